What follows belongs to an exercise in optimizing a design on an open flow for small area, a short achievable clock period and few clock cycles; a production flow would make more cautious choices.
Function was checked by simulation only, so behaviour that the tests miss may differ from the original.
Runs are listed by start time; runs that overlapped did not see each other's results, and the first one shown may already differ from the original design.
Some runs may be left out. An edit can pass the tests and still lose a function that they never use.

===== flow/config.mk =====
export PLATFORM = sky130hd
export DESIGN_NAME = region_slot_table_core
export DESIGN_NICKNAME = region_slot_table_core
export VERILOG_FILES = /design/flow/design.v
export SDC_FILE = /design/flow/constraint.sdc
export NUM_CORES = 4
export LEC_CHECK = 0
export CAP_MARGIN = 20
export CORE_MARGIN = 2
export CORE_UTILIZATION = 40
export SLEW_MARGIN = 20

===== flow/constraint.sdc =====
create_clock -name core_clock -period 6.0 [get_ports {clk_i}]
set_input_delay 1.2000 -clock core_clock [delete_from_list [all_inputs] [get_ports {clk_i}]]
set_output_delay 1.2000 -clock core_clock [all_outputs]
set_load 0.01 [all_outputs]

===== flow/design.v =====
package rslot_pkg;
  localparam int POS_W    = 16;
  localparam int CMD_W    = 2;
  localparam int STATUS_W = 3;
  localparam int SLOT_W   = 6;
  localparam int OCC_W    = 7;
  localparam int RADIUS_W = 7;
  localparam logic [RADIUS_W-1:0] RADIUS_RST = 7'd8;
  typedef enum logic [CMD_W-1:0] {
    CMD_LOOKUP = 2'd0,
    CMD_LOAD   = 2'd1,
    CMD_UNLOAD = 2'd2,
    CMD_EVICT  = 2'd3
  } cmd_e;
  typedef enum logic [STATUS_W-1:0] {
    ST_OK      = 3'd0,
    ST_PRESENT = 3'd1,
    ST_ABSENT  = 3'd2,
    ST_FULL    = 3'd3,
    ST_EVICTED = 3'd4,
    ST_NONE    = 3'd5
  } status_e;
  typedef struct packed {
    logic capture;
    logic commit;
    logic sweep_rd;
    logic finish;
  } ctrl_t;
  typedef struct packed {
    logic sweep_end;
  } dp_stat_t;
endpackage
import rslot_pkg::*;
module rslot_ctrl (
  input  logic                          clk_i,
  input  logic                          rst_ni,
  input  logic                          start,
  input  logic [rslot_pkg::CMD_W-1:0]   command_i,
  input  rslot_pkg::dp_stat_t           stat_i,
  output rslot_pkg::ctrl_t              ctrl_o,
  output logic                          busy
);
  typedef enum logic [4:0] {
    S_IDLE   = 5'b00001,
    S_EXEC   = 5'b00010,
    S_SWEEP  = 5'b00100,
    S_DRAIN  = 5'b01000,
    S_FINISH = 5'b10000
  } state_e;
  state_e state_q, state_d;
  always_comb begin
    state_d = state_q;
    ctrl_o  = '0;
    case (state_q)
      S_IDLE: begin
        if (start) begin
          ctrl_o.capture = 1'b1;
          state_d = (command_i == CMD_EVICT) ? S_SWEEP : S_EXEC;
        end
      end
      S_EXEC: begin
        ctrl_o.commit = 1'b1;
        state_d = S_IDLE;
      end
      S_SWEEP: begin
        ctrl_o.sweep_rd = 1'b1;
        if (stat_i.sweep_end) begin
          state_d = S_DRAIN;
        end
      end
      S_DRAIN: begin
        state_d = S_FINISH;
      end
      S_FINISH: begin
        ctrl_o.finish = 1'b1;
        state_d = S_IDLE;
      end
      default: begin
        state_d = S_IDLE;
      end
    endcase
  end
  always_ff @(posedge clk_i or negedge rst_ni) begin
    if (!rst_ni) begin
      state_q <= S_IDLE;
    end else begin
      state_q <= state_d;
    end
  end
  assign busy = (state_q != S_IDLE);
endmodule
import rslot_pkg::*;
module rslot_dp #(
  parameter int SLOTS = 64
) (
  input  logic                                 clk_i,
  input  logic                                 rst_ni,
  input  rslot_pkg::ctrl_t                     ctrl_i,
  output rslot_pkg::dp_stat_t                  stat_o,
  input  logic                                 cfg_we_i,
  input  logic [rslot_pkg::RADIUS_W-1:0]       cfg_wdata_i,
  input  logic [rslot_pkg::CMD_W-1:0]          command_i,
  input  logic signed [rslot_pkg::POS_W-1:0]   pos_x_i,
  input  logic signed [rslot_pkg::POS_W-1:0]   pos_y_i,
  input  logic signed [rslot_pkg::POS_W-1:0]   center_x_i,
  input  logic signed [rslot_pkg::POS_W-1:0]   center_y_i,
  output logic                                 valid_o,
  output logic [rslot_pkg::STATUS_W-1:0]       status_o,
  output logic [rslot_pkg::SLOT_W-1:0]         slot_o,
  output logic signed [rslot_pkg::POS_W-1:0]   out_x_o,
  output logic signed [rslot_pkg::POS_W-1:0]   out_y_o,
  output logic [rslot_pkg::OCC_W-1:0]          occupied_count_o,
  output logic                                 last_o
);
  localparam int IW = $clog2(SLOTS);
  localparam int CW = $clog2(SLOTS + 1);
  localparam int DW = POS_W + 2;
  function automatic logic [IW-1:0] first_set(input logic [SLOTS-1:0] v);
    logic [IW-1:0] r;
    r = '0;
    for (int i = SLOTS - 1; i >= 0; i = i - 1) begin
      if (v[i]) r = IW'(i);
    end
    first_set = r;
  endfunction
  logic [RADIUS_W-1:0] radius_q;
  logic [SLOTS-1:0]         used_q, used_d;
  logic [CW-1:0]            cnt_q, cnt_d;
  logic signed [POS_W-1:0]  cam_x_q [SLOTS];
  logic signed [POS_W-1:0]  cam_y_q [SLOTS];
  logic signed [POS_W-1:0]  mem_x [SLOTS];
  logic signed [POS_W-1:0]  mem_y [SLOTS];
  logic [CMD_W-1:0]         cmd_q;
  logic signed [POS_W-1:0]  pos_x_q, pos_y_q, cx_q, cy_q;
  logic [SLOTS-1:0]         match_q, match_d;
  logic [IW-1:0]            addr_q;
  logic                     rd_vld_q;
  logic [IW-1:0]            rd_idx_q;
  logic signed [POS_W-1:0]  rd_x_q, rd_y_q;
  logic                     pend_vld_q;
  logic [IW-1:0]            pend_idx_q;
  logic signed [POS_W-1:0]  pend_x_q, pend_y_q;
  logic [CW-1:0]            pend_cnt_q;
  logic                     valid_q, valid_d;
  logic [STATUS_W-1:0]      status_q, status_d;
  logic [SLOT_W-1:0]        slot_q, slot_d;
  logic signed [POS_W-1:0]  out_x_q, out_x_d, out_y_q, out_y_d;
  logic [OCC_W-1:0]         occ_q, occ_d;
  logic                     last_q, last_d;
  logic                     hit_any, free_any;
  logic [IW-1:0]            hit_idx, free_idx, res_idx;
  logic                     wr_slot, clr_slot, res_hit;
  logic [STATUS_W-1:0]      res_st;
  logic signed [DW-1:0]     dx, dy, r_s;
  logic                     far, evict_hit;
  always_ff @(posedge clk_i or negedge rst_ni) begin
    if (!rst_ni) begin
      radius_q <= RADIUS_RST;
    end else if (cfg_we_i) begin
      radius_q <= cfg_wdata_i;
    end
  end
  always_comb begin
    for (int i = 0; i < SLOTS; i = i + 1) begin
      match_d[i] = used_q[i] && (cam_x_q[i] == pos_x_i) && (cam_y_q[i] == pos_y_i);
    end
  end
  always_ff @(posedge clk_i) begin
    if (ctrl_i.capture) begin
      cmd_q   <= command_i;
      pos_x_q <= pos_x_i;
      pos_y_q <= pos_y_i;
      cx_q    <= center_x_i;
      cy_q    <= center_y_i;
      match_q <= match_d;
    end
  end
  assign hit_any  = |match_q;
  assign free_any = ~&used_q;
  assign hit_idx  = first_set(match_q);
  assign free_idx = first_set(~used_q);
  always_comb begin
    wr_slot  = 1'b0;
    clr_slot = 1'b0;
    res_hit  = 1'b1;
    res_idx  = hit_idx;
    res_st   = ST_OK;
    case (cmd_q)
      CMD_LOOKUP: begin
        if (!hit_any) begin
          res_st  = ST_ABSENT;
          res_hit = 1'b0;
        end
      end
      CMD_LOAD: begin
        if (hit_any) begin
          res_st = ST_PRESENT;
        end else if (free_any) begin
          wr_slot = ctrl_i.commit;
          res_idx = free_idx;
        end else begin
          res_st  = ST_FULL;
          res_hit = 1'b0;
        end
      end
      CMD_UNLOAD: begin
        if (hit_any) begin
          clr_slot = ctrl_i.commit;
        end else begin
          res_st  = ST_ABSENT;
          res_hit = 1'b0;
        end
      end
      default: begin
        res_st  = ST_NONE;
        res_hit = 1'b0;
      end
    endcase
  end
  always_ff @(posedge clk_i) begin
    if (wr_slot) begin
      cam_x_q[free_idx] <= pos_x_q;
      cam_y_q[free_idx] <= pos_y_q;
      mem_x[free_idx]   <= pos_x_q;
      mem_y[free_idx]   <= pos_y_q;
    end
  end
  always_ff @(posedge clk_i) begin
    if (ctrl_i.sweep_rd) begin
      rd_x_q <= mem_x[addr_q];
      rd_y_q <= mem_y[addr_q];
    end
    rd_idx_q <= addr_q;
  end
  always_ff @(posedge clk_i or negedge rst_ni) begin
    if (!rst_ni) begin
      addr_q   <= '0;
      rd_vld_q <= 1'b0;
    end else begin
      rd_vld_q <= ctrl_i.sweep_rd;
      if (ctrl_i.capture) begin
        addr_q <= '0;
      end else if (ctrl_i.sweep_rd) begin
        addr_q <= addr_q + IW'(1);
      end
    end
  end
  assign stat_o.sweep_end = (addr_q == IW'(SLOTS - 1));
  assign dx  = DW'(rd_x_q) - DW'(cx_q);
  assign dy  = DW'(rd_y_q) - DW'(cy_q);
  assign r_s = {{(DW - RADIUS_W){1'b0}}, radius_q};
  assign far = (dx > r_s) || (dx < -r_s) || (dy > r_s) || (dy < -r_s);
  assign evict_hit = rd_vld_q && used_q[rd_idx_q] && far;
  always_comb begin
    used_d = used_q;
    cnt_d  = cnt_q;
    if (wr_slot) begin
      used_d[free_idx] = 1'b1;
      cnt_d = cnt_q + CW'(1);
    end
    if (clr_slot) begin
      used_d[hit_idx] = 1'b0;
      cnt_d = cnt_q - CW'(1);
    end
    if (evict_hit) begin
      used_d[rd_idx_q] = 1'b0;
      cnt_d = cnt_q - CW'(1);
    end
  end
  always_ff @(posedge clk_i or negedge rst_ni) begin
    if (!rst_ni) begin
      used_q     <= '0;
      cnt_q      <= '0;
      pend_vld_q <= 1'b0;
      valid_q    <= 1'b0;
    end else begin
      used_q  <= used_d;
      cnt_q   <= cnt_d;
      valid_q <= valid_d;
      if (ctrl_i.capture) begin
        pend_vld_q <= 1'b0;
      end else if (evict_hit) begin
        pend_vld_q <= 1'b1;
      end
    end
  end
  always_ff @(posedge clk_i) begin
    if (evict_hit) begin
      pend_idx_q <= rd_idx_q;
      pend_x_q   <= rd_x_q;
      pend_y_q   <= rd_y_q;
      pend_cnt_q <= cnt_d;
    end
  end
  always_comb begin
    valid_d  = ctrl_i.commit || (evict_hit && pend_vld_q) || ctrl_i.finish;
    status_d = ST_EVICTED;
    slot_d   = SLOT_W'(pend_idx_q);
    out_x_d  = pend_x_q;
    out_y_d  = pend_y_q;
    occ_d    = OCC_W'(pend_cnt_q);
    last_d   = 1'b1;
    if (ctrl_i.commit) begin
      status_d = res_st;
      slot_d   = res_hit ? SLOT_W'(res_idx) : '0;
      out_x_d  = res_hit ? pos_x_q : '0;
      out_y_d  = res_hit ? pos_y_q : '0;
      occ_d    = OCC_W'(cnt_d);
    end else if (evict_hit) begin
      last_d = 1'b0;
    end else if (!pend_vld_q) begin
      status_d = ST_NONE;
      slot_d   = '0;
      out_x_d  = '0;
      out_y_d  = '0;
      occ_d    = OCC_W'(cnt_q);
    end
  end
  always_ff @(posedge clk_i) begin
    if (valid_d) begin
      status_q <= status_d;
      slot_q   <= slot_d;
      out_x_q  <= out_x_d;
      out_y_q  <= out_y_d;
      occ_q    <= occ_d;
      last_q   <= last_d;
    end
  end
  assign valid_o          = valid_q;
  assign status_o         = status_q;
  assign slot_o           = slot_q;
  assign out_x_o          = out_x_q;
  assign out_y_o          = out_y_q;
  assign occupied_count_o = occ_q;
  assign last_o           = last_q;
endmodule
import rslot_pkg::*;
module region_slot_table_core #(
  parameter int SLOTS = 64
) (
  input  logic                                 clk_i,
  input  logic                                 rst_ni,
  input  logic                                 start,
  output logic                                 busy,
  input  logic [rslot_pkg::CMD_W-1:0]          command_i,
  input  logic signed [rslot_pkg::POS_W-1:0]   pos_x_i,
  input  logic signed [rslot_pkg::POS_W-1:0]   pos_y_i,
  input  logic signed [rslot_pkg::POS_W-1:0]   center_x_i,
  input  logic signed [rslot_pkg::POS_W-1:0]   center_y_i,
  input  logic                                 cfg_we_i,
  input  logic [rslot_pkg::RADIUS_W-1:0]       cfg_wdata_i,
  output logic                                 valid_o,
  output logic [rslot_pkg::STATUS_W-1:0]       status_o,
  output logic [rslot_pkg::SLOT_W-1:0]         slot_o,
  output logic signed [rslot_pkg::POS_W-1:0]   out_x_o,
  output logic signed [rslot_pkg::POS_W-1:0]   out_y_o,
  output logic [rslot_pkg::OCC_W-1:0]          occupied_count_o,
  output logic                                 last_o
);
  rslot_pkg::ctrl_t    ctrl;
  rslot_pkg::dp_stat_t dp_stat;
  rslot_ctrl u_ctrl (
    .clk_i     (clk_i),
    .rst_ni    (rst_ni),
    .start     (start),
    .command_i (command_i),
    .stat_i    (dp_stat),
    .ctrl_o    (ctrl),
    .busy      (busy)
  );
  rslot_dp #(
    .SLOTS (SLOTS)
  ) u_dp (
    .clk_i            (clk_i),
    .rst_ni           (rst_ni),
    .ctrl_i           (ctrl),
    .stat_o           (dp_stat),
    .cfg_we_i         (cfg_we_i),
    .cfg_wdata_i      (cfg_wdata_i),
    .command_i        (command_i),
    .pos_x_i          (pos_x_i),
    .pos_y_i          (pos_y_i),
    .center_x_i       (center_x_i),
    .center_y_i       (center_y_i),
    .valid_o          (valid_o),
    .status_o         (status_o),
    .slot_o           (slot_o),
    .out_x_o          (out_x_o),
    .out_y_o          (out_y_o),
    .occupied_count_o (occupied_count_o),
    .last_o           (last_o)
  );
endmodule

===== flow/run.sh =====
#!/bin/bash
# synth_recipe.tcl (not shown) runs the flow's synth.tcl, then flattens the netlist and writes it again
# the make line also repeats each setting of config.mk as NAME=value (left out here)
make -C /OpenROAD-flow-scripts/flow DESIGN_CONFIG=/design/flow/config.mk WORK_HOME=/design/flow/orfs CLKGATE_MAP_FILE= SYNTH_SCRIPT=/design/flow/synth_recipe.tcl finish

==> reports/qor.csv, run 1 <==
stage,metric,value,unit
status,status,timing/DRC/antenna clean,
clock_network,htree depth,5,
logic_synthesis,sequential area share after synthesis,0.6008,
timing,period utilization,0.9339,
critical_path,critical path startpoint,u_dp.rd_y_q[0]$_DFFE_PP_,
logic_synthesis,cell count after synthesis,7574,
cells_and_area,"commonest non-fill, non-tap cell in the layout",edfxtp_1,
timing,Slew Limit Fails,0,
timing,Final Critical Period,5.603,ns
timing,setup violators final,0,
clock_network,Post-CTS Setup Inserts,0,
critical_path,data required time of the worst path,6.70,ns
job,Max Cap Viol,0,
logic_synthesis,Syn Area/Cell,15.74,µm²
global_routing,initial antenna violation count,86,
die,die area,302400,µm²
clock_network,Clock Tree Buf Depth,4,
detailed_routing,1st-iter DRT viols,14860,
cells_and_area,final-layout fill cell count,25740,
cells_and_area,share of cells above drive strength 1,0.1958,
min_path,Hold Path Class,in2async,
timing,setup_tns,0,ns
detailed_routing,DRT Pass-1 Iters,6,
logic_synthesis,YS warnings,2,
global_routing,first-pass GRT wire length,691300,µm
die,Cell Rows,200,
logic_synthesis,Synth area leader,edfxtp_1,
timing,Least-Margin Pin Slew,1.270,ns
logic_synthesis,Synth async-reset ratio,0.03830,
die,# IOs,128,
global_routing,GRT Residual Overflow,0,
logic_synthesis,syn_nets,7750,
timing,Relative slew margins,0.1458,
detailed_routing,WL/cell,43.04,µm
clock_network,PostCTS Resize Cnt,0,
detailed_routing,vias per cell,6.596,
die,Die Width,549.9,µm
critical_path,Worst Path Max Fanout,8,
global_routing,vias in the first global route,75910,
placement,GP Congestion,1.049,
timing,Fin. Hold Viols,0,
detailed_routing,Final ANT Viol Nets,0,
clock_network,Root Buffer,clkbuf_16,
timing,final worst slack,0.3966,ns
clock_network,Num CTS Buffers,274,
logic_synthesis,post-synth top area share,0.5804,
cells_and_area,area growth from synthesis to layout,15.14,%
critical_path,worst setup path class,reg2reg,
die,Die H,549.9,µm
timing,max frequency,178.5,MHz
detailed_routing,# DRC,0,
logic_synthesis,"FF+latch count, synth",2402,
critical_path,critical path capture point type,register,
cells_and_area,Multi-input gate area,46190,µm²
critical_path,arrival time worst endpoint,6.30,ns
global_routing,largest net degree at the start of global routing,128,
detailed_routing,total number of vias,79970,
clock_network,CTS tree,done,
placement,Setup WS pre-CTS,0.4919,ns
die,Initial Util,0.4016,
critical_path,FF-to-FF Start,u_dp.rd_y_q[0]$_DFFE_PP_,
placement,Buffers on Ports,127,
clock_network,hold buffer count at cts,0,
global_routing,GR Util All Layers,0.3394,
logic_synthesis,largest cells by area after synthesis,"edfxtp_1 (58%), mux4_2 (13%), xnor2_1 (13%), nand4_1 (2.5%), xor2_1 (2.3%)",
clock_network,clock sink count,2402,
timing,RSZ-0062 raised after global routing,false,
detailed_routing,final WL,521800,µm
logic_synthesis,Synth Cell Area,119200,µm²
die,core area,296800,µm²
logic_synthesis,"EDFF count, synth",2304,
placement,dpl hpwl,370400,µm
logic_synthesis,Most used DFF post-synth,edfxtp_1,
cells_and_area,Storage cell area,71630,µm²
timing,clock skew,0.06823,ns
cells_and_area,most frequent cells in the layout,"edfxtp_1 (2304), xnor2_1 (1773), mux4_2 (692)",
critical_path,CP Launch Type,register,
clock_network,"Reg clk slew, reported paths",0.06,ns
logic_synthesis,synth unique cells,79,
clock_network,"Clk Latency, worst-skew pair",0.92,ns
cells_and_area,Final nets,8136,
-- Yosys cell counts (15+ instances only) --
cell type,count
edfxtp_1,2304
xnor2_1,1773
mux4_2,692
nand4_1,470
xor2_1,314
clkbuf_1,298
nor4_1,228
nor2_1,178
nand2_1,125
buf_1,118
a21oi_1,116
inv_1,111
ha_1,97
nand3_1,94
dfrtp_1,90
o21ai_0,67
a211oi_1,64
nor3_1,63
a22o_1,38
and3_1,29
and2_1,25
a21o_1,21
a221oi_1,20
a31oi_1,19
nor2b_1,15
-- flip-flops by register name (all words and copies together), names as in the netlist, 64 cells and up --
register      count
u_dp.cam_y_q    352
u_dp.match_q     64
u_dp.mem_x     1024
u_dp.mem_y      672
u_dp.used_q      64
-- metal layers --
layer / vias to the layer above / global-route usage / wire length [µm]
li1: 30340 / - / -
met2: 6635 / 0.4889 / 220600
met1: 41760 / 0.4576 / 194400
met4: 60 / 0.1932 / 36300
met5: - / 0 / 419
met3: 1181 / 0.09955 / 70030
-- metrics by stage --
step                        util  hold WS (ns)  area [µm²]  std cells
after floorplan                -        0.3454      119200       7574
after global placement    0.4330        0.4381      128500      11620
after detailed placement  0.4334        0.4412      128600      11620
after CTS                 0.4621        0.3761      137100      12090
after global routing      0.4622        0.4350      137200      12100
final                     0.4625        0.3713      137200      12120
-- layout make-up --
cell class,instances,area share
flip-flops and latches,2402,0.5219
multi-input cells,4639,0.3366
clock buffers,339,0.05310
repair buffers,530,0.03993
well taps,3939,0.03591
clock inverters,133,0.008989
inverters,113,0.003090
diodes,29,0.0005287
-- final timing paths --
check                                                     to  slack (ns)  cells past startpoint
worst max-delay path                 u_dp.occ_q[4]$_DFFE_PP_        0.40                     20
worst min-delay path            u_dp.radius_q[6]$_DFFE_PN0P_        0.37                      1
worst max register to register       u_dp.occ_q[4]$_DFFE_PP_        0.40                     20
worst min register to register    u_dp.pend_x_q[5]$_DFFE_PP_        0.45                      0
max in group asynchronous         u_dp.addr_q[3]$_DFFE_PN0P_        4.34                      2
min in group core_clock           u_dp.pend_x_q[5]$_DFFE_PP_        0.45                      0
-- logic make-up after synthesis --
kind of cell    Yosys count  synth area share
mux                     706            0.1320
fa+ha+maj                99           0.01052
buf+inv                 533           0.01683
simple gates           1290           0.06041
xor+xnor               2087            0.1533
flops                  2402            0.6008
compound gates          457           0.02618
-- worst max-delay path: stages (launching register included) --
cell and delay, ns:
edfxtp_1 0.41, inv_1 0.08, ha_1 0.17, inv_1 0.06, fa_1 0.42, a211oi_1 0.33, o21bai_1 0.12, a21oi_1 0.19
xnor2_1 0.19, ha_1 0.30, o21a_1 0.11, o22a_1 0.17, o41ai_1 0.08, a21oi_1 0.10, a2111o_1 0.35, or4_1 0.50
o41a_1 0.45, a211o_4 0.41, a2111oi_1 0.56, nor4_1 0.11, a211oi_1 0.30
Testbench counts, summed over its fixed seeds: cycles 47,993.
Power of run 1 is not shown: the default activity estimate is doubtful for this run.
==> inputs of run 2 (changes only) <==
==> flow/design.v (replaced) <==
package rslot_pkg;
  localparam int POS_W    = 16;
  localparam int CMD_W    = 2;
  localparam int STATUS_W = 3;
  localparam int SLOT_W   = 6;
  localparam int OCC_W    = 7;
  localparam int RADIUS_W = 7;
  localparam logic [RADIUS_W-1:0] RADIUS_RST = 7'd8;
  localparam logic [CMD_W-1:0] CMD_LOOKUP = 2'd0;
  localparam logic [CMD_W-1:0] CMD_LOAD   = 2'd1;
  localparam logic [CMD_W-1:0] CMD_UNLOAD = 2'd2;
  localparam logic [CMD_W-1:0] CMD_EVICT  = 2'd3;
  localparam logic [STATUS_W-1:0] ST_OK      = 3'd0;
  localparam logic [STATUS_W-1:0] ST_PRESENT = 3'd1;
  localparam logic [STATUS_W-1:0] ST_ABSENT  = 3'd2;
  localparam logic [STATUS_W-1:0] ST_FULL    = 3'd3;
  localparam logic [STATUS_W-1:0] ST_EVICTED = 3'd4;
  localparam logic [STATUS_W-1:0] ST_NONE    = 3'd5;
endpackage
import rslot_pkg::*;
module rslot_ctrl #(
  parameter int N = 64
) (
  input  logic [N-1:0] v_i,
  output logic [N-1:0] oh_o
);
  logic [N-1:0] below;
  always_comb begin
    below[0] = 1'b0;
    for (int i = 1; i < N; i = i + 1) begin
      below[i] = below[i-1] | v_i[i-1];
    end
  end
  assign oh_o = v_i & ~below;
endmodule
import rslot_pkg::*;
module rslot_dp (
  input  logic [rslot_pkg::POS_W-1:0] x_i,
  input  logic [rslot_pkg::POS_W-1:0] y_i,
  input  logic [rslot_pkg::POS_W-1:0] lx_i,
  input  logic [rslot_pkg::POS_W-1:0] hx_i,
  input  logic [rslot_pkg::POS_W-1:0] ly_i,
  input  logic [rslot_pkg::POS_W-1:0] hy_i,
  output logic [5:0]                  part_o
);
  function automatic logic ge8(input logic [7:0] a, input logic [7:0] b);
    logic [7:0] g, e;
    logic [3:0] g2, e2;
    logic [1:0] g4, e4;
    g = a & ~b;
    e = ~(a ^ b);
    for (int i = 0; i < 4; i = i + 1) begin
      g2[i] = g[2*i+1] | (e[2*i+1] & g[2*i]);
      e2[i] = e[2*i+1] & e[2*i];
    end
    for (int i = 0; i < 2; i = i + 1) begin
      g4[i] = g2[2*i+1] | (e2[2*i+1] & g2[2*i]);
      e4[i] = e2[2*i+1] & e2[2*i];
    end
    ge8 = g4[1] | (e4[1] & (g4[0] | e4[0]));
  endfunction
  function automatic logic [2:0] part(input logic [15:0] v, input logic [15:0] l,
                                      input logic [15:0] h);
    logic [15:0] u;
    logic        le;
    u       = {~v[15], v[14:0]};
    le      = ge8(h[7:0], u[7:0]);
    part[2] = (u[15:8] == l[15:8]) && ge8(u[7:0], l[7:0]);
    part[1] = le;
    part[0] = (u[15:8] == h[15:8]) && le;
  endfunction
  assign part_o = {part(x_i, lx_i, hx_i), part(y_i, ly_i, hy_i)};
endmodule
import rslot_pkg::*;
module region_slot_table_core #(
  parameter int SLOTS = 64
) (
  input  logic                                 clk_i,
  input  logic                                 rst_ni,
  input  logic                                 start,
  output logic                                 busy,
  input  logic [rslot_pkg::CMD_W-1:0]          command_i,
  input  logic signed [rslot_pkg::POS_W-1:0]   pos_x_i,
  input  logic signed [rslot_pkg::POS_W-1:0]   pos_y_i,
  input  logic signed [rslot_pkg::POS_W-1:0]   center_x_i,
  input  logic signed [rslot_pkg::POS_W-1:0]   center_y_i,
  input  logic                                 cfg_we_i,
  input  logic [rslot_pkg::RADIUS_W-1:0]       cfg_wdata_i,
  output logic                                 valid_o,
  output logic [rslot_pkg::STATUS_W-1:0]       status_o,
  output logic [rslot_pkg::SLOT_W-1:0]         slot_o,
  output logic signed [rslot_pkg::POS_W-1:0]   out_x_o,
  output logic signed [rslot_pkg::POS_W-1:0]   out_y_o,
  output logic [rslot_pkg::OCC_W-1:0]          occupied_count_o,
  output logic                                 last_o
);
  localparam int IW = $clog2(SLOTS);
  localparam int CW = $clog2(SLOTS + 1);
  localparam int NG = 16;            
  localparam int GS = SLOTS / NG;    
  localparam int GW = $clog2(NG);
  localparam int SW = $clog2(GS);
  function automatic logic [IW-1:0] enc64(input logic [SLOTS-1:0] oh);
    logic [IW-1:0] r;
    r = '0;
    for (int i = 0; i < SLOTS; i = i + 1) begin
      if (oh[i]) r = r | IW'(i);
    end
    enc64 = r;
  endfunction
  function automatic logic [SW-1:0] encg(input logic [GS-1:0] oh);
    logic [SW-1:0] r;
    r = '0;
    for (int i = 0; i < GS; i = i + 1) begin
      if (oh[i]) r = r | SW'(i);
    end
    encg = r;
  endfunction
  function automatic logic [GW-1:0] encgrp(input logic [NG-1:0] oh);
    logic [GW-1:0] r;
    r = '0;
    for (int i = 0; i < NG; i = i + 1) begin
      if (oh[i]) r = r | GW'(i);
    end
    encgrp = r;
  endfunction
  logic [RADIUS_W-1:0]      radius_q;
  logic [SLOTS-1:0]         used_q, used_d;
  logic [CW-1:0]            cnt_q, cnt_d;
  logic signed [POS_W-1:0]  cam_x_q [SLOTS];
  logic signed [POS_W-1:0]  cam_y_q [SLOTS];
  logic                     busy_q, busy_d;
  logic                     acc;
  logic                     a_vld_q, a_stall;
  logic [CMD_W-1:0]         a_cmd_q;
  logic signed [POS_W-1:0]  a_px_q, a_py_q;    
  logic [SLOTS-1:0]         m_d;
  logic                     a_go, ev_start, a_is_ev, a_is_ev_d;
  logic                     eq_ab;
  logic                     b_vld_q;
  logic [CMD_W-1:0]         b_cmd_q;
  logic signed [POS_W-1:0]  b_px_q, b_py_q;
  logic [SLOTS-1:0]         b_match_q;
  logic                     b_hit, free_any, b_ld, b_ul, b_wr, b_ulhit;
  logic [SLOTS-1:0]         free_oh, set_b, clr_b;
  localparam logic [1:0] EV_IDLE = 2'd0, EV_RUN = 2'd1, EV_FLUSH = 2'd3;
  logic [1:0]               ev_st_q, ev_st_d;
  logic [GW-1:0]            ev_p_q;      
  logic [NG-1:0]            ev_poh_q;    
  logic                     ev_pv_q;     
  logic [NG-1:0]            g_used, g_after, g_next;
  logic [POS_W-1:0]         hx_q, lx_q, hy_q, ly_q;
  logic                     nex_q, ney_q;
  logic [POS_W:0]           hx_d, lx_d, hy_d, ly_d;
  logic signed [POS_W-1:0]  mx [GS];
  logic signed [POS_W-1:0]  my [GS];
  logic [GS-1:0]            mused;
  logic                     dv_q, dlast_q;
  logic [GW-1:0]            dg_q;
  logic signed [POS_W-1:0]  dx_q [GS];
  logic signed [POS_W-1:0]  dy_q [GS];
  logic [GS-1:0]            dused_q;
  logic [5:0]               cpart [GS];
  logic [GS-1:0]            cfar;
  logic                     ev_q, elast_q;
  logic [GW-1:0]            eg_q;
  logic signed [POS_W-1:0]  ex_q [GS];
  logic signed [POS_W-1:0]  ey_q [GS];
  logic [GS-1:0]            efar_q, far_sel;
  logic                     ev_found, ev_more, ev_adv, ev_end, ev_done;
  logic [SLOTS-1:0]         clr_e;
  logic                     pend_vld_q;
  logic [SLOT_W-1:0]        pend_slot_q;
  logic signed [POS_W-1:0]  pend_x_q, pend_y_q;
  logic [OCC_W-1:0]         pend_occ_q;
  logic [SLOT_W-1:0]        ev_slot;
  logic signed [POS_W-1:0]  ev_x, ev_y;
  logic                     valid_q, valid_d;
  logic [STATUS_W-1:0]      status_q, status_d;
  logic [SLOT_W-1:0]        slot_q, slot_d;
  logic signed [POS_W-1:0]  out_x_q, out_x_d, out_y_q, out_y_d;
  logic [OCC_W-1:0]         occ_q, occ_d;
  logic                     last_q, last_d;
  always_ff @(posedge clk_i or negedge rst_ni) begin
    if (!rst_ni) begin
      radius_q <= RADIUS_RST;
    end else if (cfg_we_i) begin
      radius_q <= cfg_wdata_i;
    end
  end
  assign acc = start & ~busy_q;
  assign a_is_ev  = (a_cmd_q == CMD_EVICT);
  assign a_stall  = a_vld_q && (ev_st_q != EV_IDLE) && (a_is_ev || !ev_done);
  assign a_go     = a_vld_q && !a_is_ev && !a_stall;
  assign ev_start = a_vld_q && a_is_ev && (ev_st_q == EV_IDLE);
  always_ff @(posedge clk_i or negedge rst_ni) begin
    if (!rst_ni) begin
      a_vld_q <= 1'b0;
      busy_q  <= 1'b0;
    end else begin
      a_vld_q <= acc | a_stall;
      busy_q  <= busy_d;
    end
  end
  assign a_is_ev_d = acc ? (command_i == CMD_EVICT) : a_is_ev;
  assign busy_d    = (acc | a_stall) && (ev_st_d != EV_IDLE) && (a_is_ev_d || (ev_st_d != EV_FLUSH));
  always_ff @(posedge clk_i) begin
    if (!busy_q) begin
      a_cmd_q <= command_i;
      a_px_q  <= (command_i == CMD_EVICT) ? center_x_i : pos_x_i;
      a_py_q  <= (command_i == CMD_EVICT) ? center_y_i : pos_y_i;
    end
  end
  assign eq_ab = (a_px_q == b_px_q) && (a_py_q == b_py_q);
  always_comb begin
    for (int i = 0; i < SLOTS; i = i + 1) begin
      m_d[i] = (used_q[i] && !clr_b[i] && (cam_x_q[i] == a_px_q) && (cam_y_q[i] == a_py_q)) ||
               (set_b[i] && eq_ab);
    end
  end
  always_ff @(posedge clk_i or negedge rst_ni) begin
    if (!rst_ni) begin
      b_vld_q <= 1'b0;
    end else begin
      b_vld_q <= a_go;
    end
  end
  always_ff @(posedge clk_i) begin
    b_cmd_q   <= a_cmd_q;
    b_px_q    <= a_px_q;
    b_py_q    <= a_py_q;
    b_match_q <= m_d;
  end
  rslot_ctrl #(.N(SLOTS)) u_free (
    .v_i  (~used_q),
    .oh_o (free_oh)
  );
  assign b_hit    = |b_match_q;
  assign free_any = ~&used_q;
  assign b_ld     = b_vld_q && (b_cmd_q == CMD_LOAD);
  assign b_ul     = b_vld_q && (b_cmd_q == CMD_UNLOAD);
  assign b_wr     = b_ld && !b_hit && free_any;
  assign b_ulhit  = b_ul && b_hit;
  assign set_b    = b_wr ? free_oh : '0;
  assign clr_b    = b_ul ? b_match_q : '0;
  always_ff @(posedge clk_i) begin
    for (int i = 0; i < SLOTS; i = i + 1) begin
      if (b_ld && !used_q[i]) begin
        cam_x_q[i] <= b_px_q;
        cam_y_q[i] <= b_py_q;
      end
    end
  end
  always_comb begin
    for (int j = 0; j < GS; j = j + 1) begin
      mx[j]    = '0;
      my[j]    = '0;
      mused[j] = 1'b0;
      for (int g = 0; g < NG; g = g + 1) begin
        if (ev_poh_q[g]) begin
          mx[j]    = mx[j] | cam_x_q[g * GS + j];
          my[j]    = my[j] | cam_y_q[g * GS + j];
          mused[j] = mused[j] | used_q[g * GS + j];
        end
      end
    end
  end
  for (genvar j = 0; j < GS; j = j + 1) begin : g_chk
    rslot_dp u_chk (
      .x_i    (dx_q[j]),
      .y_i    (dy_q[j]),
      .lx_i   (lx_q),
      .hx_i   (hx_q),
      .ly_i   (ly_q),
      .hy_i   (hy_q),
      .part_o (cpart[j])
    );
  end
  function automatic logic near(input logic [2:0] p, input logic ne);
    near = (p[2] && (p[1] || ne)) || (p[0] && ne);
  endfunction
  always_comb begin
    for (int j = 0; j < GS; j = j + 1) begin
      cfar[j] = dv_q && dused_q[j] && !(near(cpart[j][5:3], nex_q) && near(cpart[j][2:0], ney_q));
    end
  end
  rslot_ctrl #(.N(GS)) u_sel (
    .v_i  (efar_q),
    .oh_o (far_sel)
  );
  assign ev_found = (ev_st_q == EV_RUN) && (|efar_q);
  assign ev_more  = |(efar_q & ~far_sel);
  assign ev_adv   = (ev_st_q == EV_RUN) && !ev_more;
  assign ev_end   = (ev_st_q == EV_RUN) && ev_q && elast_q && !ev_more;
  assign ev_done  = (ev_end && !ev_found) || (ev_st_q == EV_FLUSH);
  always_comb begin
    for (int g = 0; g < NG; g = g + 1) begin
      g_used[g] = |used_q[g * GS +: GS];
    end
    g_after[0] = 1'b0;
    for (int g = 1; g < NG; g = g + 1) begin
      g_after[g] = g_after[g-1] | ev_poh_q[g-1];
    end
  end
  rslot_ctrl #(.N(NG)) u_next (
    .v_i  (g_used & g_after),
    .oh_o (g_next)
  );
  always_comb begin
    ev_st_d = ev_st_q;
    case (ev_st_q)
      EV_IDLE:  if (ev_start) ev_st_d = EV_RUN;
      EV_RUN:   if (ev_end) ev_st_d = ev_found ? EV_FLUSH : EV_IDLE;
      default:  ev_st_d = EV_IDLE;
    endcase
  end
  always_ff @(posedge clk_i or negedge rst_ni) begin
    if (!rst_ni) begin
      ev_st_q    <= EV_IDLE;
      ev_p_q     <= '0;
      ev_poh_q   <= '0;
      ev_pv_q    <= 1'b0;
      dv_q       <= 1'b0;
      ev_q       <= 1'b0;
      efar_q     <= '0;
      pend_vld_q <= 1'b0;
    end else begin
      ev_st_q <= ev_st_d;
      if (ev_start) begin
        ev_p_q   <= '0;
        ev_poh_q <= NG'(1);
        ev_pv_q  <= 1'b1;
        dv_q     <= 1'b0;
        ev_q     <= 1'b0;
        efar_q   <= '0;
      end else if (ev_adv) begin
        ev_p_q   <= encgrp(g_next);
        ev_poh_q <= g_next;
        ev_pv_q  <= |(g_used & g_after);
        dv_q     <= ev_pv_q;
        ev_q     <= dv_q;
        efar_q   <= cfar;
      end else if (ev_found) begin
        efar_q   <= efar_q & ~far_sel;
      end
      if (ev_found) begin
        pend_vld_q <= 1'b1;
      end else if (ev_done) begin
        pend_vld_q <= 1'b0;
      end
    end
  end
  always_ff @(posedge clk_i) begin
    if (ev_start) begin
      lx_q  <= lx_d[POS_W] ? '0 : lx_d[POS_W-1:0];
      hx_q  <= hx_d[POS_W] ? '1 : hx_d[POS_W-1:0];
      nex_q <= (lx_d[POS_W] ? 8'h00 : lx_d[POS_W-1:8]) != (hx_d[POS_W] ? 8'hff : hx_d[POS_W-1:8]);
      ly_q  <= ly_d[POS_W] ? '0 : ly_d[POS_W-1:0];
      hy_q  <= hy_d[POS_W] ? '1 : hy_d[POS_W-1:0];
      ney_q <= (ly_d[POS_W] ? 8'h00 : ly_d[POS_W-1:8]) != (hy_d[POS_W] ? 8'hff : hy_d[POS_W-1:8]);
    end
    if (ev_adv) begin
      dg_q    <= ev_p_q;
      dlast_q <= !(|(g_used & g_after));
      dused_q <= mused;
      eg_q    <= dg_q;
      elast_q <= dlast_q;
      for (int j = 0; j < GS; j = j + 1) begin
        dx_q[j] <= mx[j];
        dy_q[j] <= my[j];
        ex_q[j] <= dx_q[j];
        ey_q[j] <= dy_q[j];
      end
    end
  end
  assign lx_d = {1'b0, ~a_px_q[POS_W-1], a_px_q[POS_W-2:0]} - {{(POS_W + 1 - RADIUS_W){1'b0}}, radius_q};
  assign hx_d = {1'b0, ~a_px_q[POS_W-1], a_px_q[POS_W-2:0]} + {{(POS_W + 1 - RADIUS_W){1'b0}}, radius_q};
  assign ly_d = {1'b0, ~a_py_q[POS_W-1], a_py_q[POS_W-2:0]} - {{(POS_W + 1 - RADIUS_W){1'b0}}, radius_q};
  assign hy_d = {1'b0, ~a_py_q[POS_W-1], a_py_q[POS_W-2:0]} + {{(POS_W + 1 - RADIUS_W){1'b0}}, radius_q};
  always_comb begin
    ev_x = '0;
    ev_y = '0;
    for (int j = 0; j < GS; j = j + 1) begin
      if (far_sel[j]) begin
        ev_x = ev_x | ex_q[j];
        ev_y = ev_y | ey_q[j];
      end
    end
  end
  assign ev_slot = {eg_q, encg(far_sel)};
  always_ff @(posedge clk_i) begin
    if (ev_found) begin
      pend_slot_q <= ev_slot;
      pend_x_q    <= ev_x;
      pend_y_q    <= ev_y;
      pend_occ_q  <= OCC_W'(cnt_q - CW'(1));
    end
  end
  always_comb begin
    clr_e = '0;
    for (int i = 0; i < SLOTS; i = i + 1) begin
      clr_e[i] = ev_found && (eg_q == GW'(i / GS)) && far_sel[i % GS];
    end
  end
  always_comb begin
    used_d = (used_q & ~clr_b & ~clr_e) | set_b;
    cnt_d  = cnt_q;
    if (b_wr) begin
      cnt_d = cnt_q + CW'(1);
    end else if (b_ulhit || ev_found) begin
      cnt_d = cnt_q - CW'(1);
    end
  end
  always_ff @(posedge clk_i or negedge rst_ni) begin
    if (!rst_ni) begin
      used_q <= '0;
      cnt_q  <= '0;
    end else begin
      used_q <= used_d;
      cnt_q  <= cnt_d;
    end
  end
  always_comb begin
    valid_d = b_vld_q || (ev_found && pend_vld_q) || ev_done;
    last_d  = b_vld_q || !ev_found;
    if (b_vld_q) begin
      occ_d = OCC_W'(cnt_d);
      case (b_cmd_q)
        CMD_LOAD:   status_d = b_hit ? ST_PRESENT : (free_any ? ST_OK : ST_FULL);
        default:    status_d = b_hit ? ST_OK : ST_ABSENT;
      endcase
      if (b_hit) begin
        slot_d  = enc64(b_match_q);
        out_x_d = b_px_q;
        out_y_d = b_py_q;
      end else if (b_wr) begin
        slot_d  = enc64(free_oh);
        out_x_d = b_px_q;
        out_y_d = b_py_q;
      end else begin
        slot_d  = '0;
        out_x_d = '0;
        out_y_d = '0;
      end
    end else if (pend_vld_q) begin
      status_d = ST_EVICTED;
      slot_d   = pend_slot_q;
      out_x_d  = pend_x_q;
      out_y_d  = pend_y_q;
      occ_d    = pend_occ_q;
    end else begin
      status_d = ST_NONE;
      slot_d   = '0;
      out_x_d  = '0;
      out_y_d  = '0;
      occ_d    = OCC_W'(cnt_q);
    end
  end
  always_ff @(posedge clk_i or negedge rst_ni) begin
    if (!rst_ni) begin
      valid_q <= 1'b0;
    end else begin
      valid_q <= valid_d;
    end
  end
  always_ff @(posedge clk_i) begin
    status_q <= status_d;
    slot_q   <= slot_d;
    out_x_q  <= out_x_d;
    out_y_q  <= out_y_d;
    occ_q    <= occ_d;
    last_q   <= last_d;
  end
  assign busy             = busy_q;
  assign valid_o          = valid_q;
  assign status_o         = status_q;
  assign slot_o           = slot_q;
  assign out_x_o          = out_x_q;
  assign out_y_o          = out_y_q;
  assign occupied_count_o = occ_q;
  assign last_o           = last_q;
endmodule
--- a/flow/config.mk
+++ b/flow/config.mk
@@ -5,7 +5,10 @@
 export SDC_FILE = /design/flow/constraint.sdc
 export NUM_CORES = 4
 export LEC_CHECK = 0
-export CAP_MARGIN = 20
+export CAP_MARGIN = 25
 export CORE_MARGIN = 2
-export CORE_UTILIZATION = 40
+export CORE_UTILIZATION = 45
+export CTS_CLUSTER_DIAMETER = 100
+export CTS_CLUSTER_SIZE = 20
+export SETUP_SLACK_MARGIN = 3.2
 export SLEW_MARGIN = 20
==> run 2 against run 1 <==
Sequential cell count is 320 higher. Largest cell class unchanged. Maximum frequency rose by 71%. Design area is 9.3% higher. Still clean on timing, DRC and antenna. First-iteration DRC count is 51% higher. Routed wire length rose by 47%. Register-to-register slack improved by 2.3 ns. Cell count up 13%. Critical endpoint is now b_match_q[6]$_DFF_P_. Non-clock buffer count rose by 429. Sequential share of layout area rose by 1.1 points.
==> reports/qor.csv, run 2 <==
stage,metric,value,unit,change
placement,DP Area,135700,µm²,was 128600 µm²
detailed_routing,DRT Pass-1 Iters,7,,was 6
global_routing,initial antenna violation count,117,,was 86
cells_and_area,most frequent cells in the layout,"edfxtp_1 (2463), xnor2_1 (2115), nand4_1 (704)",,"was edfxtp_1 (2304), xnor2_1 (1773), mux4_2 (692)"
clock_network,htree depth,4,,was 5
timing,setup_tns,0,ns,unchanged
global_routing,GRT Residual Overflow,0,,unchanged
logic_synthesis,"EDFF count, synth",2463,,was 2304
logic_synthesis,post-synth top area share,0.5800,,was 0.5804
critical_path,critical path capture point type,register,,unchanged
logic_synthesis,Synth async-reset ratio,0.04115,,was 0.03830
detailed_routing,WL/cell,56.10,µm,was 43.04 µm
cells_and_area,Multi-input gate area,49030,µm²,was 46190 µm²
cells_and_area,Final nets,10020,,was 8136
critical_path,arrival time worst endpoint,4.15,ns,was 6.30 ns
critical_path,CP Launch Type,register,,unchanged
logic_synthesis,synth cell count leaders,"edfxtp_1 (2463), xnor2_1 (2130), nand4_1 (704)",,"was edfxtp_1 (2304), xnor2_1 (1773), mux4_2 (692)"
clock_network,Clock Tree Buf Depth,4,,unchanged
placement,GP Congestion,1.057,,was 1.049
min_path,Hold Path Class,in2async,,unchanged
logic_synthesis,Synth area leader,edfxtp_1,,unchanged
status,status,timing/DRC/antenna clean,,unchanged
detailed_routing,final WL,768300,µm,was 521800 µm
critical_path,data required time of the worst path,6.88,ns,was 6.70 ns
placement,Buffers on Ports,127,,unchanged
cells_and_area,share of cells above drive strength 1,0.1762,,was 0.1958
logic_synthesis,Syn Area/Cell,13.78,µm²,was 15.74 µm²
global_routing,first-pass GRT wire length,948700,µm,was 691300 µm
detailed_routing,# DRC,0,,unchanged
global_routing,largest net degree at the start of global routing,95,,was 128
global_routing,vias in the first global route,91410,,was 75910
die,die area,287700,µm²,was 302400 µm²
timing,Relative slew margins,0.07661,,was 0.1458
die,Cell Rows,195,,was 200
logic_synthesis,syn_nets,9493,,was 7750
timing,Final Critical Period,3.277,ns,was 5.603 ns
logic_synthesis,"FF+latch count, synth",2722,,was 2402
cells_and_area,area growth from synthesis to layout,17.62,%,was 15.14%
logic_synthesis,Compound-Gate Fraction of Synth Area,0.1059,,was 0.02618
die,Die H,536.3,µm,was 549.9 µm
die,Die Width,536.3,µm,was 549.9 µm
detailed_routing,Final ANT Viol Nets,0,,unchanged
critical_path,r2r setup slk,2.72,ns,was 0.40 ns
timing,Slew Limit Fails,0,,unchanged
clock_network,"Clk Latency, worst-skew pair",0.96,ns,was 0.92 ns
critical_path,worst setup path class,reg2reg,,unchanged
cells_and_area,Post-Layout Inst Area,150000,µm²,was 137200 µm²
cells_and_area,final-layout fill cell count,23790,,was 25740
detailed_routing,1st-iter DRT viols,22450,,was 14860
job,Max Cap Viol,0,,unchanged
timing,RSZ-0062 raised after global routing,true,,was false
logic_synthesis,mux cell area share after synthesis,0.004592,,was 0.1320
critical_path,FF-to-FF path depth,6,,was 20
clock_network,"Reg clk slew, reported paths",0.10,ns,was 0.06 ns
clock_network,Root Buffer,clkbuf_16,,unchanged
logic_synthesis,xor and xnor area share after synthesis,0.1539,,was 0.1533
detailed_routing,vias per cell,7.510,,was 6.596
logic_synthesis,sequential area share after synthesis,0.6250,,was 0.6008
timing,period utilization,0.5462,,was 0.9339
global_routing,GR Util All Layers,0.5079,,was 0.3394
detailed_routing,total number of vias,102900,,was 79970
cells_and_area,"commonest non-fill, non-tap cell in the layout",edfxtp_1,,unchanged
logic_synthesis,simple-gate area share of the yosys netlist,0.07258,,was 0.06041
die,Initial Util,0.4522,,was 0.4016
timing,Fin. Hold Viols,0,,unchanged
timing,clock skew,0.05782,ns,was 0.06823 ns
logic_synthesis,synth unique cells,83,,was 79
cells_and_area,biggest regs,"cam_x_q (1024), cam_y_q (1024)",,"was u_dp.mem_x (1024), u_dp.mem_y (672), u_dp.cam_y_q (352)"
logic_synthesis,YS warnings,22,,was 2
placement,dpl hpwl,502400,µm,was 370400 µm
clock_network,clock sink count,2722,,was 2402
critical_path,Worst Path Max Fanout,45,,was 8
timing,setup violators final,0,,unchanged
clock_network,Num CTS Buffers,164,,was 274
logic_synthesis,synthesized-area fraction occupied by adder cells,0.01621,,was 0.01052
die,# IOs,128,,unchanged
logic_synthesis,cell count after synthesis,9254,,was 7574
clock_network,hold buffer count at cts,0,,unchanged
timing,Least-Margin Pin Slew,1.385,ns,was 1.270 ns
die,core area,282000,µm²,was 296800 µm²
logic_synthesis,top-count cell post-synth,edfxtp_1,,unchanged
timing,max frequency,305.2,MHz,was 178.5 MHz
cells_and_area,Storage cell area,79990,µm²,was 71630 µm²
clock_network,CTS tree,done,,unchanged
logic_synthesis,Synth Cell Area,127500,µm²,was 119200 µm²
logic_synthesis,Most used DFF post-synth,edfxtp_1,,unchanged
logic_synthesis,largest cells by area after synthesis,"edfxtp_1 (58%), xnor2_1 (15%), a22o_1 (3.9%), a221oi_1 (3.6%), nand4_1 (3.5%)",,"was edfxtp_1 (58%), mux4_2 (13%), xnor2_1 (13%), nand4_1 (2.5%), xor2_1 (2.3%)"
logic_synthesis,largest family of logic cells by synthesized area,XOR/XNOR gates,,unchanged
run 2: layout make-up:
class                      instances  area share
clock buffer                     248     0.03006
multi-input combinational       5808      0.3269
inverter                         123    0.003387
sequential                      2722      0.5333
clock inverter                    25    0.002152
antenna                           66    0.001101
timing repair buffer             959     0.07173
tap                             3743     0.03122
timing repair inverter             3   0.0001752
run 2: critical path: stages (launching register included):
cell and delay, ns:
edfxtp_1 0.59, buf_12 0.28, xnor2_1 0.65, nand4_1 0.31, nor4_4 0.72, nand4_1 0.26
o21ai_0 0.12
run 2: worst paths after layout:
| kind | start | to |
|---|---|---|
| max reg2reg | a_px_q[15]$_DFFE_PN_ | b_match_q[6]$_DFF_P_ |
| max in group asynchronous | rst_ni | used_q[48]$_DFF_PN0_ |
| min | rst_ni | radius_q[2]$_DFFE_PN0P_ |
| max | a_px_q[15]$_DFFE_PN_ | b_match_q[6]$_DFF_P_ |
| min reg2reg | dg_q[3]$_DFFE_PP_ | eg_q[3]$_DFFE_PP_ |
| min in group core_clock | dg_q[3]$_DFFE_PP_ | eg_q[3]$_DFFE_PP_ |
run 2: logic make-up (layout without fill, tap and decap cells):
| kind of cell | Yosys count | in the layout |
|---|---|---|
| xor+xnor | 2241 | 2241 |
| buf+inv | 732 | 1358 |
| other cells | 0 | 66 |
| mux | 53 | 53 |
| flops | 2722 | 2722 |
| compound gates | 1688 | 1688 |
| simple gates | 1655 | 1663 |
| fa+ha+maj | 163 | 163 |
run 2: timing repair:
action | in CTS | in global routing
gates resized for setup | 599 | 358
gates cloned | 30 | 23
endpoints found under the setup margin | 664 | 498
pin swaps | 114 | 128
setup buffers | 253 | 158
run 2: stage by stage:
| step | std cells | hold WS (ns) | setup WS, ns | util |
|---|---|---|---|---|
| finish | 13700 | 0.2048 | 2.723 | 0.5318 |
| global route | 13640 | 0.2284 | 2.940 | 0.5313 |
| CTS | 13450 | 0.1891 | 2.878 | 0.5179 |
| detailed placement | 12890 | 0.4061 | 1.484 | 0.4813 |
| global placement | 12880 | 0.4045 | 1.581 | 0.4807 |
| floorplan | 9254 | 0.3462 | 3.147 | - |
run 2: per-layer routing:
metal / global-route usage / vias up / part of all wire
met5: 0.01069 / - / 0.0014
met1: 0.6388 / 52380 / 0.35
met3: 0.2475 / 2540 / 0.17
li1: - / 36970 / -
met4: 0.3339 / 90 / 0.093
met2: 0.6869 / 10880 / 0.39
Testbench counts for the RTL of run 2, summed over its fixed seeds: cycles 17,125.
Power of run 2 is not shown: the default activity estimate is doubtful for this run.
==> inputs of run 3 (changes only) <==
--- a/flow/design.v
+++ b/flow/design.v
@@ -135,7 +135,7 @@
   logic [CMD_W-1:0]         a_cmd_q;
   logic signed [POS_W-1:0]  a_px_q, a_py_q;    
   logic [SLOTS-1:0]         m_d;
-  logic                     a_go, ev_start, a_is_ev, a_is_ev_d;
+  logic                     a_go, ev_start, a_is_ev, a_is_ev_d, done_d;
   logic                     eq_ab;
   logic                     b_vld_q;
   logic [CMD_W-1:0]         b_cmd_q;
@@ -167,7 +167,7 @@
   logic signed [POS_W-1:0]  ex_q [GS];
   logic signed [POS_W-1:0]  ey_q [GS];
   logic [GS-1:0]            efar_q, far_sel;
-  logic                     ev_found, ev_more, ev_adv, ev_end, ev_done;
+  logic                     ev_found, ev_more, ev_adv, ev_end, ev_done, ev_fast, ev_fin;
   logic [SLOTS-1:0]         clr_e;
   logic                     pend_vld_q;
   logic [SLOT_W-1:0]        pend_slot_q;
@@ -203,7 +203,8 @@
     end
   end
   assign a_is_ev_d = acc ? (command_i == CMD_EVICT) : a_is_ev;
-  assign busy_d    = (acc | a_stall) && (ev_st_d != EV_IDLE) && (a_is_ev_d || (ev_st_d != EV_FLUSH));
+  assign done_d    = (ev_st_d == EV_FLUSH) || (ev_adv && dv_q && dlast_q && !(|cfar));
+  assign busy_d    = (acc | a_stall) && (ev_st_d != EV_IDLE) && (a_is_ev_d || !done_d);
   always_ff @(posedge clk_i) begin
     if (!busy_q) begin
       a_cmd_q <= command_i;
@@ -290,13 +291,21 @@
   );
   assign ev_found = (ev_st_q == EV_RUN) && (|efar_q);
   assign ev_more  = |(efar_q & ~far_sel);
-  assign ev_adv   = (ev_st_q == EV_RUN) && !ev_more;
+  assign ev_fast  = !(b_vld_q && ((b_cmd_q == CMD_LOAD) || (b_cmd_q == CMD_UNLOAD)));
+  assign ev_adv   = ((ev_st_q == EV_RUN) && !ev_more) || (ev_start && ev_fast);
+  assign ev_fin   = (ev_st_q != EV_IDLE) && (ev_st_d == EV_IDLE);
   assign ev_end   = (ev_st_q == EV_RUN) && ev_q && elast_q && !ev_more;
   assign ev_done  = (ev_end && !ev_found) || (ev_st_q == EV_FLUSH);
-  always_comb begin
-    for (int g = 0; g < NG; g = g + 1) begin
-      g_used[g] = |used_q[g * GS +: GS];
+  always_ff @(posedge clk_i or negedge rst_ni) begin
+    if (!rst_ni) begin
+      g_used <= '0;
+    end else begin
+      for (int g = 0; g < NG; g = g + 1) begin
+        g_used[g] <= |used_d[g * GS +: GS];
+      end
     end
+  end
+  always_comb begin
     g_after[0] = 1'b0;
     for (int g = 1; g < NG; g = g + 1) begin
       g_after[g] = g_after[g-1] | ev_poh_q[g-1];
@@ -318,15 +327,15 @@
     if (!rst_ni) begin
       ev_st_q    <= EV_IDLE;
       ev_p_q     <= '0;
-      ev_poh_q   <= '0;
-      ev_pv_q    <= 1'b0;
+      ev_poh_q   <= NG'(1);
+      ev_pv_q    <= 1'b1;
       dv_q       <= 1'b0;
       ev_q       <= 1'b0;
       efar_q     <= '0;
       pend_vld_q <= 1'b0;
     end else begin
       ev_st_q <= ev_st_d;
-      if (ev_start) begin
+      if (ev_fin) begin
         ev_p_q   <= '0;
         ev_poh_q <= NG'(1);
         ev_pv_q  <= 1'b1;
--- a/flow/config.mk
+++ b/flow/config.mk
@@ -5,10 +5,11 @@
 export SDC_FILE = /design/flow/constraint.sdc
 export NUM_CORES = 4
 export LEC_CHECK = 0
-export CAP_MARGIN = 25
+export CAP_MARGIN = 40
 export CORE_MARGIN = 2
 export CORE_UTILIZATION = 45
 export CTS_CLUSTER_DIAMETER = 100
 export CTS_CLUSTER_SIZE = 20
 export SETUP_SLACK_MARGIN = 3.2
-export SLEW_MARGIN = 20
+export SLEW_MARGIN = 40
+export TNS_END_PERCENT = 10
==> run 3 against run 2 <==
Synthesized cell count grew 0.81%. Die area up 0.68%. Sequential share of layout area fell by 0.26 points. Global-route usage increased by 0.46 points.
==> reports/qor.csv, run 3 <==
stage,metric,value,unit,change
die,Die H,538.2,µm,was 536.3 µm
placement,Buffers on Ports,127,,unchanged
global_routing,GR Util All Layers,0.5125,,was 0.5079
logic_synthesis,largest cells by area after synthesis,"edfxtp_1 (58%), xnor2_1 (8.4%), xor2_1 (7.0%), a22o_1 (3.8%), a221oi_1 (3.6%)",,"was edfxtp_1 (58%), xnor2_1 (15%), a22o_1 (3.9%), a221oi_1 (3.6%), nand4_1 (3.5%)"
detailed_routing,WL/cell,55.13,µm,was 56.10 µm
clock_network,htree depth,4,,unchanged
die,die area,289600,µm²,was 287700 µm²
clock_network,"Reg clk slew, reported paths",0.10,ns,about the same
logic_synthesis,Synth area leader,edfxtp_1,,unchanged
logic_synthesis,xor and xnor area share after synthesis,0.1537,,was 0.1539
placement,DP Area,137500,µm²,was 135700 µm²
status,status,timing/DRC/antenna clean,,unchanged
logic_synthesis,Compound-Gate Fraction of Synth Area,0.1072,,was 0.1059
cells_and_area,Final nets,10160,,was 10020
die,core area,284500,µm²,was 282000 µm²
logic_synthesis,largest family of logic cells by synthesized area,XOR/XNOR gates,,unchanged
clock_network,Num CTS Buffers,163,,was 164
logic_synthesis,synthesized-area fraction occupied by adder cells,0.01629,,was 0.01621
critical_path,data required time of the worst path,6.85,ns,was 6.88 ns
critical_path,FF-to-FF Start,a_px_q[15]$_DFFE_PN_,,unchanged
clock_network,Clock Tree Buf Depth,4,,unchanged
logic_synthesis,synth unique cells,91,,was 83
critical_path,worst setup path class,reg2reg,,unchanged
critical_path,r2r setup slk,2.61,ns,was 2.72 ns
global_routing,initial antenna violation count,130,,was 117
timing,Fin. Hold Viols,0,,unchanged
global_routing,GRT Residual Overflow,0,,unchanged
timing,RSZ-0062 raised after global routing,true,,unchanged
timing,Slew Limit Fails,0,,unchanged
cells_and_area,most frequent cells in the layout,"edfxtp_1 (2463), xnor2_1 (1170), xor2_1 (1019)",,"was edfxtp_1 (2463), xnor2_1 (2115), nand4_1 (704)"
logic_synthesis,Syn Area/Cell,13.76,µm²,was 13.78 µm²
die,Die Width,538.2,µm,was 536.3 µm
critical_path,CP Launch Type,register,,unchanged
logic_synthesis,Synth async-reset ratio,0.04640,,was 0.04115
timing,setup_tns,0,ns,unchanged
min_path,Hold Path Class,in2async,,unchanged
detailed_routing,# DRC,0,,unchanged
timing,period utilization,0.5650,,was 0.5462
logic_synthesis,mux cell area share after synthesis,0.003888,,was 0.004592
logic_synthesis,sequential area share after synthesis,0.6237,,was 0.6250
critical_path,FF-to-FF path depth,6,,unchanged
logic_synthesis,post-synth top area share,0.5760,,was 0.5800
die,Cell Rows,196,,was 195
timing,max frequency,295.0,MHz,was 305.2 MHz
logic_synthesis,synth cell count leaders,"edfxtp_1 (2463), xnor2_1 (1232), xor2_1 (1021)",,"was edfxtp_1 (2463), xnor2_1 (2130), nand4_1 (704)"
die,# IOs,128,,unchanged
critical_path,"most used cell, CP",nand4_1,,unchanged
logic_synthesis,YS warnings,22,,unchanged
timing,Relative slew margins,0.2605,,was 0.07661
clock_network,CTS tree,done,,unchanged
cells_and_area,area growth from synthesis to layout,17.96,%,was 17.62%
timing,Final Critical Period,3.390,ns,was 3.277 ns
logic_synthesis,cell count after synthesis,9329,,was 9254
logic_synthesis,"FF+latch count, synth",2737,,was 2722
cells_and_area,Post-Layout Inst Area,151500,µm²,was 150000 µm²
logic_synthesis,syn_nets,9570,,was 9493
global_routing,vias in the first global route,94350,,was 91410
critical_path,worst path cell trace,buf_12 > xnor2_1 > nand4_1 > nor3_1 > nand4_1 > o32ai_1,,was buf_12 > xnor2_1 > nand4_1 > nor4_4 > nand4_1 > o21ai_0
global_routing,largest net degree at the start of global routing,73,,was 95
logic_synthesis,top-count cell post-synth,edfxtp_1,,unchanged
timing,final worst slack,2.610,ns,was 2.723 ns
critical_path,critical path capture point type,register,,unchanged
critical_path,r2r endpoint,b_match_q[38]$_DFF_P_,,was b_match_q[6]$_DFF_P_
critical_path,Crit-path slowest cell,nor3_1,,was nor4_4
placement,GP Congestion,1.101,,was 1.057
die,Initial Util,0.4514,,was 0.4522
detailed_routing,DRT Pass-1 Iters,10,,was 7
critical_path,critical path startpoint,a_px_q[15]$_DFFE_PN_,,unchanged
clock_network,clock sink count,2737,,was 2722
critical_path,Max stage delay on crit path,0.90,ns,was 0.72 ns
detailed_routing,vias per cell,7.548,,was 7.510
clock_network,Root Buffer,clkbuf_16,,unchanged
timing,Least-Margin Pin Slew,1.109,ns,was 1.385 ns
global_routing,first-pass GRT wire length,965100,µm,was 948700 µm
placement,Setup WS pre-CTS,1.494,ns,was 1.484 ns
logic_synthesis,"EDFF count, synth",2463,,unchanged
cells_and_area,share of cells above drive strength 1,0.1731,,was 0.1762
cells_and_area,biggest regs,"cam_x_q (1024), cam_y_q (1024)",,unchanged
cells_and_area,"commonest non-fill, non-tap cell in the layout",edfxtp_1,,unchanged
detailed_routing,total number of vias,104800,,was 102900
detailed_routing,1st-iter DRT viols,23470,,was 22450
job,Max Cap Viol,0,,unchanged
logic_synthesis,Synth Cell Area,128400,µm²,was 127500 µm²
clock_network,"Clk Latency, worst-skew pair",0.95,ns,was 0.96 ns
logic_synthesis,Most used DFF post-synth,edfxtp_1,,unchanged
timing,clock skew,0.05470,ns,was 0.05782 ns
detailed_routing,Final ANT Viol Nets,0,,unchanged
critical_path,arrival time worst endpoint,4.24,ns,was 4.15 ns
logic_synthesis,simple-gate area share of the yosys netlist,0.07366,,was 0.07258
detailed_routing,final WL,765000,µm,was 768300 µm
critical_path,Worst Path Max Fanout,7,,was 45
timing,setup violators final,0,,unchanged
placement,dpl hpwl,510600,µm,was 502400 µm
[run 3: cell count changes in the layout (fill, tap and decap cells not counted), sizes merged, moves of 24 or more]
| cell | before | now |
|---|---|---|
| xor2 | 111 | 1021 |
| xnor2 | 2130 | 1232 |
| nand4 | 705 | 544 |
| nor4 | 196 | 331 |
| o21ai | 197 | 124 |
| nand2 | 215 | 262 |
| a22oi | 36 | 80 |
| buf | 807 | 847 |
| a21o | 14 | 47 |
| o32ai | 8 | 40 |
| a221o | 32 | 1 |
| clkdlybuf4s50 | 75 | 105 |
| a21boi | 41 | 12 |
| or4 | 14 | 38 |
[run 3: how the worst max path moves through the flow]
| stage | to | slack [ns] | cells past startpoint |
|---|---|---|---|
| global placement | slot_q[4]$_DFF_P_ | 0.84 | 8 |
| global route | ev_p_q[0]$_DFFE_PN0P_ | 2.88 | 7 |
| finish | b_match_q[38]$_DFF_P_ | 2.61 | 6 |
| floorplan | hx_q[14]$_SDFFCE_PP1P_ | 2.58 | 14 |
| CTS | ev_p_q[3]$_DFFE_PN0P_ | 2.92 | 8 |
| detailed placement | slot_q[4]$_DFF_P_ | 1.49 | 8 |
[run 3: routing by layer]
metal	GRT usage	up-vias	routed length, µm
met3	0.2748	2904	135300
met1	0.6157	52720	256200
met2	0.6818	11620	294300
met4	0.3930	78	78390
li1	-	37430	-
met5	0.005428	-	835
[run 3: worst max-delay path: cells and delay by family, from the launching register on]
kind	cells	cell delay (ns)
AOI/OAI and AO/OA	1	0.19
DFF	1	0.44
and+or+nand+nor	3	1.65
buffers and inverters	1	0.22
xor gates and xnor gates	1	0.78
[run 3: cell families (layout without fill, tap and decap cells)]
kind of cell	count (synthesis)	count (layout)
flops	2737	2737
xor+xnor	2253	2253
compound gates	1704	1704
simple gates	1695	1699
buf+inv	730	1428
fa+ha+maj	165	165
mux	45	45
other cells	0	84
[run 3: cell type report]
class                           count  area (µm²)
Tap cell                         3762        4707
Inverter                          136       541.8
Sequential cell                  2737       80380
Clock inverter                     18       249.0
Antenna cell                       84       210.2
Timing Repair inverter              1       16.27
Clock buffer                      259        4629
Timing Repair Buffer             1014       11520
Multi-Input combinational cell   5866       49210
Fill cell                       23780      133000
[run 3: what timing repair did]
item                       in CTS  in global routing
pin swaps                     150                 71
setup endpoints to repair    2551                578
gates resized for setup       615                173
setup buffers                 303                 78
cloned                         35                  4
hold buffers                    0                  0
[run 3: metrics by stage]
stage	hold WS [ns]	util	cells
2_1_floorplan	0.3462	-	9329
3_3_place_gp	0.4015	0.4791	13000
3_5_place_dp	0.3989	0.4834	13070
4_1_cts	0.2197	0.5247	13680
5_1_grt	0.2584	0.5319	13820
6_report	0.2107	0.5324	13880
Testbench counts for the RTL of run 3, summed over its fixed seeds: cycles 16,747.
Power of run 3 is not shown: the default activity estimate is doubtful for this run.
==> inputs of run 4 (changes only) <==
--- a/flow/config.mk
+++ b/flow/config.mk
@@ -7,9 +7,9 @@
 export LEC_CHECK = 0
 export CAP_MARGIN = 40
 export CORE_MARGIN = 2
-export CORE_UTILIZATION = 45
+export CORE_UTILIZATION = 50
 export CTS_CLUSTER_DIAMETER = 100
 export CTS_CLUSTER_SIZE = 20
-export SETUP_SLACK_MARGIN = 3.2
+export SETUP_SLACK_MARGIN = 3.4
 export SLEW_MARGIN = 40
 export TNS_END_PERCENT = 10
==> run 4 against run 3 <==
Clock skew grew 0.026 ns. Die area decreased by 9.9%. Register-to-register slack better by 0.09 ns. Worst setup slack improved by 0.091 ns. Largest cell class unchanged. Design area increased by 3.5%. Maximum frequency is 2.8% higher. Critical endpoint is now b_match_q[58]$_DFF_P_. First-iteration DRC count grew 5.9%. Core utilization increased by 8.0 points.
==> reports/qor.csv, run 4 <==
stage,metric,value,unit,change
status,status,timing/DRC/antenna clean,,unchanged
clock_network,CTS tree,done,,unchanged
timing,period utilization,0.5497,,was 0.5650
detailed_routing,1st-iter DRT viols,24860,,was 23470
global_routing,vias in the first global route,93240,,was 94350
cells_and_area,Multi-input gate area,51120,µm²,was 49210 µm²
placement,Buffers on Ports,127,,unchanged
global_routing,GR Util All Layers,0.5453,,was 0.5125
critical_path,arrival time worst endpoint,4.10,ns,was 4.24 ns
job,Max Cap Viol,0,,unchanged
min_path,Hold Path Class,in2async,,unchanged
timing,Least-Margin Pin Slew,1.123,ns,was 1.109 ns
logic_synthesis,YS warnings,22,,unchanged
critical_path,r2r setup slk,2.70,ns,was 2.61 ns
cells_and_area,final-layout fill cell count,19630,,was 23780
clock_network,Root Buffer,clkbuf_16,,unchanged
timing,Relative slew margins,0.2517,,was 0.2605
clock_network,"Reg clk slew, reported paths",0.10,ns,about the same
logic_synthesis,sequential area share after synthesis,0.6237,,unchanged
die,Initial Util,0.5016,,was 0.4514
logic_synthesis,largest cells by area after synthesis,"edfxtp_1 (58%), xnor2_1 (8.4%), xor2_1 (7.0%), a22o_1 (3.8%), a221oi_1 (3.6%)",,unchanged
logic_synthesis,Synth Cell Area,128400,µm²,unchanged
critical_path,worst setup path class,reg2reg,,unchanged
detailed_routing,WL/cell,56.02,µm,was 55.13 µm
logic_synthesis,"EDFF count, synth",2463,,unchanged
detailed_routing,# DRC,0,,unchanged
critical_path,Worst Path Max Fanout,8,,was 7
global_routing,GRT Residual Overflow,0,,unchanged
detailed_routing,total number of vias,108600,,was 104800
logic_synthesis,cell count after synthesis,9329,,unchanged
logic_synthesis,Synth async-reset ratio,0.04640,,unchanged
die,core area,256000,µm²,was 284500 µm²
logic_synthesis,post-synth top area share,0.5760,,unchanged
critical_path,data required time of the worst path,6.80,ns,was 6.85 ns
clock_network,"Clk Latency, worst-skew pair",0.94,ns,was 0.95 ns
die,Cell Rows,186,,was 196
detailed_routing,final WL,771600,µm,was 765000 µm
timing,setup violators final,0,,unchanged
cells_and_area,area growth from synthesis to layout,22.08,%,was 17.96%
global_routing,first-pass GRT wire length,933100,µm,was 965100 µm
critical_path,worst path cell trace,buf_12 > buf_16 > buf_16 > xnor2_2 > nand4_1 > nor4_2 > nand4_1 > o32ai_2,,was buf_12 > xnor2_1 > nand4_1 > nor3_1 > nand4_1 > o32ai_1
logic_synthesis,Synth area leader,edfxtp_1,,unchanged
timing,clock skew,0.08036,ns,was 0.05470 ns
die,# IOs,128,,unchanged
timing,RSZ-0062 raised after global routing,true,,unchanged
global_routing,largest net degree at the start of global routing,88,,was 73
logic_synthesis,synth unique cells,91,,unchanged
critical_path,Max stage delay on crit path,0.81,ns,was 0.90 ns
critical_path,Crit-path slowest cell,nand4_1,,was nor3_1
placement,dpl hpwl,508400,µm,was 510600 µm
critical_path,CP Launch Type,register,,unchanged
timing,Fin. Hold Viols,0,,unchanged
die,Die Width,510.8,µm,was 538.2 µm
clock_network,Num CTS Buffers,161,,was 163
cells_and_area,Storage cell area,80420,µm²,was 80380 µm²
cells_and_area,most frequent cells in the layout,"edfxtp_1 (2463), xnor2_1 (1134), xor2_1 (1010)",,"was edfxtp_1 (2463), xnor2_1 (1170), xor2_1 (1019)"
cells_and_area,share of cells above drive strength 1,0.2191,,was 0.1731
logic_synthesis,Syn Area/Cell,13.76,µm²,unchanged
detailed_routing,Final ANT Viol Nets,0,,unchanged
timing,Slew Limit Fails,0,,unchanged
cells_and_area,Final nets,10410,,was 10160
detailed_routing,vias per cell,7.887,,was 7.548
clock_network,Clock Tree Buf Depth,3,,was 4
logic_synthesis,top-count cell post-synth,edfxtp_1,,unchanged
die,Die H,510.8,µm,was 538.2 µm
logic_synthesis,Most used DFF post-synth,edfxtp_1,,unchanged
clock_network,clock sink count,2737,,unchanged
timing,Final Critical Period,3.298,ns,was 3.390 ns
timing,setup_tns,0,ns,unchanged
clock_network,htree depth,4,,unchanged
die,die area,260900,µm²,was 289600 µm²
detailed_routing,DRT Pass-1 Iters,13,,was 10
logic_synthesis,"FF+latch count, synth",2737,,unchanged
logic_synthesis,syn_nets,9570,,unchanged
cells_and_area,"commonest non-fill, non-tap cell in the layout",edfxtp_1,,unchanged
global_routing,initial antenna violation count,125,,was 130
timing,max frequency,303.2,MHz,was 295.0 MHz
critical_path,critical path capture point type,register,,unchanged
cells_and_area,biggest regs,"cam_x_q (1024), cam_y_q (1024)",,unchanged
logic_synthesis,synth cell count leaders,"edfxtp_1 (2463), xnor2_1 (1232), xor2_1 (1021)",,unchanged
placement,GP Congestion,1.111,,was 1.101
[run 4: cell counts after synthesis]
No cell type changed its count.
[run 4: logic make-up (layout without fill, tap and decap cells)]
logic type               after synthesis  after routing  synth area share
adder cells (fa/ha/maj)              165            165           0.01629
other                                  0             97                 0
AND/OR/NAND/NOR                     1695           1697           0.07366
flip-flops                          2737           2737            0.6237
multiplexers                          45             45          0.003888
buffers and inverters                730           1693           0.02161
AO/OA/AOI/OAI                       1704           1704            0.1072
XOR/XNOR                            2253           2253            0.1537
[run 4: path summary, 6_finish.rpt]
kind                                     startpoint               endpoint  depth (start not counted)
worst max-delay path            a_py_q[1]$_DFFE_PN_  b_match_q[58]$_DFF_P_                          8
worst min-delay path                         rst_ni   used_q[43]$_DFF_PN0_                          1
worst max register to register  a_py_q[1]$_DFFE_PN_  b_match_q[58]$_DFF_P_                          8
worst min register to register    dg_q[0]$_DFFE_PN_      eg_q[0]$_DFFE_PN_                          0
max in group asynchronous                    rst_ni   used_q[56]$_DFF_PN0_                          2
min in group core_clock           dg_q[0]$_DFFE_PN_      eg_q[0]$_DFFE_PN_                          0
[run 4: through the flow]
step / setup slack (ns) / util / instances / hold WS (ns) / area [µm²]
4_1_cts: 2.867 / 0.5753 / 13240 / 0.1652 / 147300
3_3_place_gp: 1.587 / 0.5315 / 12630 / 0.4046 / 136100
6_report: 2.702 / 0.6123 / 13780 / 0.1900 / 156800
2_1_floorplan: 2.975 / - / 9329 / 0.3462 / 128600
3_5_place_dp: 1.573 / 0.5370 / 12700 / 0.3988 / 137500
5_1_grt: 2.868 / 0.6116 / 13700 / 0.2217 / 156600
[run 4: routing by layer]
metal	vias to the layer above	track usage	part of all wire	wire (µm)
met3	3602	0.3013	0.19	148300
met2	12990	0.7200	0.37	287500
met4	114	0.3929	0.11	83420
met5	-	0.01936	0.0035	2664
li1	38000	-	-	-
met1	53940	0.6641	0.32	249800
[run 4: worst max-delay path, delay by kind of cell (launching register included)]
| kind | cells | cell delay, ns |
|---|---|---|
| simple gates | 3 | 1.51 |
| buf+inv | 3 | 0.51 |
| flops | 1 | 0.42 |
| compound gates | 1 | 0.53 |
| xor+xnor | 1 | 0.17 |
[run 4: cell type report]
class | instances | share of cell area
timing repair buffer | 1271 | 0.09741
clock buffer | 258 | 0.02856
antenna | 97 | 0.001549
timing repair inverter | 1 | 0.0001038
sequential | 2737 | 0.5130
clock inverter | 27 | 0.002658
inverter | 136 | 0.003560
multi-input combinational | 5864 | 0.3261
tap | 3384 | 0.02701
[run 4: what timing repair did]
action	in CTS	in global routing
hold buffers	0	0
pin swaps	128	224
endpoints found under the setup margin	1904	1770
gates cloned	27	47
gates resized for setup	510	898
setup buffers	231	371
Power of run 4 is not shown: the default activity estimate is doubtful for this run.
==> inputs of run 5 (changes only) <==
--- a/flow/design.v
+++ b/flow/design.v
@@ -134,6 +134,7 @@
   logic                     a_vld_q, a_stall;
   logic [CMD_W-1:0]         a_cmd_q;
   logic signed [POS_W-1:0]  a_px_q, a_py_q;    
+  logic signed [POS_W-1:0]  a_px2_q, a_py2_q;  
   logic [SLOTS-1:0]         m_d;
   logic                     a_go, ev_start, a_is_ev, a_is_ev_d, done_d;
   logic                     eq_ab;
@@ -212,11 +213,22 @@
       a_py_q  <= (command_i == CMD_EVICT) ? center_y_i : pos_y_i;
     end
   end
+  always_ff @(posedge clk_i) begin
+    if (!busy_q || !a_vld_q) begin
+      a_px2_q <= (command_i == CMD_EVICT) ? center_x_i : pos_x_i;
+      a_py2_q <= (command_i == CMD_EVICT) ? center_y_i : pos_y_i;
+    end
+  end
   assign eq_ab = (a_px_q == b_px_q) && (a_py_q == b_py_q);
   always_comb begin
     for (int i = 0; i < SLOTS; i = i + 1) begin
-      m_d[i] = (used_q[i] && !clr_b[i] && (cam_x_q[i] == a_px_q) && (cam_y_q[i] == a_py_q)) ||
-               (set_b[i] && eq_ab);
+      if (i < SLOTS / 2) begin
+        m_d[i] = (used_q[i] && !clr_b[i] && (cam_x_q[i] == a_px_q) && (cam_y_q[i] == a_py_q)) ||
+                 (set_b[i] && eq_ab);
+      end else begin
+        m_d[i] = (used_q[i] && !clr_b[i] && (cam_x_q[i] == a_px2_q) && (cam_y_q[i] == a_py2_q)) ||
+                 (set_b[i] && eq_ab);
+      end
     end
   end
   always_ff @(posedge clk_i or negedge rst_ni) begin
--- a/flow/config.mk
+++ b/flow/config.mk
@@ -10,6 +10,6 @@
 export CORE_UTILIZATION = 50
 export CTS_CLUSTER_DIAMETER = 100
 export CTS_CLUSTER_SIZE = 20
-export SETUP_SLACK_MARGIN = 3.4
+export SETUP_SLACK_MARGIN = 3.3
 export SLEW_MARGIN = 40
 export TNS_END_PERCENT = 10
==> run 5 against run 4 <==
Critical path depth decreased by 4. Synthesized cell count rose by 0.81%. Via count down 0.21%. Critical path type unchanged. Cell count shrank 1.8%. Register-to-register slack worse by 0.17 ns.
==> reports/qor.csv, run 5 <==
stage,metric,value,unit,change
die,Initial Util,0.5035,,was 0.5016
die,Die H,512.9,µm,was 510.8 µm
logic_synthesis,post-synth top area share,0.5787,,was 0.5760
die,core area,257200,µm²,was 256000 µm²
timing,Relative slew margins,0.2518,,was 0.2517
cells_and_area,Finished Layout Cells,13530,,was 13780
timing,setup violators final,0,,unchanged
global_routing,vias in the first global route,96180,,was 93240
cells_and_area,share of cells above drive strength 1,0.1688,,was 0.2191
cells_and_area,biggest regs,"cam_x_q (1024), cam_y_q (1024)",,unchanged
die,# IOs,128,,unchanged
logic_synthesis,cell count after synthesis,9405,,was 9329
detailed_routing,final WL,775500,µm,was 771600 µm
logic_synthesis,YS warnings,22,,unchanged
logic_synthesis,Synth area leader,edfxtp_1,,unchanged
critical_path,worst setup path class,reg2reg,,unchanged
critical_path,critical path capture point type,register,,unchanged
detailed_routing,vias per cell,8.016,,was 7.887
job,Max Cap Viol,0,,unchanged
timing,setup_tns,0,ns,unchanged
timing,clock skew,0.08317,ns,was 0.08036 ns
clock_network,Num CTS Buffers,170,,was 161
placement,dpl hpwl,520600,µm,was 508400 µm
cells_and_area,"commonest non-fill, non-tap cell in the layout",edfxtp_1,,unchanged
detailed_routing,DRT Pass-1 Iters,14,,was 13
critical_path,arrival time worst endpoint,3.94,ns,was 4.10 ns
cells_and_area,final core occ,0.5879,,was 0.6123
clock_network,"Reg clk slew, reported paths",0.10,ns,about the same
min_path,Hold Path Class,in2async,,unchanged
logic_synthesis,synth cell count leaders,"edfxtp_1 (2495), xor2_1 (1133), xnor2_1 (1116)",,"was edfxtp_1 (2463), xnor2_1 (1232), xor2_1 (1021)"
cells_and_area,most frequent cells in the layout,"edfxtp_1 (2495), xor2_1 (1128), xnor2_1 (1100)",,"was edfxtp_1 (2463), xnor2_1 (1134), xor2_1 (1010)"
logic_synthesis,Syn Area/Cell,13.77,µm²,was 13.76 µm²
critical_path,CP Launch Type,register,,unchanged
placement,DP Cell Count,12730,,was 12700
logic_synthesis,Most used DFF post-synth,edfxtp_1,,unchanged
global_routing,first-pass GRT wire length,968700,µm,was 933100 µm
die,die area,263000,µm²,was 260900 µm²
placement,GP Congestion,1.140,,was 1.111
logic_synthesis,"FF+latch count, synth",2769,,was 2737
status,status,timing/DRC/antenna clean,,unchanged
clock_network,clock sink count,2769,,was 2737
die,Die Width,512.9,µm,was 510.8 µm
global_routing,initial antenna violation count,128,,was 125
logic_synthesis,sequential area share after synthesis,0.6260,,was 0.6237
logic_synthesis,"EDFF count, synth",2495,,was 2463
critical_path,FF-to-FF Start,ev_poh_q[3]$_DFFE_PN0P_,,was a_py_q[1]$_DFFE_PN_
timing,Fin. Hold Viols,0,,unchanged
timing,max frequency,288.6,MHz,was 303.2 MHz
critical_path,Worst Path Max Fanout,18,,was 8
clock_network,htree depth,4,,unchanged
clock_network,Clock Tree Buf Depth,4,,was 3
clock_network,hold buffer count at cts,0,,unchanged
logic_synthesis,Synth async-reset ratio,0.04586,,was 0.04640
logic_synthesis,top-count cell post-synth,edfxtp_1,,unchanged
timing,Least-Margin Pin Slew,1.112,ns,was 1.123 ns
cells_and_area,area growth from synthesis to layout,16.78,%,was 22.08%
global_routing,GRT Residual Overflow,0,,unchanged
critical_path,critical path startpoint,ev_poh_q[3]$_DFFE_PN0P_,,was a_py_q[1]$_DFFE_PN_
detailed_routing,WL/cell,57.34,µm,was 56.02 µm
cells_and_area,final-layout fill cell count,20320,,was 19630
timing,period utilization,0.5774,,was 0.5497
detailed_routing,# DRC,0,,unchanged
die,Cell Rows,186,,unchanged
detailed_routing,total number of vias,108400,,was 108600
critical_path,data required time of the worst path,6.47,ns,was 6.80 ns
detailed_routing,Final ANT Viol Nets,0,,unchanged
logic_synthesis,syn_nets,9646,,was 9570
timing,Slew Limit Fails,0,,unchanged
global_routing,largest net degree at the start of global routing,98,,was 88
logic_synthesis,largest cells by area after synthesis,"edfxtp_1 (58%), xor2_1 (7.7%), xnor2_1 (7.5%), a22o_1 (3.8%), a221oi_1 (3.6%)",,"was edfxtp_1 (58%), xnor2_1 (8.4%), xor2_1 (7.0%), a22o_1 (3.8%), a221oi_1 (3.6%)"
global_routing,GR Util All Layers,0.5668,,was 0.5453
logic_synthesis,synth unique cells,84,,was 91
timing,Final Critical Period,3.464,ns,was 3.298 ns
clock_network,"Clk Latency, worst-skew pair",0.94,ns,about the same
timing,RSZ-0062 raised after global routing,true,,unchanged
clock_network,Root Buffer,clkbuf_16,,unchanged
logic_synthesis,Synth Cell Area,129500,µm²,was 128400 µm²
cells_and_area,Final nets,10160,,was 10410
clock_network,CTS tree,done,,unchanged
placement,Buffers on Ports,127,,unchanged
detailed_routing,1st-iter DRT viols,24800,,was 24860
## run 5: changes by cell type after synthesis, sizes merged, moves of 8 or more
cell / delta
nand2: +15
edfxtp: +32
nand4: -41
o21ai: +18
nor4: +34
clkbuf: +8
xor2: +112
buf: +24
nor3: +19
xnor2: -116
nand3: -10
nor2: -12
## run 5: cell type report
type                       count  area [µm²]  area share
sequential                  2769       81340      0.5380
multi-input combinational   5877       49090      0.3247
timing repair buffer         971       10880     0.07194
clock inverter                22       227.7    0.001506
inverter                     134       533.0    0.003525
antenna                      101       252.7    0.001672
tap                         3384        4234     0.02800
clock buffer                 267        4639     0.03069
## run 5: worst paths after layout
path | end | slack (ns) | cells past startpoint
min | radius_q[0]$_DFFE_PN0P_ | 0.22 | 1
max reg2reg | dy_q[2][15]$_DFFE_PN_ | 2.54 | 4
max in group asynchronous | used_q[5]$_DFF_PN0_ | 4.59 | 2
min in group core_clock | b_cmd_q[0]$_DFF_P_ | 0.39 | 0
max | dy_q[2][15]$_DFFE_PN_ | 2.54 | 4
min reg2reg | b_cmd_q[0]$_DFF_P_ | 0.39 | 0
## run 5: metrics by stage
step / instance area, µm² / hold WS (ns) / worst slack (ns)
floorplan: 129600 / 0.3393 / 2.991
global placement: 137200 / 0.3533 / 1.550
detailed placement: 138200 / 0.3704 / 1.560
CTS: 147400 / 0.2118 / 2.691
global route: 151000 / 0.2459 / 2.629
finish: 151200 / 0.2225 / 2.536
## run 5: metal layers
metal | track usage | routed length, µm
met2 | 0.7328 | 290800
met5 | 0.04895 | 2763
met4 | 0.4874 | 90070
met3 | 0.3497 | 147500
met1 | 0.6446 | 244400
## run 5: worst max-delay path, cell delays in order, from the launching register on
cell and delay (ns):
dfrtp_4 0.71, buf_4 0.38, buf_4 0.37, a221oi_1 0.84
nand4_1 0.65
## run 5: cell families (layout without fill, tap and decap cells)
family / after synthesis / in the layout / share of synthesized area
AOI/OAI and AO/OA: 1707 / 1707 / 0.1061
xor gates and xnor gates: 2249 / 2249 / 0.1521
adders and majority gates: 164 / 164 / 0.01608
buffers and inverters: 760 / 1394 / 0.02260
DFF: 2769 / 2769 / 0.6260
muxes: 50 / 50 / 0.004243
other: 0 / 101 / 0
and+or+nand+nor: 1706 / 1707 / 0.07286
## run 5: repair_timing
action,in CTS,in global routing
setup buffers,181,163
setup endpoints to repair,2068,2244
gates cloned,23,9
pin swaps,135,82
gates resized for setup,490,265
Testbench counts for the RTL of run 5, summed over its fixed seeds: cycles 16,747.
Power of run 5 is not shown: the default activity estimate is doubtful for this run.
==> inputs of run 6 (changes only) <==
--- a/flow/config.mk
+++ b/flow/config.mk
@@ -7,9 +7,9 @@
 export LEC_CHECK = 0
 export CAP_MARGIN = 40
 export CORE_MARGIN = 2
-export CORE_UTILIZATION = 50
+export CORE_UTILIZATION = 45
 export CTS_CLUSTER_DIAMETER = 100
 export CTS_CLUSTER_SIZE = 20
-export SETUP_SLACK_MARGIN = 3.3
+export SETUP_SLACK_MARGIN = 3.2
 export SLEW_MARGIN = 40
 export TNS_END_PERCENT = 10
==> run 6 against run 5 <==
Design area is 0.30% lower. Sequential share of layout area is 0.15 points higher. Worst setup slack worse by 0.084 ns. Routed wire length hardly changed. Core utilization decreased by 6.0 points. Count of clock-buffer cells in the layout down 8. Cell count is 2.8% higher. Synthesized cell count stayed put. Global-route usage shrank 5.6 points. Critical path type unchanged. Critical endpoint is now b_match_q[0]$_DFF_P_. Largest cell class unchanged.
==> reports/qor.csv, run 6 <==
stage,metric,value,unit,change
status,status,timing/DRC/antenna clean,,unchanged
clock_network,CTS tree,done,,unchanged
logic_synthesis,post-synth top area share,0.5787,,unchanged
detailed_routing,1st-iter DRT viols,21980,,was 24800
detailed_routing,met3 WL post-DR,138600,µm,was 147500 µm
critical_path,Worst Path Max Fanout,20,,was 18
cells_and_area,Final nets,10150,,was 10160
logic_synthesis,synth unique cells,84,,unchanged
detailed_routing,total number of vias,105200,,was 108400
timing,Final Critical Period,3.549,ns,was 3.464 ns
critical_path,worst setup path class,reg2reg,,unchanged
global_routing,initial antenna violation count,113,,was 128
clock_network,Num CTS Buffers,167,,was 170
cells_and_area,most frequent cells in the layout,"edfxtp_1 (2495), xor2_1 (1127), xnor2_1 (1102)",,"was edfxtp_1 (2495), xor2_1 (1128), xnor2_1 (1100)"
placement,GP Congestion,1.102,,was 1.140
logic_synthesis,syn_nets,9646,,unchanged
logic_synthesis,Synth async-reset ratio,0.04586,,unchanged
logic_synthesis,"FF+latch count, synth",2769,,unchanged
global_routing,GRT Residual Overflow,0,,unchanged
global_routing,vias in the first global route,94830,,was 96180
cells_and_area,"commonest non-fill, non-tap cell in the layout",edfxtp_1,,unchanged
timing,setup_tns,0,ns,unchanged
die,Die H,540.4,µm,was 512.9 µm
cells_and_area,share of cells above drive strength 1,0.1634,,was 0.1688
critical_path,arrival time worst endpoint,4.39,ns,was 3.94 ns
clock_network,htree depth,4,,unchanged
global_routing,largest net degree at the start of global routing,122,,was 98
timing,RSZ-0062 raised after global routing,true,,unchanged
placement,dpl hpwl,530400,µm,was 520600 µm
clock_network,"Clk Latency, worst-skew pair",0.97,ns,was 0.94 ns
detailed_routing,Max Used Layer,met5,,unchanged
detailed_routing,routed length on met1,258800,µm,was 244400 µm
logic_synthesis,largest cells by area after synthesis,"edfxtp_1 (58%), xor2_1 (7.7%), xnor2_1 (7.5%), a22o_1 (3.8%), a221oi_1 (3.6%)",,unchanged
timing,Relative slew margins,0.2233,,was 0.2518
die,core area,285700,µm²,was 257200 µm²
logic_synthesis,YS warnings,22,,unchanged
clock_network,"Reg clk slew, reported paths",0.09,ns,was 0.10 ns
detailed_routing,# DRC,0,,unchanged
logic_synthesis,Most used DFF post-synth,edfxtp_1,,unchanged
logic_synthesis,sequential area share after synthesis,0.6260,,unchanged
global_routing,first-pass GRT wire length,969900,µm,was 968700 µm
logic_synthesis,Synth area leader,edfxtp_1,,unchanged
timing,period utilization,0.5915,,was 0.5774
logic_synthesis,top-count cell post-synth,edfxtp_1,,unchanged
cells_and_area,final-layout fill cell count,23910,,was 20320
detailed_routing,Final ANT Viol Nets,0,,unchanged
critical_path,data required time of the worst path,6.84,ns,was 6.47 ns
timing,setup violators final,0,,unchanged
die,# IOs,128,,unchanged
timing,Fin. Hold Viols,0,,unchanged
clock_network,Root Buffer,clkbuf_16,,unchanged
placement,Buffers on Ports,127,,unchanged
detailed_routing,met2 routed WL,295000,µm,was 290800 µm
logic_synthesis,Synth Cell Area,129500,µm²,unchanged
detailed_routing,DRT Pass-1 Iters,10,,was 14
die,Die Width,540.4,µm,was 512.9 µm
critical_path,critical path capture point type,register,,unchanged
timing,max frequency,281.8,MHz,was 288.6 MHz
clock_network,Clock Tree Buf Depth,4,,unchanged
global_routing,GR Util All Layers,0.5103,,was 0.5668
clock_network,clock sink count,2769,,unchanged
min_path,Hold Path Class,in2async,,unchanged
timing,Least-Margin Pin Slew,1.154,ns,was 1.112 ns
critical_path,CP Launch Type,register,,unchanged
die,die area,292000,µm²,was 263000 µm²
die,Initial Util,0.4532,,was 0.5035
job,Max Cap Viol,0,,unchanged
cells_and_area,biggest regs,"cam_x_q (1024), cam_y_q (1024)",,unchanged
detailed_routing,vias per cell,7.567,,was 8.016
logic_synthesis,synth cell count leaders,"edfxtp_1 (2495), xor2_1 (1133), xnor2_1 (1116)",,unchanged
timing,clock skew,0.07087,ns,was 0.08317 ns
timing,final worst slack,2.451,ns,was 2.536 ns
logic_synthesis,"EDFF count, synth",2495,,unchanged
detailed_routing,final WL,775700,µm,was 775500 µm
logic_synthesis,Syn Area/Cell,13.77,µm²,unchanged
placement,Setup WS pre-CTS,1.549,ns,was 1.560 ns
logic_synthesis,cell count after synthesis,9405,,unchanged
timing,Slew Limit Fails,0,,unchanged
cells_and_area,area growth from synthesis to layout,16.42,%,was 16.78%
die,Cell Rows,196,,was 186
detailed_routing,WL/cell,55.81,µm,was 57.34 µm
-- run 6: cell counts after synthesis --
No cell type changed its count.
-- run 6: repair_timing --
action | 4_1_cts | 5_1_grt
hold endpoints to repair | 0 | 0
setup buffers | 154 | 151
cloned | 20 | 6
pin swaps | 86 | 54
gates resized for setup | 317 | 227
hold buffers | 0 | 0
setup endpoints to repair | 1393 | 1417
-- run 6: kinds of logic (layout without fill, tap and decap cells) --
| kind of cell | count (synthesis) | count (layout) | share of synthesized area |
|---|---|---|---|
| muxes | 50 | 50 | 0.004243 |
| and+or+nand+nor | 1706 | 1706 | 0.07286 |
| buffers and inverters | 760 | 1375 | 0.02260 |
| adders and majority gates | 164 | 164 | 0.01608 |
| other | 0 | 116 | 0 |
| xor gates and xnor gates | 2249 | 2249 | 0.1521 |
| AOI/OAI and AO/OA | 1707 | 1707 | 0.1061 |
| DFF | 2769 | 2769 | 0.6260 |
-- run 6: layout make-up --
cell class	instances	area [µm²]	share of cell area
Antenna cell	116	290.3	0.001926
Inverter	134	539.3	0.003578
Timing Repair Buffer	955	10350	0.06866
Clock buffer	259	4588	0.03044
Multi-Input combinational cell	5876	48680	0.3230
Sequential cell	2769	81310	0.5394
Clock inverter	26	257.7	0.001710
Tap cell	3762	4707	0.03123
Timing Repair inverter	1	8.758	0.00005811
-- run 6: worst max-delay path: stages (launching register included) --
cell      delay (ns)
edfxtp_1        0.62
buf_12          0.27
xnor2_2         0.58
nand4_1         0.66
nor4_2          0.45
nand4_1         0.38
o32ai_2         0.34
-- run 6: metrics by stage --
step	std cells	util	instance area, µm²	hold slack [ns]
2_1_floorplan	9405	-	129600	0.3393
3_3_place_gp	13070	0.4822	137800	0.3610
3_5_place_dp	13130	0.4859	138800	0.3534
4_1_cts	13590	0.5141	146900	0.1493
5_1_grt	13820	0.5269	150500	0.1665
6_report	13900	0.5276	150700	0.1660
-- run 6: path summary, 6_finish.rpt --
path / slack, ns / endpoint / startpoint / cells after the start
setup / recovery: 2.45 / b_match_q[0]$_DFF_P_ / a_py_q[13]$_DFFE_PN_ / 6
max in group asynchronous: 4.67 / used_q[28]$_DFF_PN0_ / rst_ni / 2
hold / removal: 0.17 / radius_q[5]$_DFFE_PN0P_ / rst_ni / 1
hold reg to reg: 0.38 / b_cmd_q[1]$_DFF_P_ / a_cmd_q[1]$_DFFE_PN_ / 0
min in group core_clock: 0.38 / b_cmd_q[1]$_DFF_P_ / a_cmd_q[1]$_DFFE_PN_ / 0
setup reg to reg: 2.45 / b_match_q[0]$_DFF_P_ / a_py_q[13]$_DFFE_PN_ / 6
-- run 6: per-layer routing --
| metal | vias to the layer above | global-route usage |
|---|---|---|
| met5 | - | 0.02186 |
| met4 | 90 | 0.4053 |
| met3 | 3174 | 0.2815 |
| met2 | 11720 | 0.6711 |
| met1 | 52720 | 0.6071 |
| li1 | 37460 | - |
Power of run 6 is not shown: the default activity estimate is doubtful for this run.

## re-timing with driven ports
Ports are ideal in the flow. The routed layouts listed here were re-timed in OpenROAD. Step 1 sets driving cells, clkbuf_16 on the clock port and buf_2 on the other inputs (assumed; they add their load-dependent delay and slew). Step 2, shift: input delay + t, output delay - t, t = (earliest + latest rising clock arrival at the registers) / 2. This alone moves slack from input paths to output paths. a / b / c = ideal / step 1 / step 2; a / b = the first two.
run	t, ns	slack for setup (ns)	latest minus earliest clock arrival (ns)	worst data-port slew with drivers (ns)	pins driven straight from the clock port
run 1	0.986	0.397 / 0.397 / 0.397	0.069 / 0.068	0.06	1
run 2	1.035	2.723 / 2.723 / 2.723	0.061 / 0.061	0.07	1
run 3	1.043	2.610 / 2.610 / 2.610	0.064 / 0.064	0.05	1
run 4	1.019	2.702 / 2.702 / 2.702	0.081 / 0.082	0.11	1
run 5	1.013	2.536 / 2.536 / 2.536	0.092 / 0.092	0.05	1
run 6	1.031	2.451 / 2.451 / 2.451	0.079 / 0.079	0.04	1
After both steps setup and hold are still met in every run listed.
